From an optimization exercise on the open Yosys and OpenROAD flow, aimed at small area, a short achievable clock period and few clock cycles per item; shortcuts taken in it are not production practice.
Where RTL was checked, it was by simulation tests only, not by an equivalence proof against the original.
Order is by start time. A run may have started before the one above it ended, and the first run may already hold edits.
Some runs may be left out. An edit can pass the tests and still lose a function that they never use.
No functional check of the RTL was part of runs 2 to 7 and 9.
Power figures rest on the tool's default switching activity, not on a simulated workload.

===== flow/design.v =====
package slet_pkg;
  localparam int FIELD_W = 32;
  localparam int SMALL_W = 7;
  typedef enum logic [1:0] {
    FN_INSERT   = 2'd0,
    FN_LOCATE   = 2'd1,
    FN_READ     = 2'd2,
    FN_SET_LINK = 2'd3
  } func_t;
  typedef enum logic [2:0] {
    ST_OK        = 3'd0,
    ST_FULL      = 3'd1,
    ST_NOT_FOUND = 3'd2,
    ST_BAD_POS   = 3'd3,
    ST_BAD_LINK  = 3'd4
  } status_t;
  typedef struct packed {
    logic signed [FIELD_W-1:0] key;
    logic signed [FIELD_W-1:0] page;
    logic signed [FIELD_W-1:0] slot;
  } entry_t;
  typedef struct packed {
    logic gt;    
    logic ge;    
  } cell_flags_t;
endpackage
module slet_cell
(
  input  logic                      clk,
  input  logic                      valid,       
  input  logic                      ins_en,      
  input  logic signed [slet_pkg::FIELD_W-1:0] probe_key,
  input  slet_pkg::entry_t                    new_entry,
  input  slet_pkg::entry_t                    left_entry,
  input  logic                      left_gt,     
  output slet_pkg::entry_t                    entry,
  output slet_pkg::cell_flags_t               flags
);
  slet_pkg::entry_t entry_r;
  slet_pkg::entry_t entry_nxt;
  always_comb begin
    flags.gt = !valid || (entry_r.key > probe_key);
    flags.ge = valid && (entry_r.key >= probe_key);
  end
  always_comb begin
    entry_nxt = entry_r;
    if (ins_en && flags.gt) begin
      entry_nxt = left_gt ? left_entry : new_entry;
    end
  end
  always_ff @(posedge clk) begin
    entry_r <= entry_nxt;
  end
  assign entry = entry_r;
endmodule
module sorted_leaf_entry_table
#(
  parameter int CAPACITY = 16
) (
  input  logic                      clk,
  input  logic                      rst_n,
  input  logic                      in_valid,
  output logic                      in_ready,
  input  logic [1:0]                in_func,
  input  logic signed [slet_pkg::FIELD_W-1:0] in_key,
  input  logic signed [slet_pkg::FIELD_W-1:0] in_rec_page,
  input  logic signed [slet_pkg::FIELD_W-1:0] in_rec_slot,
  input  logic [slet_pkg::SMALL_W-1:0]        in_position,
  input  logic signed [slet_pkg::FIELD_W-1:0] in_link_in,
  output logic                      out_valid,
  input  logic                      out_ready,
  output logic [2:0]                out_status,
  output logic [slet_pkg::SMALL_W-1:0]        out_found_position,
  output logic signed [slet_pkg::FIELD_W-1:0] out_key_out,
  output logic signed [slet_pkg::FIELD_W-1:0] out_page_out,
  output logic signed [slet_pkg::FIELD_W-1:0] out_slot_out,
  output logic [slet_pkg::SMALL_W-1:0]        out_entry_count,
  output logic signed [slet_pkg::FIELD_W-1:0] out_link_out
);
  localparam int CW = $clog2(CAPACITY + 1);
  logic [CW-1:0]             count_r, count_nxt;
  logic signed [slet_pkg::FIELD_W-1:0] link_r, link_nxt;
  logic                      out_valid_r;
  slet_pkg::status_t                   status_r, status_nxt;
  logic [CW-1:0]             found_r, found_nxt;
  slet_pkg::entry_t                    rd_r, rd_nxt;
  logic    accept;
  slet_pkg::func_t   func;
  logic    full;
  logic    ins_en;
  slet_pkg::entry_t  new_entry;
  localparam int EW = 3 * slet_pkg::FIELD_W;    
  logic [CAPACITY-1:0][EW-1:0] cell_entry;
  logic [CAPACITY-1:0]         cell_gt;
  logic [CAPACITY-1:0]         cell_ge;
  logic [CAPACITY-1:0][CW-1:0] hit_pos;    
  logic [CAPACITY-1:0][EW-1:0] rd_part;    
  logic [CW-1:0] hit_any;
  slet_pkg::entry_t        rd_any;
  logic          pos_bad;
  assign accept   = in_valid && in_ready;
  assign in_ready = !out_valid_r || out_ready;
  assign func     = slet_pkg::func_t'(in_func);
  assign full     = (count_r == CW'(CAPACITY));
  assign ins_en   = accept && (func == slet_pkg::FN_INSERT) && !full;
  assign new_entry.key  = in_key;
  assign new_entry.page = in_rec_page;
  assign new_entry.slot = in_rec_slot;
  for (genvar i = 0; i < CAPACITY; i++) begin : g_cell
    logic                  valid_i;
    slet_pkg::entry_t      entry_i;
    slet_pkg::cell_flags_t flags_i;
    assign valid_i       = (CW'(i) < count_r);
    assign cell_entry[i] = entry_i;
    assign cell_gt[i]    = flags_i.gt;
    assign cell_ge[i]    = flags_i.ge;
    if (i == 0) begin : g_first
      slet_cell u_cell (
        .clk        (clk),
        .valid      (valid_i),
        .ins_en     (ins_en),
        .probe_key  (in_key),
        .new_entry  (new_entry),
        .left_entry (new_entry),
        .left_gt    (1'b0),
        .entry      (entry_i),
        .flags      (flags_i)
      );
      assign hit_pos[i] = cell_ge[i] ? CW'(1) : '0;
    end else begin : g_rest
      slet_cell u_cell (
        .clk        (clk),
        .valid      (valid_i),
        .ins_en     (ins_en),
        .probe_key  (in_key),
        .new_entry  (new_entry),
        .left_entry (cell_entry[i-1]),
        .left_gt    (cell_gt[i-1]),
        .entry      (entry_i),
        .flags      (flags_i)
      );
      assign hit_pos[i] = (cell_ge[i] && !cell_ge[i-1]) ? CW'(i + 1) : '0;
    end
    assign rd_part[i] = (valid_i && (32'(in_position) == 32'(i + 1))) ? cell_entry[i] : EW'(0);
  end
  always_comb begin
    hit_any = '0;
    rd_any  = '0;
    for (int i = 0; i < CAPACITY; i++) begin
      hit_any = hit_any | hit_pos[i];
      rd_any  = rd_any | rd_part[i];
    end
  end
  assign pos_bad = (in_position == '0) || (32'(in_position) > 32'(count_r));
  always_comb begin
    count_nxt  = count_r;
    link_nxt   = link_r;
    status_nxt = slet_pkg::ST_OK;
    found_nxt  = '0;
    rd_nxt     = '0;
    case (func)
      slet_pkg::FN_INSERT: begin
        if (full) begin
          status_nxt = slet_pkg::ST_FULL;
        end else begin
          count_nxt = count_r + CW'(1);
        end
      end
      slet_pkg::FN_LOCATE: begin
        found_nxt = hit_any;
        if (hit_any == '0) begin
          status_nxt = slet_pkg::ST_NOT_FOUND;
        end
      end
      slet_pkg::FN_READ: begin
        if (pos_bad) begin
          status_nxt = slet_pkg::ST_BAD_POS;
        end else begin
          rd_nxt = rd_any;
        end
      end
      slet_pkg::FN_SET_LINK: begin
        if (in_link_in < -32'sd1) begin
          status_nxt = slet_pkg::ST_BAD_LINK;
        end else begin
          link_nxt = in_link_in;
        end
      end
      default: begin
        status_nxt = slet_pkg::ST_OK;
      end
    endcase
  end
  always_ff @(posedge clk) begin
    if (!rst_n) begin
      count_r     <= '0;
      link_r      <= -32'sd1;
      out_valid_r <= 1'b0;
    end else begin
      if (accept) begin
        count_r     <= count_nxt;
        link_r      <= link_nxt;
        out_valid_r <= 1'b1;
      end else if (out_ready) begin
        out_valid_r <= 1'b0;
      end
    end
  end
  always_ff @(posedge clk) begin
    if (accept) begin
      status_r <= status_nxt;
      found_r  <= found_nxt;
      rd_r     <= rd_nxt;
    end
  end
  assign out_valid          = out_valid_r;
  assign out_status         = status_r;
  assign out_found_position = slet_pkg::SMALL_W'(found_r);
  assign out_key_out        = rd_r.key;
  assign out_page_out       = rd_r.page;
  assign out_slot_out       = rd_r.slot;
  assign out_entry_count    = slet_pkg::SMALL_W'(count_r);
  assign out_link_out       = link_r;
endmodule

===== flow/run.sh =====
#!/bin/bash
# synth_recipe.tcl (not shown) runs the flow's synth.tcl, then flattens the netlist and writes it again
# the make line also repeats each setting of config.mk as NAME=value (left out here)
make -C /OpenROAD-flow-scripts/flow DESIGN_CONFIG=/design/flow/config.mk WORK_HOME=/design/flow/orfs CLKGATE_MAP_FILE= SYNTH_SCRIPT=/design/flow/synth_recipe.tcl finish

===== flow/config.mk =====
export PLATFORM = sky130hd
export DESIGN_NAME = sorted_leaf_entry_table
export DESIGN_NICKNAME = sorted_leaf_entry_table
export VERILOG_FILES = /design/flow/design.v
export SDC_FILE = /design/flow/constraint.sdc
export NUM_CORES = 4
export LEC_CHECK = 0
export CAP_MARGIN = 20
export CORE_MARGIN = 2
export CORE_UTILIZATION = 25
export PLACE_DENSITY = 0.35
export SLEW_MARGIN = 20

===== flow/constraint.sdc =====
create_clock -name core_clock -period 6.0 [get_ports {clk}]
set_input_delay 1.2000 -clock core_clock [delete_from_list [all_inputs] [get_ports {clk}]]
set_output_delay 1.2000 -clock core_clock [all_outputs]
set_load 0.01 [all_outputs]

==> metrics.cfg, run 1 <==
[floorplanning]
ioPinCount = 288
die-area_sq_um = 355000
core_sq_um = 349000
num_rows = 217
die_x_um = 595
die_height_um = 595
start_util_pct = 25.1

[setup_path]
worst-setup-path-type = primary input to flop
arrival_ns = 5.91
cp-end-kind = flop
crit_path_start_kind = primary input
critPathRequiredTime_ns = 6.64
cp_max_fo = 20

[global_route]
grt_use_met3_pct = 2.63
top_usage_layer = met2
antenna_found_initial = 29
grt_overflow = 0
grt_max_degree = 66
grt_pass1_vias = 64384
grt_pass1_wl_mm = 583
gr-usage-met2_pct = 38.9
grtUsageTotal_pct = 23.6
gr-usage-met1_pct = 32.8

[clocking]
ctsHoldBuffers = 0
cts.sink_count = 1678
cts_root_buf = clkbuf_16
cts-resized-gates = 0
insertion_delay_ns = 0.96
clkTransAtPathRegs_ns = 0.06
post_cts_buffers = 0
clock_path_buffers = 4
numCtsBuffers = 215
cts_max_level = 4
cts_tree = built

[logic_synthesis]
yosysSeqAreaShare_pct = 57.2
async_reset_ff_share_pct = 0
synthCells = 6388
synth_ff_type = edfxtp_1
synthTopCellsByArea = edfxtp_1 56%, mux2_2 15%, ha_1 7.4%, a22oi_1 2.5%, a222oi_1 2.2%
yosys.area.top_type_share_pct = 56.3
synth_top_cell_by_area = edfxtp_1
synth-seq-cells = 1678
synth-edff-count = 1640
synthesis.area_sq_um = 87500
netlist-cell-type-count = 75
yosysWarnings = 2
synth_area_per_cell_sq_um = 13.7

[pwr]
p_leak_nw = 36.3
power_density_nw_per_um2 = 261
vdd_drop_max_mv = 0.226

[route]
drtIter0Drc = 7581
wl_per_cell_um = 37.0
ant_nets = 0
wl_mm = 432
drc = 0
vias = 64177
viasPerCell = 5.49
dr.pass1.iters = 8

[sta]
post-route-period-util_pct = 87.8
hold_slack_ns = 0.463
slew_viol_final = 0
fin_setup_tns_ns = 0
fmax_mhz = 190
slew_headroom_pct = 15.2
fin_skew_ns = 0.0698
worstMarginPinSlew_ns = 1.27
grt_setup_unrepaired = no
hold_viol = 0
fin_crit_ns = 5.27
setup_violations = 0
setup_ws_ns = 0.734

[job]
drv_cap = 0

[layout]
final_common_cell = edfxtp_1
drive_gt1_share_pct = 27.9
num-nets-final = 7566
syn_to_final_growth_pct = 22.5
mostFrequentLayoutCells = 1640 x edfxtp_1, 1157 x mux2_2, 519 x ha_1

[outcome]
outcome = complete, no violations

[placement]
port_buffers = 283
place.detailed.hpwl_mm = 280
pre_cts_ws_ns = -0.186
place_congestion = 0.885

[worst_hold_path]
worstHoldPathType = flop to flop

report_power, final:
group          internal (mW)  leakage [nW]  switching, mW  total [mW]
clock network           6.96          3.19           5.67        12.6
registers               13.2          15.4          0.237        13.4
logic                  0.748          17.6           1.25        2.00
routing by layer:
layer,wire (um),up-vias
met1,194000,34116
met2,203000,2464
met4,12300,16
met5,101,-
li1,-,27035
met3,23000,546
registers in the layout (all words and copies together), names as in the netlist:
name	count
g_cell.g_rest.u_cell.entry_r	1440
g_cell.g_first.u_cell.entry_r	96
rd_r	96
link_r	32
count_r	5
found_r	5
status_r	3
out_valid_r	1
path summary, 6_finish.rpt:
path / startpoint / to / slack (ns) / cells after the start
setup reg to reg: g_cell[8].g_rest.u_cell.entry_r[73]$_DFFE_PP_ / g_cell[9].g_rest.u_cell.entry_r[74]$_DFFE_PP_ / 1.56 / 10
hold / removal: link_r[0]$_SDFFE_PN1P_ / link_r[0]$_SDFFE_PN1P_ / 0.46 / 2
hold reg to reg: link_r[0]$_SDFFE_PN1P_ / link_r[0]$_SDFFE_PN1P_ / 0.46 / 2
setup / recovery: in_key[16] / g_cell[9].g_rest.u_cell.entry_r[74]$_DFFE_PP_ / 0.73 / 13
stage by stage:
| stage | power (mW) | cell area [sq um] | std cells | util, % |
|---|---|---|---|---|
| after floorplan | 14.4 | 87500 | 6391 | - |
| after global placement | 15.6 | 101000 | 11288 | 28.8 |
| after detailed placement | 15.6 | 101000 | 11288 | 28.8 |
| after CTS | 28.3 | 107000 | 11674 | 30.7 |
| after global routing | 28.9 | 107000 | 11679 | 30.7 |
| final | 28.0 | 107000 | 11685 | 30.7 |
logic make-up after synthesis:
| group | Yosys count | share of synthesized area, % |
|---|---|---|
| other cells | 1 | 0.00429 |
| fa+ha+maj | 519 | 7.42 |
| mux | 1162 | 15.0 |
| buf+inv | 529 | 2.42 |
| compound gates | 1509 | 12.2 |
| flops | 1678 | 57.2 |
| xor+xnor | 9 | 0.0901 |
| simple gates | 981 | 5.74 |
area by class of cell:
type | count | area, sq um
fill | 34721 | 242000
sequential | 1678 | 50000
clock inverter | 122 | 873
clock buffer | 264 | 5650
antenna | 11 | 27.5
multi-input combinational | 4184 | 35700
timing repair buffer | 747 | 8880
inverter | 80 | 308
tap | 4599 | 5750
critical path, cell delays in order:
cell and delay (ns):
clkdlybuf4s50_1 0.78, clkinv_1 0.27, buf_4 0.28, ha_1 0.22
a211oi_1 0.28, nor2_1 0.08, nor3_1 0.17, nor2_1 0.08
a211oi_1 0.72, a21oi_1 0.38, a21oi_4 0.41, buf_4 0.51
mux2_2 0.40
synth_stat cells, types with 11 or more instances:
master    instances
nor2_1           69
and2_1           17
a31oi_1         108
a221oi_1        110
a22oi_1         288
clkbuf_1        340
buf_1            12
nand4_1          94
a211oi_1         20
o211ai_1         21
o21ai_0         362
nand2_1         463
clkinv_1         31
a221o_1          11
ha_1            519
nor4_1           25
nor2b_1          22
buf_2            92
mux2_2         1157
nor3_1           30
a222oi_1        192
a21oi_1         186
a211o_1          12
inv_1            49
nand3_1          84
a21o_1           47
a22o_1           97
edfxtp_1       1640
and4_1          118
dfxtp_1          38
nand2b_1         14
Testbench counts, summed over its fixed seeds: cycles 5,184, items 5,120.
==> inputs of run 2 (changes only) <==
==> flow/design.v (replaced) <==
package slet_pkg;
  localparam int FIELD_W = 32;
  localparam int SMALL_W = 7;
  typedef enum logic [1:0] {
    FN_INSERT   = 2'd0,
    FN_LOCATE   = 2'd1,
    FN_READ     = 2'd2,
    FN_SET_LINK = 2'd3
  } func_t;
  typedef enum logic [2:0] {
    ST_OK        = 3'd0,
    ST_FULL      = 3'd1,
    ST_NOT_FOUND = 3'd2,
    ST_BAD_POS   = 3'd3,
    ST_BAD_LINK  = 3'd4
  } status_t;
  typedef struct packed {
    logic signed [FIELD_W-1:0] key;
    logic signed [FIELD_W-1:0] page;
    logic signed [FIELD_W-1:0] slot;
  } entry_t;
  typedef struct packed {
    logic gt;    
    logic ge;    
  } cell_flags_t;
endpackage
module slet_cell
(
  input  logic                                clk,
  input  logic                                valid,      
  input  logic                                wr_en,      
  input  slet_pkg::entry_t                    new_entry,
  input  logic signed [slet_pkg::FIELD_W-1:0] probe_key,
  input  logic                                cmp_le,     
  output logic                                below,      
  input  logic                                rank_wr,    
  input  logic [3:0]                          new_rank,
  input  logic                                rank_inc,   
  output logic [15:0]                         rank_dec,   
  input  logic [3:0]                          rd_rank,
  input  logic                                rd_en,
  output slet_pkg::entry_t                    rd_entry    
);
  slet_pkg::entry_t entry_r;
  logic [3:0]       rank_r;
  assign below = valid && ((entry_r.key < probe_key) || (cmp_le && (entry_r.key == probe_key)));
  always_ff @(posedge clk) begin
    if (wr_en) entry_r <= new_entry;
  end
  always_ff @(posedge clk) begin
    if (rank_wr)       rank_r <= new_rank;
    else if (rank_inc) rank_r <= rank_r + 4'd1;
  end
  always_comb begin
    rank_dec = '0;
    rank_dec[rank_r] = 1'b1;
  end
  assign rd_entry = (rd_en && valid && (rank_r == rd_rank)) ? entry_r : '0;
endmodule
module sorted_leaf_entry_table
#(
  parameter int CAPACITY = 16
) (
  input  logic                      clk,
  input  logic                      rst_n,
  input  logic                      in_valid,
  output logic                      in_ready,
  input  logic [1:0]                in_func,
  input  logic signed [slet_pkg::FIELD_W-1:0] in_key,
  input  logic signed [slet_pkg::FIELD_W-1:0] in_rec_page,
  input  logic signed [slet_pkg::FIELD_W-1:0] in_rec_slot,
  input  logic [slet_pkg::SMALL_W-1:0]        in_position,
  input  logic signed [slet_pkg::FIELD_W-1:0] in_link_in,
  output logic                      out_valid,
  input  logic                      out_ready,
  output logic [2:0]                out_status,
  output logic [slet_pkg::SMALL_W-1:0]        out_found_position,
  output logic signed [slet_pkg::FIELD_W-1:0] out_key_out,
  output logic signed [slet_pkg::FIELD_W-1:0] out_page_out,
  output logic signed [slet_pkg::FIELD_W-1:0] out_slot_out,
  output logic [slet_pkg::SMALL_W-1:0]        out_entry_count,
  output logic signed [slet_pkg::FIELD_W-1:0] out_link_out
);
  localparam int CW = $clog2(CAPACITY + 1);
  localparam int EW = 3 * slet_pkg::FIELD_W;
  logic adv;       
  logic accept;
  logic [CAPACITY:0]                   alloc_r;    
  logic [CW-1:0]                       count_r;    
  logic [CAPACITY-1:0]                 vmask_r;    
  logic signed [slet_pkg::FIELD_W-1:0] link_r;     
  logic                                r1_v;
  logic [1:0]                          r1_func;
  logic signed [slet_pkg::FIELD_W-1:0] r1_key, r1_link;
  logic [slet_pkg::SMALL_W-1:0]        r1_pos;
  logic                                r2_v;
  logic [1:0]                          r2_func;
  logic                                r2_ins;       
  logic                                r2_bad;       
  logic [CAPACITY-1:0]                 r2_below;
  logic [3:0]                          r2_rd_rank;
  logic                                r2_rd_en;
  logic                                out_v;
  slet_pkg::status_t                   status_r;
  logic [CW-1:0]                       found_r;
  logic [EW-1:0]                       rd_r;
  logic [CW-1:0]                       ocount_r;
  logic signed [slet_pkg::FIELD_W-1:0] olink_r;
  assign adv      = !out_v || out_ready;
  assign in_ready = adv;
  assign accept   = in_valid && adv;
  logic                         full, ins1, rd_ok1, link_bad1;
  logic [slet_pkg::SMALL_W-1:0] pos_m1;
  logic [CAPACITY-1:0]          below;
  slet_pkg::entry_t             new_entry;
  assign full      = vmask_r[CAPACITY-1];
  assign ins1      = (r1_func == slet_pkg::FN_INSERT) && !full;
  assign pos_m1    = r1_pos - slet_pkg::SMALL_W'(1);
  assign rd_ok1    = (r1_pos != '0) && (r1_pos <= slet_pkg::SMALL_W'(count_r));
  assign link_bad1 = r1_link[slet_pkg::FIELD_W-1] && !(&r1_link[slet_pkg::FIELD_W-2:0]);
  assign new_entry.key  = in_key;
  assign new_entry.page = in_rec_page;
  assign new_entry.slot = in_rec_slot;
  logic [CAPACITY-1:0]               top;         
  logic [CAPACITY-1:0][CAPACITY-1:0] rank_dec;    
  logic [CAPACITY-1:0][EW-1:0]       rd_part;
  logic [EW-1:0]                     rd_any;
  logic [CAPACITY-1:0]               pos_below;   
  logic [CAPACITY-1:0]               edge_p;      
  logic [CW-1:0]                     nbelow, found_nxt;
  logic                              ins2, none_above;
  assign ins2 = adv && r2_v && r2_ins;
  assign top  = vmask_r ^ {1'b0, vmask_r[CAPACITY-1:1]};
  for (genvar i = 0; i < CAPACITY; i++) begin : g_cell
    slet_cell u_cell (
      .clk       (clk),
      .valid     (vmask_r[i]),
      .wr_en     (alloc_r[i]),
      .new_entry (new_entry),
      .probe_key (r1_key),
      .cmp_le    (r1_func == slet_pkg::FN_INSERT),
      .below     (below[i]),
      .rank_wr   (ins2 && top[i]),
      .new_rank  (nbelow[3:0]),
      .rank_inc  (ins2 && vmask_r[i] && !top[i] && !r2_below[i]),
      .rank_dec  (rank_dec[i]),
      .rd_rank   (r2_rd_rank),
      .rd_en     (r2_rd_en),
      .rd_entry  (rd_part[i])
    );
  end
  always_comb begin
    pos_below = '0;
    for (int p = 0; p < CAPACITY; p++)
      for (int i = 0; i < CAPACITY; i++)
        pos_below[p] = pos_below[p] | (r2_below[i] && rank_dec[i][p]);
  end
  assign edge_p = pos_below & ~{1'b0, pos_below[CAPACITY-1:1]};
  always_comb begin
    nbelow = '0;
    for (int p = 0; p < CAPACITY; p++)
      if (edge_p[p]) nbelow = nbelow | CW'(p + 1);
  end
  always_comb begin
    found_nxt = pos_below[0] ? '0 : CW'(1);
    for (int p = 0; p < CAPACITY - 1; p++)
      if (edge_p[p]) found_nxt = found_nxt | CW'(p + 2);
  end
  assign none_above = &(r2_below | ~vmask_r);
  always_comb begin
    rd_any = '0;
    for (int i = 0; i < CAPACITY; i++) rd_any = rd_any | rd_part[i];
  end
  always_ff @(posedge clk) begin
    if (!rst_n) begin
      r1_v    <= 1'b0;
      r2_v    <= 1'b0;
      out_v   <= 1'b0;
      alloc_r <= (CAPACITY+1)'(1);
      count_r <= '0;
      vmask_r <= '0;
      link_r  <= -32'sd1;
    end else if (adv) begin
      r1_v  <= in_valid;
      r2_v  <= r1_v;
      out_v <= r2_v;
      if (in_valid && in_func == slet_pkg::FN_INSERT && !alloc_r[CAPACITY])
        alloc_r <= {alloc_r[CAPACITY-1:0], 1'b0};
      if (r1_v && ins1) begin
        count_r <= count_r + CW'(1);
        vmask_r <= {vmask_r[CAPACITY-2:0], 1'b1};
      end
      if (r1_v && r1_func == slet_pkg::FN_SET_LINK && !link_bad1) link_r <= r1_link;
    end
  end
  always_ff @(posedge clk) begin
    if (adv) begin
      r1_func <= in_func;
      r1_key  <= in_key;
      r1_pos  <= in_position;
      r1_link <= in_link_in;
      r2_func    <= r1_func;
      r2_ins     <= ins1;
      r2_below   <= below;
      r2_rd_rank <= pos_m1[3:0];
      r2_rd_en   <= (r1_func == slet_pkg::FN_READ) && rd_ok1;
      case (r1_func)
        slet_pkg::FN_INSERT: r2_bad <= full;
        slet_pkg::FN_READ:   r2_bad <= !rd_ok1;
        default:             r2_bad <= link_bad1;
      endcase
      ocount_r <= count_r;
      olink_r  <= link_r;
      found_r  <= (r2_func == slet_pkg::FN_LOCATE && !none_above) ? found_nxt : '0;
      rd_r     <= rd_any;
      case (r2_func)
        slet_pkg::FN_INSERT: status_r <= r2_bad ? slet_pkg::ST_FULL : slet_pkg::ST_OK;
        slet_pkg::FN_LOCATE: status_r <= none_above ? slet_pkg::ST_NOT_FOUND : slet_pkg::ST_OK;
        slet_pkg::FN_READ:   status_r <= r2_bad ? slet_pkg::ST_BAD_POS : slet_pkg::ST_OK;
        default:             status_r <= r2_bad ? slet_pkg::ST_BAD_LINK : slet_pkg::ST_OK;
      endcase
    end
  end
  assign out_valid          = out_v;
  assign out_status         = status_r;
  assign out_found_position = slet_pkg::SMALL_W'(found_r);
  assign {out_key_out, out_page_out, out_slot_out} = rd_r;
  assign out_entry_count    = slet_pkg::SMALL_W'(ocount_r);
  assign out_link_out       = olink_r;
endmodule
--- a/flow/config.mk
+++ b/flow/config.mk
@@ -7,6 +7,7 @@
 export LEC_CHECK = 0
 export CAP_MARGIN = 20
 export CORE_MARGIN = 2
-export CORE_UTILIZATION = 25
-export PLACE_DENSITY = 0.35
+export CORE_UTILIZATION = 45
+export PLACE_DENSITY = 0.55
+export SETUP_SLACK_MARGIN = 3.0
 export SLEW_MARGIN = 20
==> metrics.cfg, run 2 <==
[setup_path]
critPathRequiredTime_ns = 6.55  ; -0.09 ns
cp-end-kind = flop
regToRegSetupSlack_ns = 2.27  ; +0.71 ns
cp_max_fo = 16  ; -20%
r2r_cells = 12  ; +2
crit_chain = inv_1, ha_4, buf_4, nand3_2, o22ai_1, nor4_2, nand4_1, or4_1, a22oi_2, nor4b_4, buf_12, mux2i_1
arrival_ns = 4.28  ; -1.63 ns
r2r_start = g_cell[4].u_cell.rank_r[0]$_DFFE_PP_
crit_path_start_kind = flop
cp-endpoint = g_cell[9].u_cell.rank_r[0]$_DFFE_PP_
r2r-end = g_cell[9].u_cell.rank_r[0]$_DFFE_PP_
critPathSlowestCell = or4_1
worst-setup-path-type = flop to flop
slowest_delay_ns = 0.47  ; -0.31 ns
cp-startpoint = g_cell[4].u_cell.rank_r[0]$_DFFE_PP_

[global_route]
grt_pass1_wl_mm = 482  ; -17%
antenna_found_initial = 27  ; -6.9%
grt_max_degree = 99  ; +50%
grt_overflow = 0  ; unchanged
grtUsageTotal_pct = 34.9  ; +11 points
grt_pass1_vias = 60653  ; -5.8%

[route]
wl_mm = 357  ; -17%
ant_nets = 0  ; unchanged
drc = 0  ; unchanged
viasPerCell = 6.68  ; +22%
drtIter0Drc = 7866  ; +3.8%
vias = 62903  ; -2.0%
dr.pass1.iters = 6  ; -2
wl_per_cell_um = 37.9  ; +2.6%

[logic_synthesis]
synth_area_per_cell_sq_um = 14.4  ; +5.5%
async_reset_ff_share_pct = 0  ; unchanged
synth_common_cells = 1839 x edfxtp_1, 599 x ha_1, 320 x nand2_1, 316 x a22oi_1, 264 x nand4_1
yosysWarnings = 2  ; unchanged
yosysSeqAreaShare_pct = 65.5  ; +8.3 points
netlist-cell-type-count = 95  ; +27%
yosys.area.top_type_share_pct = 63.8  ; +7.5 points
synth_top_cell_by_area = edfxtp_1
synthTopCellsByArea = edfxtp_1 64%, ha_1 8.7%, a22oi_1 2.7%, nand4_1 1.9%, a21o_1 1.8%
synthCells = 5993  ; -6.2%
synthesis.area_sq_um = 86600  ; -1.0%
yosysMostFrequentCell = edfxtp_1
synth_ff_type = edfxtp_1
synth-seq-cells = 1912  ; +14%
synth-edff-count = 1839  ; +12%

[worst_hold_path]
min_path_cells = 0  ; -2
hp-start = link_r[15]$_SDFFE_PN1P_
worstHoldPathType = flop to flop

[pwr]
p_int_mw = 22.3  ; +6.8%
seqPwrFrac_pct = 51.6  ; +3.8 points
vdd_drop_max_mv = 0.303  ; +34%
pwr-share-comb_pct = 5.4  ; -1.7 points
p_leak_nw = 37.6  ; +3.6%
clockPowerShare_pct = 42.9  ; -2.2 points
power_density_nw_per_um2 = 269  ; +2.9%
swShare_pct = 22.5  ; -3.0 points
switchingPower_mw = 6.47  ; -9.6%

[layout]
mostFrequentLayoutCells = 1839 x edfxtp_1, 556 x ha_1, 402 x buf_4
final_common_cell = edfxtp_1
largest_reg_flops = 1536  ; +6.7%
num-nets-final = 7470  ; -1.3%
fin_area_sq_um = 107000  ; -0.25%
reg.largest.list = g_cell.u_cell.entry_r: 1536 flops, rd_r: 96 flops, g_cell.u_cell.rank_r: 64 flops
syn_to_final_growth_pct = 23.5
drive_gt1_share_pct = 20.2  ; -7.7 points
top_register = g_cell.u_cell.entry_r
fillers = 15580  ; -55%

[clocking]
cts.sink_count = 1912  ; +14%
cts_tree = built
cts_root_buf = clkbuf_16
insertion_delay_ns = 0.89  ; -0.07 ns
clkTransAtPathRegs_ns = 0.06  ; about the same
numCtsBuffers = 197  ; -8.4%
clock_path_buffers = 3  ; -1
ctsHoldBuffers = 0  ; unchanged
cts_max_level = 4  ; unchanged

[sta]
worstMarginPinSlew_ns = 1.19  ; -0.0706 ns
slew_headroom_pct = 20.3  ; +5.1 points
fmax_mhz = 268  ; +41%
hold_viol = 0  ; unchanged
slew_viol_final = 0  ; unchanged
hold_slack_ns = 0.416  ; -0.0469 ns
fin_crit_ns = 3.73  ; -1.53 ns
fin_skew_ns = 0.0951  ; +0.0253 ns
fin_setup_tns_ns = 0  ; unchanged
post-route-period-util_pct = 62.2  ; -26 points
grt_setup_unrepaired = yes
setup_violations = 0  ; unchanged

[floorplanning]
start_util_pct = 45.4  ; +20 points
die_x_um = 443  ; -26%
ioPinCount = 288  ; unchanged
core_sq_um = 191000  ; -45%
num_rows = 160  ; -26%
die_height_um = 443  ; -26%
die-area_sq_um = 196000  ; -45%

[outcome]
outcome = complete, no violations

[placement]
placed_area_sq_um = 93200  ; -7.4%
place_congestion = 1.06  ; +20%
port_buffers = 283  ; unchanged
place.detailed.hpwl_mm = 206  ; -26%

[job]
drv_cap = 0  ; unchanged

-- run 2: kinds of logic (layout without fill, tap and decap cells) --
group                      count (synthesis)  in the layout  synth area share (%)
muxes                                     66             66                 0.792
and+or+nand+nor                         1318           1318                  8.51
xor gates and xnor gates                 100            100                  1.01
adders and majority gates                599            599                  8.66
buffers and inverters                    438           1340                  2.00
AOI/OAI and AO/OA                       1559           1559                  13.5
other                                      1             15               0.00433
DFF                                     1912           1912                  65.5
-- run 2: power groups by stage --
stage                     clock network [mW]  registers [mW]  logic, mW
after floorplan                            0            15.1      0.568
after global placement                     0            15.1       1.22
after detailed placement                   0            15.1       1.24
after CTS                               12.5            14.8       1.43
after global routing                    13.0            14.9       1.65
final                                   12.3            14.8       1.56
-- run 2: layout make-up --
class / count / area [sq um] / area share, %
timing repair inverter: 5 / 109 / 0.102
clock buffer: 246 / 5160 / 4.83
antenna: 11 / 27.5 / 0.0257
sequential: 1912 / 56700 / 53.1
timing repair buffer: 836 / 8480 / 7.93
clock inverter: 121 / 1330 / 1.25
inverter: 132 / 648 / 0.606
tap: 2511 / 3140 / 2.94
multi-input combinational: 3646 / 31300 / 29.2
-- run 2: per-layer routing --
metal	routed length (um)	global-route usage (%)	part of all wire (%)
met1	141000	47.2	40
met2	161000	54.0	45
met3	32700	6.41	9.2
met4	22000	18.0	6.1
met5	161	0	0.045
-- run 2: worst min-delay path by stage --
stage / slack, ns / end
after global placement: 0.41 / olink_r[25]$_DFFE_PN_
after detailed placement: 0.42 / olink_r[14]$_DFFE_PN_
final: 0.42 / olink_r[15]$_DFFE_PN_
after global routing: 0.42 / olink_r[15]$_DFFE_PN_
after floorplan: 0.41 / olink_r[0]$_DFFE_PN_
after CTS: 0.41 / olink_r[15]$_DFFE_PN_
-- run 2: repair_timing --
item | 4_1_cts | 5_1_grt
setup buffers | 310 | 83
endpoints found under the setup margin | 330 | 245
gates resized for setup | 602 | 237
gates cloned | 14 | 15
pin swaps | 67 | 94
-- run 2: through the flow --
| stage | total power, mW | utilization (%) | setup WS [ns] | std cells |
|---|---|---|---|---|
| 6_report | 28.7 | 56.1 | 2.27 | 9420 |
| 5_1_grt | 29.5 | 56.1 | 2.22 | 9417 |
| 4_1_cts | 28.8 | 55.0 | 2.39 | 9311 |
| 3_5_place_dp | 16.4 | 48.9 | 1.48 | 8620 |
| 3_3_place_gp | 16.3 | 48.9 | 1.40 | 8618 |
| 2_1_floorplan | 15.7 | - | 2.69 | 5996 |
-- run 2: critical path, delay by kind of cell, from the launching register on --
| kind | cells | cell delay [ns] |
|---|---|---|
| AOI/OAI and AO/OA | 2 | 0.41 |
| adders and majority gates | 1 | 0.22 |
| buffers and inverters | 3 | 0.54 |
| DFF | 1 | 0.43 |
| muxes | 1 | 0.11 |
| and+or+nand+nor | 5 | 1.62 |
==> inputs of run 3 (changes only) <==
--- a/flow/config.mk
+++ b/flow/config.mk
@@ -9,5 +9,4 @@
 export CORE_MARGIN = 2
 export CORE_UTILIZATION = 45
 export PLACE_DENSITY = 0.55
-export SETUP_SLACK_MARGIN = 3.0
 export SLEW_MARGIN = 20
==> metrics.cfg, run 3 <==
[layout]
largest_reg_flops = 1536  ; unchanged
mostFrequentLayoutCells = 1839 x edfxtp_1, 599 x ha_1, 320 x nand2_1
reg.largest.list = g_cell.u_cell.entry_r: 1536 flops, rd_r: 96 flops, g_cell.u_cell.rank_r: 64 flops
syn_to_final_growth_pct = 14.8
drive_gt1_share_pct = 8.45  ; -12 points
top_register = g_cell.u_cell.entry_r
final_common_cell = edfxtp_1
num-nets-final = 7072  ; -5.3%

[floorplanning]
core_sq_um = 191000  ; unchanged
ioPinCount = 288  ; unchanged
num_rows = 160  ; unchanged
die_x_um = 443  ; unchanged
die_height_um = 443  ; unchanged
start_util_pct = 45.4  ; unchanged
die-area_sq_um = 196000  ; unchanged

[sta]
grt_setup_unrepaired = no
slew_headroom_pct = 10.1  ; -10 points
fin_crit_ns = 5.24  ; +1.51 ns
fmax_mhz = 191  ; -29%
fin_skew_ns = 0.0985  ; +0.00343 ns
worstMarginPinSlew_ns = 1.31  ; +0.120 ns
hold_viol = 0  ; unchanged
slew_viol_final = 0  ; unchanged
hold_slack_ns = 0.427  ; +0.0109 ns
post-route-period-util_pct = 87.3  ; +25 points
fin_setup_tns_ns = 0  ; unchanged
setup_violations = 0  ; unchanged

[clocking]
cts-resized-gates = 0  ; -100%
clkTransAtPathRegs_ns = 0.06  ; about the same
cts.sink_count = 1912  ; unchanged
post_cts_buffers = 0  ; -100%
cts_max_level = 4  ; unchanged
cts_tree = built
insertion_delay_ns = 0.88  ; about the same
clock_path_buffers = 3  ; unchanged
numCtsBuffers = 196  ; -0.51%
ctsHoldBuffers = 0  ; unchanged
cts_root_buf = clkbuf_16

[setup_path]
critPathRequiredTime_ns = 6.54  ; about the same
r2r-end = g_cell[9].u_cell.rank_r[1]$_DFFE_PP_
crit_path_start_kind = flop
cp_max_fo = 16  ; unchanged
regToRegSetupSlack_ns = 0.76  ; -1.51 ns
r2r_start = g_cell[6].u_cell.rank_r[0]$_DFFE_PP_
cp-end-kind = flop
worst-setup-path-type = flop to flop
r2r_cells = 10  ; -2
arrival_ns = 5.78  ; +1.50 ns

[logic_synthesis]
synthMuxAreaShare_pct = 0.792  ; unchanged
synth_top_cell_by_area = edfxtp_1
synth_area_per_cell_sq_um = 14.4  ; unchanged
synth-seq-cells = 1912  ; unchanged
yosysSeqAreaShare_pct = 65.5  ; unchanged
synth_common_cells = 1839 x edfxtp_1, 599 x ha_1, 320 x nand2_1, 316 x a22oi_1, 264 x nand4_1
synthTopCellsByArea = edfxtp_1 64%, ha_1 8.7%, a22oi_1 2.7%, nand4_1 1.9%, a21o_1 1.8%
synth_compound_area_share_pct = 13.5  ; unchanged
synthesis.area_sq_um = 86600  ; unchanged
synth_comb_area_leader = compound AO/OA/AOI/OAI gates
yosysMostFrequentCell = edfxtp_1
yosys.area.top_type_share_pct = 63.8  ; unchanged
synth_ff_type = edfxtp_1
synthCells = 5993  ; unchanged
netlist-cell-type-count = 95  ; unchanged
async_reset_ff_share_pct = 0  ; unchanged
synth_xor_area_share_pct = 1.01  ; unchanged
synth-adder-area-share_pct = 8.66  ; unchanged
yosysWarnings = 2  ; unchanged
synth-edff-count = 1839  ; unchanged
yosys.area_share.simple_pct = 8.51  ; unchanged

[global_route]
antenna_found_initial = 24  ; -11%
grt_max_degree = 97  ; -2.0%
gr-usage-met2_pct = 52.8  ; -1.2 points
grt_use_met3_pct = 5.31  ; -1.1 points
grtUsageTotal_pct = 33.6  ; -1.4 points
grt_overflow = 0  ; unchanged
grt_pass1_wl_mm = 464  ; -3.8%
top_usage_layer = met2
gr-usage-met1_pct = 45.6  ; -1.6 points
grt_pass1_vias = 57988  ; -4.4%

[worst_hold_path]
min_path_cells = 0  ; unchanged
hp-start = link_r[18]$_SDFFE_PN1P_
worstHoldPathType = flop to flop
hold-path-endpoint = olink_r[18]$_DFFE_PN_

[route]
viasPerCell = 6.62  ; -0.85%
wl_per_cell_um = 37.2  ; -1.8%
vias = 59682  ; -5.1%
drtIter0Drc = 7835  ; -0.39%
ant_nets = 0  ; unchanged
wl_mm = 336  ; -6.1%
drc = 0  ; unchanged
dr.pass1.iters = 7  ; +1

[job]
drv_cap = 0  ; unchanged

[outcome]
outcome = complete, no violations

[pwr]
vdd_drop_max_mv = 0.290  ; -4.1%
p_leak_nw = 34.3  ; -8.7%
p_total_mw = 28.0  ; -2.6%
power_density_nw_per_um2 = 282  ; +4.8%

[placement]
place.detailed.hpwl_mm = 214  ; +3.8%
port_buffers = 283  ; unchanged
place_congestion = 1.06  ; +0.30%

run 3: through the flow:
step | cells | area [sq um] | utilization [%] | setup WS [ns]
finish | 9014 | 99300 | 52.1 | 0.760
global route | 9013 | 99300 | 52.1 | 0.858
floorplan | 5996 | 86600 | - | 0.419
CTS | 9008 | 99300 | 52.1 | 1.09
detailed placement | 8645 | 93100 | 48.9 | 1.14
global placement | 8642 | 93100 | 48.8 | 0.970
run 3: logic make-up after synthesis:
| family | after synthesis |
|---|---|
| xor gates and xnor gates | 100 |
| and+or+nand+nor | 1318 |
| muxes | 66 |
| adders and majority gates | 599 |
| buffers and inverters | 438 |
| DFF | 1912 |
| other | 1 |
| AOI/OAI and AO/OA | 1559 |
run 3: routing by layer:
layer	routed length (um)	part of all wire, %
met5	58	0.017
met4	18700	5.6
met3	26900	8.0
met2	153000	46
met1	137000	41
run 3: cell type report:
cell class | count | area (sq um)
fillers | 16017 | 91300
flip-flops and latches | 1912 | 56700
multi-input cells | 3646 | 28300
clock buffers | 240 | 5190
repair buffers | 444 | 4420
well taps | 2511 | 3140
clock inverters | 123 | 1010
inverters | 132 | 508
diodes | 6 | 15.0
run 3: worst max-delay path by stage:
stage | start | endpoint | slack [ns] | depth (start not counted)
floorplan | out_ready | alloc_r[15]$_SDFFE_PN0P_ | 0.42 | 6
global placement | g_cell[0].u_cell.rank_r[0]$_DFFE_PP_ | g_cell[12].u_cell.rank_r[1]$_DFFE_PP_ | 0.97 | 11
detailed placement | g_cell[6].u_cell.rank_r[0]$_DFFE_PP_ | g_cell[13].u_cell.rank_r[1]$_DFFE_PP_ | 1.14 | 10
CTS | g_cell[6].u_cell.rank_r[0]$_DFFE_PP_ | g_cell[9].u_cell.rank_r[1]$_DFFE_PP_ | 1.09 | 10
global route | g_cell[7].u_cell.rank_r[0]$_DFFE_PP_ | g_cell[11].u_cell.rank_r[1]$_DFFE_PP_ | 0.86 | 10
finish | g_cell[6].u_cell.rank_r[0]$_DFFE_PP_ | g_cell[9].u_cell.rank_r[1]$_DFFE_PP_ | 0.76 | 10
run 3: critical path, stage by stage (launching register included):
cell and delay (ns):
edfxtp_1 0.59, inv_1 0.15, ha_1 0.47, nand2_1 0.32
a2bb2o_1 0.32, nor4_1 0.59, nand4_1 0.34, or4_1 0.59
a22oi_1 0.43, nand4b_4 0.59, mux2_2 0.53
run 3: power breakdown:
part | total, mW | switching [mW] | internal (mW)
combinational | 1.28 | 0.848 | 0.435
sequential | 14.9 | 0.0963 | 14.8
clock | 11.9 | 5.36 | 6.49
total | 28.0 | 6.30 | 21.7
==> inputs of run 4 (changes only) <==
--- a/flow/design.v
+++ b/flow/design.v
@@ -34,28 +34,34 @@
   input  logic                                cmp_le,     
   output logic                                below,      
   input  logic                                rank_wr,    
-  input  logic [3:0]                          new_rank,
+  input  logic [3:0]                          new_lo,
+  input  logic [3:0]                          new_hi,
   input  logic                                rank_inc,   
   output logic [15:0]                         rank_dec,   
-  input  logic [3:0]                          rd_rank,
+  input  logic [3:0]                          rd_lo,      
+  input  logic [3:0]                          rd_hi,
   input  logic                                rd_en,
   output slet_pkg::entry_t                    rd_entry    
 );
   slet_pkg::entry_t entry_r;
-  logic [3:0]       rank_r;
+  logic [3:0]       lo_r, hi_r;
   assign below = valid && ((entry_r.key < probe_key) || (cmp_le && (entry_r.key == probe_key)));
   always_ff @(posedge clk) begin
     if (wr_en) entry_r <= new_entry;
   end
   always_ff @(posedge clk) begin
-    if (rank_wr)       rank_r <= new_rank;
-    else if (rank_inc) rank_r <= rank_r + 4'd1;
-  end
-  always_comb begin
-    rank_dec = '0;
-    rank_dec[rank_r] = 1'b1;
-  end
-  assign rd_entry = (rd_en && valid && (rank_r == rd_rank)) ? entry_r : '0;
+    if (rank_wr) begin
+      lo_r <= new_lo;
+      hi_r <= new_hi;
+    end else if (rank_inc) begin
+      lo_r <= {lo_r[2:0], lo_r[3]};
+      if (lo_r[3]) hi_r <= {hi_r[2:0], hi_r[3]};
+    end
+  end
+  for (genvar p = 0; p < 16; p++) begin : g_dec
+    assign rank_dec[p] = hi_r[p / 4] && lo_r[p % 4];
+  end
+  assign rd_entry = (rd_en && valid && (|(lo_r & rd_lo)) && (|(hi_r & rd_hi))) ? entry_r : '0;
 endmodule
 module sorted_leaf_entry_table
 #(
@@ -89,6 +95,10 @@
   logic [CW-1:0]                       count_r;    
   logic [CAPACITY-1:0]                 vmask_r;    
   logic signed [slet_pkg::FIELD_W-1:0] link_r;     
+  logic                                sk_v;
+  logic [1:0]                          sk_func;
+  logic signed [slet_pkg::FIELD_W-1:0] sk_key, sk_link;
+  logic [slet_pkg::SMALL_W-1:0]        sk_pos;
   logic                                r1_v;
   logic [1:0]                          r1_func;
   logic signed [slet_pkg::FIELD_W-1:0] r1_key, r1_link;
@@ -98,7 +108,7 @@
   logic                                r2_ins;       
   logic                                r2_bad;       
   logic [CAPACITY-1:0]                 r2_below;
-  logic [3:0]                          r2_rd_rank;
+  logic [3:0]                          r2_rd_lo, r2_rd_hi;
   logic                                r2_rd_en;
   logic                                out_v;
   slet_pkg::status_t                   status_r;
@@ -107,8 +117,8 @@
   logic [CW-1:0]                       ocount_r;
   logic signed [slet_pkg::FIELD_W-1:0] olink_r;
   assign adv      = !out_v || out_ready;
-  assign in_ready = adv;
-  assign accept   = in_valid && adv;
+  assign in_ready = !sk_v;
+  assign accept   = in_valid && !sk_v;
   logic                         full, ins1, rd_ok1, link_bad1;
   logic [slet_pkg::SMALL_W-1:0] pos_m1;
   logic [CAPACITY-1:0]          below;
@@ -127,7 +137,8 @@
   logic [EW-1:0]                     rd_any;
   logic [CAPACITY-1:0]               pos_below;   
   logic [CAPACITY-1:0]               edge_p;      
-  logic [CW-1:0]                     nbelow, found_nxt;
+  logic [CW-1:0]                     found_nxt;
+  logic [3:0]                        nb_lo, nb_hi;    
   logic                              ins2, none_above;
   assign ins2 = adv && r2_v && r2_ins;
   assign top  = vmask_r ^ {1'b0, vmask_r[CAPACITY-1:1]};
@@ -141,10 +152,12 @@
       .cmp_le    (r1_func == slet_pkg::FN_INSERT),
       .below     (below[i]),
       .rank_wr   (ins2 && top[i]),
-      .new_rank  (nbelow[3:0]),
+      .new_lo    (nb_lo),
+      .new_hi    (nb_hi),
       .rank_inc  (ins2 && vmask_r[i] && !top[i] && !r2_below[i]),
       .rank_dec  (rank_dec[i]),
-      .rd_rank   (r2_rd_rank),
+      .rd_lo     (r2_rd_lo),
+      .rd_hi     (r2_rd_hi),
       .rd_en     (r2_rd_en),
       .rd_entry  (rd_part[i])
     );
@@ -157,9 +170,12 @@
   end
   assign edge_p = pos_below & ~{1'b0, pos_below[CAPACITY-1:1]};
   always_comb begin
-    nbelow = '0;
-    for (int p = 0; p < CAPACITY; p++)
-      if (edge_p[p]) nbelow = nbelow | CW'(p + 1);
+    nb_lo = {3'b000, !pos_below[0]};
+    nb_hi = {3'b000, !pos_below[3]};
+    for (int p = 0; p < CAPACITY - 1; p++) begin
+      if (edge_p[p]) nb_lo[(p + 1) % 4] = 1'b1;
+      if (edge_p[p] && p >= 3) nb_hi[(p + 1) / 4] = 1'b1;
+    end
   end
   always_comb begin
     found_nxt = pos_below[0] ? '0 : CW'(1);
@@ -173,6 +189,7 @@
   end
   always_ff @(posedge clk) begin
     if (!rst_n) begin
+      sk_v    <= 1'b0;
       r1_v    <= 1'b0;
       r2_v    <= 1'b0;
       out_v   <= 1'b0;
@@ -180,12 +197,16 @@
       count_r <= '0;
       vmask_r <= '0;
       link_r  <= -32'sd1;
-    end else if (adv) begin
-      r1_v  <= in_valid;
+    end else begin
+      if (accept && in_func == slet_pkg::FN_INSERT && !alloc_r[CAPACITY])
+        alloc_r <= {alloc_r[CAPACITY-1:0], 1'b0};
+      if (adv)         sk_v <= 1'b0;
+      else if (accept) sk_v <= 1'b1;
+    end
+    if (rst_n && adv) begin
+      r1_v  <= sk_v || in_valid;
       r2_v  <= r1_v;
       out_v <= r2_v;
-      if (in_valid && in_func == slet_pkg::FN_INSERT && !alloc_r[CAPACITY])
-        alloc_r <= {alloc_r[CAPACITY-1:0], 1'b0};
       if (r1_v && ins1) begin
         count_r <= count_r + CW'(1);
         vmask_r <= {vmask_r[CAPACITY-2:0], 1'b1};
@@ -194,15 +215,22 @@
     end
   end
   always_ff @(posedge clk) begin
+    if (!sk_v) begin
+      sk_func <= in_func;
+      sk_key  <= in_key;
+      sk_pos  <= in_position;
+      sk_link <= in_link_in;
+    end
     if (adv) begin
-      r1_func <= in_func;
-      r1_key  <= in_key;
-      r1_pos  <= in_position;
-      r1_link <= in_link_in;
+      r1_func <= sk_v ? sk_func : in_func;
+      r1_key  <= sk_v ? sk_key  : in_key;
+      r1_pos  <= sk_v ? sk_pos  : in_position;
+      r1_link <= sk_v ? sk_link : in_link_in;
       r2_func    <= r1_func;
       r2_ins     <= ins1;
       r2_below   <= below;
-      r2_rd_rank <= pos_m1[3:0];
+      r2_rd_lo   <= 4'b0001 << pos_m1[1:0];
+      r2_rd_hi   <= 4'b0001 << pos_m1[3:2];
       r2_rd_en   <= (r1_func == slet_pkg::FN_READ) && rd_ok1;
       case (r1_func)
         slet_pkg::FN_INSERT: r2_bad <= full;
--- a/flow/config.mk
+++ b/flow/config.mk
@@ -9,4 +9,5 @@
 export CORE_MARGIN = 2
 export CORE_UTILIZATION = 45
 export PLACE_DENSITY = 0.55
+export SETUP_SLACK_MARGIN = 3.0
 export SLEW_MARGIN = 20
==> metrics.cfg, run 4 <==
[outcome]
outcome = complete, no violations

[sta]
post-route-period-util_pct = 56.3  ; -31 points
fin_crit_ns = 3.38  ; -1.86 ns
setup_ws_ns = 2.62  ; +1.86 ns
fmax_mhz = 296  ; +55%
fin_setup_tns_ns = 0  ; unchanged
worstMarginPinSlew_ns = 1.08  ; -0.237 ns
setup_violations = 0  ; unchanged
slew_headroom_pct = 28.2  ; +18 points
slew_viol_final = 0  ; unchanged
grt_setup_unrepaired = yes
fin_skew_ns = 0.0693  ; -0.0292 ns
hold_viol = 0  ; unchanged

[layout]
multi_input_area_sq_um = 27400  ; -3.1%
drive_gt1_share_pct = 18.4  ; +9.9 points
final_core_util_pct = 54.8  ; +2.7 points
fillers = 15601  ; -2.6%
largest_reg_flops = 1536  ; unchanged
fin_cells = 9034  ; +0.22%
num-nets-final = 6975  ; -1.4%
syn_to_final_growth_pct = 21.0
reg.largest.list = g_cell.u_cell.entry_r: 1536 flops, rd_r: 96 flops
mostFrequentLayoutCells = 1910 x edfxtp_1, 504 x ha_1, 420 x a22o_1
final-seq-area_sq_um = 60300  ; +6.3%
top_register = g_cell.u_cell.entry_r
final_common_cell = edfxtp_1

[logic_synthesis]
synthTopCellsByArea = edfxtp_1 66%, ha_1 7.4%, a22o_1 4.3%, a221oi_1 4.2%, dfxtp_1 3.3%
synth-seq-cells = 2054  ; +7.4%
synth-edff-count = 1910  ; +3.9%
synth-adder-area-share_pct = 7.45  ; -1.2 points
synth_compound_area_share_pct = 12.2  ; -1.3 points
synth_area_per_cell_sq_um = 15.3  ; +6.2%
synthesis.area_sq_um = 87200  ; +0.73%
synth_comb_area_leader = compound AO/OA/AOI/OAI gates
yosysMostFrequentCell = edfxtp_1
synth_ff_type = edfxtp_1
yosys.area.top_type_share_pct = 65.8  ; +2.0 points
netlist-cell-type-count = 63  ; -34%
synthCells = 5683  ; -5.2%
async_reset_ff_share_pct = 0  ; unchanged
yosysSeqAreaShare_pct = 69.1  ; +3.6 points
synth_common_cells = 1910 x edfxtp_1, 519 x ha_1, 427 x a22o_1, 418 x a221oi_1, 326 x nand3_1
synth_top_cell_by_area = edfxtp_1
synth_xor_area_share_pct = 0.311  ; -0.70 points
yosys.area_share.simple_pct = 6.64  ; -1.9 points
yosysWarnings = 2  ; unchanged
synthMuxAreaShare_pct = 2.47  ; +1.7 points

[global_route]
grt_pass1_vias = 56812  ; -2.0%
grtUsageTotal_pct = 31.9  ; -1.7 points
grt_max_degree = 100  ; +3.1%
grt_pass1_wl_mm = 443  ; -4.5%
grt_overflow = 0  ; unchanged
antenna_found_initial = 28  ; +17%

[route]
dr.pass1.iters = 8  ; +1
viasPerCell = 6.57  ; -0.76%
ant_nets = 0  ; unchanged
drtIter0Drc = 7641  ; -2.5%
vias = 59359  ; -0.54%
wl_per_cell_um = 36.3  ; -2.4%
wl_mm = 328  ; -2.2%
drc = 0  ; unchanged

[floorplanning]
num_rows = 161  ; +0.63%
die-area_sq_um = 197000  ; +0.72%
die_height_um = 444  ; +0.36%
ioPinCount = 288  ; unchanged
die_x_um = 444  ; +0.36%
core_sq_um = 193000  ; +1.0%
start_util_pct = 45.3  ; -0.14 points

[setup_path]
cp-end-kind = flop
r2r_start = r1_key[31]$_DFFE_PN_
arrival_ns = 4.01  ; -1.77 ns
cp_max_fo = 6  ; -10
critPathRequiredTime_ns = 6.63  ; +0.09 ns
crit_path_start_kind = flop
cp-startpoint = r1_key[31]$_DFFE_PN_
worst-setup-path-type = flop to flop

[worst_hold_path]
hp-start = link_r[16]$_DFF_P_
worstHoldPathType = flop to flop

[clocking]
ctsHoldBuffers = 0  ; unchanged
clkTransAtPathRegs_ns = 0.06  ; about the same
cts_max_level = 4  ; unchanged
numCtsBuffers = 212  ; +8.2%
clock_path_buffers = 3  ; unchanged
cts_tree = built
cts.sink_count = 2054  ; +7.4%
insertion_delay_ns = 0.92  ; +0.04 ns
cts_root_buf = clkbuf_16

[placement]
place_inst = 8319  ; -3.8%
pre_cts_ws_ns = 1.40  ; +0.265 ns
port_buffers = 283  ; unchanged
place_congestion = 0.988  ; -6.8%
place.detailed.hpwl_mm = 186  ; -13%

[pwr]
p_leak_nw = 36.3  ; +5.9%
vdd_drop_max_mv = 0.253  ; -13%
power_density_nw_per_um2 = 299  ; +6.0%

[job]
drv_cap = 0  ; unchanged

-- run 4: path summary, 6_finish.rpt --
check                                               to  slack [ns]  cells after the start
worst max-delay path            r2_below[12]$_DFFE_PN_        2.62                      9
worst min-delay path             olink_r[16]$_DFFE_PN_        0.41                      0
worst max register to register  r2_below[12]$_DFFE_PN_        2.62                      9
worst min register to register   olink_r[16]$_DFFE_PN_        0.41                      0
-- run 4: where the power goes --
| part | switching (mW) | internal [mW] |
|---|---|---|
| combinational | 1.44 | 0.815 |
| clock | 5.78 | 7.54 |
| sequential | 0.109 | 15.8 |
| total | 7.33 | 24.2 |
-- run 4: through the flow --
step           power, mW  cell area [sq um]  hold slack, ns
3_3_place_gp        18.0              93500           0.417
2_1_floorplan       17.1              87500           0.408
5_1_grt             32.3             105000           0.413
4_1_cts             31.5             103000           0.399
3_5_place_dp        18.1              93500           0.416
6_report            31.5             105000           0.408
-- run 4: timing repair --
action	CTS	global route
setup buffers	191	97
resized for setup	344	201
gates cloned	7	12
setup endpoints to repair	437	123
pin swaps	47	92
-- run 4: worst max-delay path: stages (launching register included) --
cell	delay (ns)
edfxtp_1	0.37
clkinvlp_4	0.23
buf_8	0.22
ha_4	0.26
nand4_1	0.30
or4_4	0.64
o211ai_1	0.56
a21oi_1	0.11
xnor2_1	0.17
a32o_2	0.26
-- run 4: layer usage --
layer  wire length (um)  track usage (%)  up-vias
met3              29700             5.49      746
li1                   -                -    24830
met4              16000             13.3       26
met2             153000             51.2     3285
met1             129000             43.1    30472
met5                198                0        -
-- run 4: layout make-up --
class,count,share of cell area (%)
antenna,9,0.0214
clock buffer,292,5.50
clock inverter,106,1.19
inverter,109,0.495
multi-input combinational,3234,26.0
sequential,2054,57.2
tap,2526,3.00
timing repair buffer,704,6.64
-- run 4: cells by family after synthesis --
| family | count (synthesis) |
|---|---|
| other | 1 |
| adder cells (fa/ha/maj) | 519 |
| buffers and inverters | 398 |
| multiplexers | 190 |
| flip-flops | 2054 |
| AO/OA/AOI/OAI | 1387 |
| AND/OR/NAND/NOR | 1103 |
| XOR/XNOR | 31 |
==> inputs of run 5 (changes only) <==
--- a/flow/config.mk
+++ b/flow/config.mk
@@ -8,6 +8,9 @@
 export CAP_MARGIN = 20
 export CORE_MARGIN = 2
 export CORE_UTILIZATION = 45
+export CTS_BUF_LIST = sky130_fd_sc_hd__clkbuf_8 sky130_fd_sc_hd__clkbuf_16
+export CTS_CLUSTER_DIAMETER = 60
+export CTS_CLUSTER_SIZE = 30
 export PLACE_DENSITY = 0.55
 export SETUP_SLACK_MARGIN = 3.0
 export SLEW_MARGIN = 20
==> metrics.cfg, run 5 <==
[floorplanning]
die_height_um = 444  ; unchanged
start_util_pct = 45.3  ; unchanged
die_x_um = 444  ; unchanged
num_rows = 161  ; unchanged
ioPinCount = 288  ; unchanged
core_sq_um = 193000  ; unchanged
die-area_sq_um = 197000  ; unchanged

[setup_path]
crit_chain = clkinvlp_4, ha_4, nand4_1, or4_4, nor3_4, o41ai_4, nor4b_4, xnor2_2, a22o_4
crit_buf_inv = 1  ; -1
r2r_start = r1_key[31]$_DFFE_PN_
r2r_cells = 9  ; unchanged
r2r-end = r2_below[9]$_DFFE_PN_
regToRegSetupSlack_ns = 2.69  ; +0.07 ns
crit_family = simple AND/OR/NAND/NOR gates
worst-setup-path-type = flop to flop
critPathRequiredTime_ns = 6.58  ; -0.05 ns
slowest_delay_ns = 0.65  ; about the same
cp_max_fo = 4  ; -2
arrival_ns = 3.89  ; -0.12 ns
cp-end-kind = flop
crit_path_start_kind = flop
critPathSlowestCell = or4_4

[logic_synthesis]
synthCells = 5683  ; unchanged
synthesis.area_sq_um = 87200  ; unchanged
synth_compound_area_share_pct = 12.2  ; unchanged
yosysWarnings = 2  ; unchanged
yosysSeqAreaShare_pct = 69.1  ; unchanged
netlist-cell-type-count = 63  ; unchanged
synthMuxAreaShare_pct = 2.47  ; unchanged
synth-edff-count = 1910  ; unchanged
synth-adder-area-share_pct = 7.45  ; unchanged
synth_comb_area_leader = compound AO/OA/AOI/OAI gates
synth_ff_type = edfxtp_1
yosys.area.top_type_share_pct = 65.8  ; unchanged
yosysMostFrequentCell = edfxtp_1
synth_top_cell_by_area = edfxtp_1
synthTopCellsByArea = edfxtp_1 66%, ha_1 7.4%, a22o_1 4.3%, a221oi_1 4.2%, dfxtp_1 3.3%
yosys.area_share.simple_pct = 6.64  ; unchanged
async_reset_ff_share_pct = 0  ; unchanged
synth_area_per_cell_sq_um = 15.3  ; unchanged
synth-seq-cells = 2054  ; unchanged
synth_xor_area_share_pct = 0.311  ; unchanged
synth_common_cells = 1910 x edfxtp_1, 519 x ha_1, 427 x a22o_1, 418 x a221oi_1, 326 x nand3_1

[sta]
hold_viol = 0  ; unchanged
hold_slack_ns = 0.416  ; +0.00819 ns
post-route-period-util_pct = 55.2  ; -1.1 points
fmax_mhz = 302  ; +2.1%
worstMarginPinSlew_ns = 1.17  ; +0.0951 ns
fin_crit_ns = 3.31  ; -0.0685 ns
slew_viol_final = 0  ; unchanged
slew_headroom_pct = 21.1  ; -7.1 points
fin_skew_ns = 0.0571  ; -0.0122 ns
grt_setup_unrepaired = yes
setup_violations = 0  ; unchanged

[pwr]
power_density_nw_per_um2 = 283  ; -5.4%
vdd_drop_max_mv = 0.233  ; -7.7%
p_total_mw = 29.1  ; -7.5%
p_leak_nw = 35.0  ; -3.5%

[layout]
final_common_cell = edfxtp_1
fin_cells = 8885  ; -1.6%
top_register = g_cell.u_cell.entry_r
largest_reg_flops = 1536  ; unchanged
drive_gt1_share_pct = 17.3  ; -1.1 points
fillers = 15773  ; +1.1%
mostFrequentLayoutCells = 1910 x edfxtp_1, 503 x ha_1, 424 x a22o_1
reg.largest.list = g_cell.u_cell.entry_r: 1536 flops, rd_r: 96 flops
num-nets-final = 6889  ; -1.2%
syn_to_final_growth_pct = 18.2

[global_route]
grtUsageTotal_pct = 31.6  ; -0.32 points
grt_pass1_wl_mm = 439  ; -0.90%
grt_overflow = 0  ; unchanged
antenna_found_initial = 23  ; -18%
grt_max_degree = 100  ; unchanged
grt_pass1_vias = 56300  ; -0.90%

[placement]
place.detailed.hpwl_mm = 186  ; unchanged
place_congestion = 0.988  ; unchanged
port_buffers = 283  ; unchanged
place_inst = 8319  ; unchanged

[worst_hold_path]
worstHoldPathType = flop to flop
min_path_cells = 0  ; unchanged
hold-path-endpoint = olink_r[25]$_DFFE_PN_
hp-start = link_r[25]$_DFF_P_

[route]
viasPerCell = 6.59  ; +0.36%
wl_mm = 320  ; -2.6%
drc = 0  ; unchanged
dr.pass1.iters = 6  ; -2
ant_nets = 0  ; unchanged
drtIter0Drc = 7225  ; -5.4%
wl_per_cell_um = 36.0  ; -1.0%
vias = 58590  ; -1.3%

[clocking]
cts_root_buf = clkbuf_16
cts.sink_count = 2054  ; unchanged
clkTransAtPathRegs_ns = 0.09  ; +0.03 ns
ctsHoldBuffers = 0  ; unchanged
numCtsBuffers = 148  ; -30%
insertion_delay_ns = 0.87  ; -0.05 ns
clock_path_buffers = 3  ; unchanged
cts_tree = built
cts_max_level = 4  ; unchanged

[job]
drv_cap = 0  ; unchanged

[outcome]
outcome = complete, no violations

## run 5: metrics by stage
| step | utilization, % | TNS (ns) | setup WS [ns] | cell area [sq um] |
|---|---|---|---|---|
| 2_1_floorplan | - | -29.93 | -0.253 | 87500 |
| 3_5_place_dp | 48.6 | 0 | 1.40 | 93500 |
| 4_1_cts | 52.9 | 0 | 2.73 | 102000 |
| 6_report | 53.5 | 0 | 2.69 | 103000 |
| 3_3_place_gp | 48.6 | 0 | 1.37 | 93500 |
| 5_1_grt | 53.5 | 0 | 2.67 | 103000 |
## run 5: routing by layer
| layer | vias up | global-route usage [%] | wire [um] |
|---|---|---|---|
| met4 | 24 | 13.4 | 14900 |
| met2 | 2954 | 50.5 | 150000 |
| met1 | 30336 | 42.7 | 128000 |
| met3 | 648 | 5.32 | 26100 |
| li1 | 24628 | - | - |
| met5 | - | 0 | 156 |
## run 5: worst max path at each step
stage	startpoint	to	slack, ns	depth (start not counted)
after floorplan	out_ready	g_cell[8].u_cell.lo_r[2]$_DFFE_PP_	-0.25	7
final	r1_key[31]$_DFFE_PN_	r2_below[9]$_DFFE_PN_	2.69	9
after detailed placement	r1_key[30]$_DFFE_PN_	r2_below[14]$_DFFE_PN_	1.40	9
after global routing	r1_key[29]$_DFFE_PN_	r2_below[14]$_DFFE_PN_	2.67	9
after global placement	r1_key[30]$_DFFE_PN_	r2_below[14]$_DFFE_PN_	1.37	9
after CTS	r1_key[29]$_DFFE_PN_	r2_below[9]$_DFFE_PN_	2.73	9
## run 5: power breakdown
group	internal [mW]	switching (mW)
clock	5.27	5.66
combinational	0.837	1.46
sequential	15.8	0.112
total	21.9	7.23
## run 5: area by class of cell
cell class | count | area [sq um] | share of cell area, %
antenna | 6 | 15.0 | 0.0146
clock buffer | 153 | 3820 | 3.70
clock inverter | 121 | 1420 | 1.38
inverter | 109 | 522 | 0.506
multi-input combinational | 3235 | 27100 | 26.3
sequential | 2054 | 60300 | 58.5
tap | 2526 | 3160 | 3.07
timing repair buffer | 681 | 6670 | 6.47
## run 5: what timing repair did
action,CTS,global route
resized for setup,290,129
setup buffers,217,59
cloned,5,4
setup endpoints to repair,476,140
hold endpoints to repair,0,0
pin swaps,57,57
## run 5: cell families after synthesis
kind of cell	Yosys count
flip-flops	2054
multiplexers	190
other	1
buffers and inverters	398
adder cells (fa/ha/maj)	519
XOR/XNOR	31
AND/OR/NAND/NOR	1103
AO/OA/AOI/OAI	1387
## run 5: worst reg2reg max path, stage by stage, from the launching register on
cell        delay [ns]
edfxtp_1          0.38
clkinvlp_4        0.20
ha_4              0.35
nand4_1           0.27
or4_4             0.65
nor3_4            0.30
o41ai_4           0.20
nor4b_4           0.19
xnor2_2           0.22
a22o_4            0.31
==> inputs of run 6 (changes only) <==
--- a/flow/design.v
+++ b/flow/design.v
@@ -91,18 +91,9 @@
   localparam int EW = 3 * slet_pkg::FIELD_W;
   logic adv;       
   logic accept;
-  logic [CAPACITY:0]                   alloc_r;    
   logic [CW-1:0]                       count_r;    
   logic [CAPACITY-1:0]                 vmask_r;    
   logic signed [slet_pkg::FIELD_W-1:0] link_r;     
-  logic                                sk_v;
-  logic [1:0]                          sk_func;
-  logic signed [slet_pkg::FIELD_W-1:0] sk_key, sk_link;
-  logic [slet_pkg::SMALL_W-1:0]        sk_pos;
-  logic                                r1_v;
-  logic [1:0]                          r1_func;
-  logic signed [slet_pkg::FIELD_W-1:0] r1_key, r1_link;
-  logic [slet_pkg::SMALL_W-1:0]        r1_pos;
   logic                                r2_v;
   logic [1:0]                          r2_func;
   logic                                r2_ins;       
@@ -117,17 +108,20 @@
   logic [CW-1:0]                       ocount_r;
   logic signed [slet_pkg::FIELD_W-1:0] olink_r;
   assign adv      = !out_v || out_ready;
-  assign in_ready = !sk_v;
-  assign accept   = in_valid && !sk_v;
-  logic                         full, ins1, rd_ok1, link_bad1;
+  assign in_ready = adv;
+  assign accept   = in_valid && adv;
+  logic                         full, is_ins0, ins0, rd_ok0, link_bad0;
   logic [slet_pkg::SMALL_W-1:0] pos_m1;
+  logic [CAPACITY-1:0]          wsel;      
   logic [CAPACITY-1:0]          below;
   slet_pkg::entry_t             new_entry;
   assign full      = vmask_r[CAPACITY-1];
-  assign ins1      = (r1_func == slet_pkg::FN_INSERT) && !full;
-  assign pos_m1    = r1_pos - slet_pkg::SMALL_W'(1);
-  assign rd_ok1    = (r1_pos != '0) && (r1_pos <= slet_pkg::SMALL_W'(count_r));
-  assign link_bad1 = r1_link[slet_pkg::FIELD_W-1] && !(&r1_link[slet_pkg::FIELD_W-2:0]);
+  assign is_ins0   = (in_func == slet_pkg::FN_INSERT);
+  assign ins0      = is_ins0 && !full;
+  assign pos_m1    = in_position - slet_pkg::SMALL_W'(1);
+  assign rd_ok0    = (in_position != '0) && (in_position <= slet_pkg::SMALL_W'(count_r));
+  assign link_bad0 = in_link_in[slet_pkg::FIELD_W-1] && !(&in_link_in[slet_pkg::FIELD_W-2:0]);
+  assign wsel      = vmask_r ^ {vmask_r[CAPACITY-2:0], 1'b1};
   assign new_entry.key  = in_key;
   assign new_entry.page = in_rec_page;
   assign new_entry.slot = in_rec_slot;
@@ -146,10 +140,10 @@
     slet_cell u_cell (
       .clk       (clk),
       .valid     (vmask_r[i]),
-      .wr_en     (alloc_r[i]),
+      .wr_en     (wsel[i]),
       .new_entry (new_entry),
-      .probe_key (r1_key),
-      .cmp_le    (r1_func == slet_pkg::FN_INSERT),
+      .probe_key (in_key),
+      .cmp_le    (is_ins0),
       .below     (below[i]),
       .rank_wr   (ins2 && top[i]),
       .new_lo    (nb_lo),
@@ -189,53 +183,33 @@
   end
   always_ff @(posedge clk) begin
     if (!rst_n) begin
-      sk_v    <= 1'b0;
-      r1_v    <= 1'b0;
       r2_v    <= 1'b0;
       out_v   <= 1'b0;
-      alloc_r <= (CAPACITY+1)'(1);
       count_r <= '0;
       vmask_r <= '0;
       link_r  <= -32'sd1;
-    end else begin
-      if (accept && in_func == slet_pkg::FN_INSERT && !alloc_r[CAPACITY])
-        alloc_r <= {alloc_r[CAPACITY-1:0], 1'b0};
-      if (adv)         sk_v <= 1'b0;
-      else if (accept) sk_v <= 1'b1;
-    end
-    if (rst_n && adv) begin
-      r1_v  <= sk_v || in_valid;
-      r2_v  <= r1_v;
+    end else if (adv) begin
+      r2_v  <= in_valid;
       out_v <= r2_v;
-      if (r1_v && ins1) begin
+      if (in_valid && ins0) begin
         count_r <= count_r + CW'(1);
         vmask_r <= {vmask_r[CAPACITY-2:0], 1'b1};
       end
-      if (r1_v && r1_func == slet_pkg::FN_SET_LINK && !link_bad1) link_r <= r1_link;
-    end
-  end
-  always_ff @(posedge clk) begin
-    if (!sk_v) begin
-      sk_func <= in_func;
-      sk_key  <= in_key;
-      sk_pos  <= in_position;
-      sk_link <= in_link_in;
-    end
+      if (in_valid && in_func == slet_pkg::FN_SET_LINK && !link_bad0) link_r <= in_link_in;
+    end
+  end
+  always_ff @(posedge clk) begin
     if (adv) begin
-      r1_func <= sk_v ? sk_func : in_func;
-      r1_key  <= sk_v ? sk_key  : in_key;
-      r1_pos  <= sk_v ? sk_pos  : in_position;
-      r1_link <= sk_v ? sk_link : in_link_in;
-      r2_func    <= r1_func;
-      r2_ins     <= ins1;
+      r2_func    <= in_func;
+      r2_ins     <= ins0;
       r2_below   <= below;
       r2_rd_lo   <= 4'b0001 << pos_m1[1:0];
       r2_rd_hi   <= 4'b0001 << pos_m1[3:2];
-      r2_rd_en   <= (r1_func == slet_pkg::FN_READ) && rd_ok1;
-      case (r1_func)
+      r2_rd_en   <= (in_func == slet_pkg::FN_READ) && rd_ok0;
+      case (in_func)
         slet_pkg::FN_INSERT: r2_bad <= full;
-        slet_pkg::FN_READ:   r2_bad <= !rd_ok1;
-        default:             r2_bad <= link_bad1;
+        slet_pkg::FN_READ:   r2_bad <= !rd_ok0;
+        default:             r2_bad <= link_bad0;
       endcase
       ocount_r <= count_r;
       olink_r  <= link_r;
--- a/flow/config.mk
+++ b/flow/config.mk
@@ -8,9 +8,6 @@
 export CAP_MARGIN = 20
 export CORE_MARGIN = 2
 export CORE_UTILIZATION = 45
-export CTS_BUF_LIST = sky130_fd_sc_hd__clkbuf_8 sky130_fd_sc_hd__clkbuf_16
-export CTS_CLUSTER_DIAMETER = 60
-export CTS_CLUSTER_SIZE = 30
 export PLACE_DENSITY = 0.55
 export SETUP_SLACK_MARGIN = 3.0
 export SLEW_MARGIN = 20
==> metrics.cfg, run 6 <==
[floorplanning]
die_height_um = 431  ; -3.0%
ioPinCount = 288  ; unchanged
die_x_um = 431  ; -3.0%
start_util_pct = 45.3  ; +0.048 points
core_sq_um = 181000  ; -6.0%
die-area_sq_um = 186000  ; -5.9%
num_rows = 156  ; -3.1%

[setup_path]
worst-setup-path-type = flop to flop
cp_max_fo = 21  ; +17
critPathRequiredTime_ns = 6.65  ; +0.07 ns
crit_path_start_kind = flop
arrival_ns = 3.88  ; about the same
cp-end-kind = flop

[pwr]
power_density_nw_per_um2 = 290  ; +2.7%
vdd_drop_max_mv = 0.270  ; +16%
p_leak_nw = 34.0  ; -2.9%

[layout]
final_core_util_pct = 54.7  ; +1.2 points
num-nets-final = 6575  ; -4.6%
top_register = g_cell.u_cell.entry_r
mostFrequentLayoutCells = 1834 x edfxtp_1, 481 x ha_1, 417 x a22o_1
syn_to_final_growth_pct = 20.8
final_common_cell = edfxtp_1
largest_reg_flops = 1536  ; unchanged
drive_gt1_share_pct = 17.7  ; +0.42 points
reg.largest.list = g_cell.u_cell.entry_r: 1536 flops, rd_r: 96 flops

[clocking]
clkTransAtPathRegs_ns = 0.06  ; -0.03 ns
cts.sink_count = 1889  ; -8.0%
cts_tree = built
cts_root_buf = clkbuf_16
insertion_delay_ns = 0.87  ; about the same
cts_max_level = 4  ; unchanged
clock_path_buffers = 3  ; unchanged
numCtsBuffers = 196  ; +32%

[logic_synthesis]
synth_common_cells = 1834 x edfxtp_1, 519 x ha_1, 426 x a221oi_1, 417 x a22o_1, 266 x nand3_1
synth_top_cell_by_area = edfxtp_1
synth-seq-cells = 1889  ; -8.0%
yosysSeqAreaShare_pct = 68.5  ; -0.59 points
yosysMostFrequentCell = edfxtp_1
yosysWarnings = 2  ; unchanged
async_reset_ff_share_pct = 0  ; unchanged
synthTopCellsByArea = edfxtp_1 67%, ha_1 7.9%, a221oi_1 4.6%, a22o_1 4.5%, nand4_1 2.0%
yosys.area.top_type_share_pct = 67.2  ; +1.4 points
synthCells = 5311  ; -6.5%
synth_ff_type = edfxtp_1
synth_area_per_cell_sq_um = 15.4  ; +0.64%
netlist-cell-type-count = 70  ; +11%
synth-edff-count = 1834  ; -4.0%
synthesis.area_sq_um = 82000  ; -5.9%

[route]
wl_per_cell_um = 37.6  ; +4.7%
drtIter0Drc = 7618  ; +5.4%
viasPerCell = 6.71  ; +1.8%
ant_nets = 0  ; unchanged
wl_mm = 318  ; -0.46%
drc = 0  ; unchanged
vias = 56733  ; -3.2%
dr.pass1.iters = 6  ; unchanged

[placement]
port_buffers = 283  ; unchanged
place.detailed.hpwl_mm = 176  ; -5.6%
place_congestion = 1.00  ; +1.6%

[global_route]
grt_pass1_wl_mm = 430  ; -2.2%
gr-usage-met2_pct = 51.4  ; +0.88 points
gr-usage-met1_pct = 44.9  ; +2.1 points
grt_max_degree = 97  ; -3.0%
grt_overflow = 0  ; unchanged
grt_pass1_vias = 54267  ; -3.6%
antenna_found_initial = 18  ; -22%
grt_use_met3_pct = 6.33  ; +1.0 points
grtUsageTotal_pct = 33.1  ; +1.5 points
top_usage_layer = met2

[outcome]
outcome = complete, no violations

[sta]
fin_setup_tns_ns = 0  ; unchanged
post-route-period-util_pct = 53.8  ; -1.4 points
slew_headroom_pct = 23.3  ; +2.2 points
setup_violations = 0  ; unchanged
slew_viol_final = 0  ; unchanged
worstMarginPinSlew_ns = 1.15  ; -0.0267 ns
grt_setup_unrepaired = yes
fmax_mhz = 310  ; +2.5%
fin_skew_ns = 0.0436  ; -0.0135 ns
hold_viol = 0  ; unchanged
fin_crit_ns = 3.23  ; -0.0811 ns

[job]
drv_cap = 0  ; unchanged

[worst_hold_path]
worstHoldPathType = flop to flop

[run 6: what timing repair did]
item	CTS	global route
setup endpoints to repair	446	136
hold buffers	0	0
pin swaps	84	91
gates resized for setup	434	151
setup buffers	208	31
cloned	13	7
[run 6: area by class of cell]
cell class,count,area [sq um]
fill,14668,81900
sequential,1889,56200
tap,2370,2970
antenna,2,5.00
clock inverter,104,1100
timing repair buffer,667,6660
inverter,87,449
timing repair inverter,1,7.51
multi-input combinational,3073,26300
clock buffer,257,5330
[run 6: cells by family after synthesis]
group                      after synthesis  share of synthesized area [%]
buffers and inverters                  355                           1.79
AOI/OAI and AO/OA                     1382                           13.2
other                                    1                        0.00457
DFF                                   1889                           68.5
muxes                                  131                           1.78
and+or+nand+nor                       1008                           6.54
adders and majority gates              519                           7.92
xor gates and xnor gates                26                          0.278
[run 6: path summary, 6_finish.rpt]
path,start,end,slack [ns],cells past startpoint
min reg2reg,link_r[23]$_SDFFE_PN1P_,olink_r[23]$_DFFE_PN_,0.43,0
max reg2reg,vmask_r[10]$_SDFFE_PN0P_,rd_r[94]$_DFFE_PN_,2.77,6
max,vmask_r[10]$_SDFFE_PN0P_,rd_r[94]$_DFFE_PN_,2.77,6
min,link_r[23]$_SDFFE_PN1P_,olink_r[23]$_DFFE_PN_,0.43,0
[run 6: worst max-delay path: stages (launching register included)]
cell and delay [ns]:
dfxtp_2 0.70, nand2_1 0.32, nor3_4 0.69, buf_4 0.57, a22o_1 0.25, a221oi_1 0.05, nand4_1 0.33
[run 6: power by group]
group | switching [mW] | total [mW] | internal, mW
logic | 1.16 | 1.84 | 0.681
clock network | 5.24 | 12.3 | 7.01
registers | 0.0645 | 14.7 | 14.6
[run 6: through the flow]
step	std cells	total power [mW]	setup slack, ns	cell area (sq um)	hold slack (ns)
after detailed placement	7828	16.4	0.767	88500	0.414
after CTS	8410	28.8	2.90	98100	0.429
after global routing	8449	29.5	2.90	99000	0.433
after global placement	7827	16.4	0.455	88500	0.410
after floorplan	5314	15.6	0.676	82500	0.408
final	8450	28.7	2.77	99000	0.428
[run 6: metal layers]
metal  part of all wire (%)  vias to the layer above  wire length, um
li1                       -                    23431                -
met1                     40                    29211           126000
met2                     46                     3349           145000
met3                    9.4                      720            29900
met4                    5.2                       22            16400
met5                  0.048                        -              153
==> inputs of run 7 (changes only) <==
--- a/flow/config.mk
+++ b/flow/config.mk
@@ -8,6 +8,9 @@
 export CAP_MARGIN = 20
 export CORE_MARGIN = 2
 export CORE_UTILIZATION = 45
+export CTS_BUF_LIST = sky130_fd_sc_hd__clkbuf_8 sky130_fd_sc_hd__clkbuf_16
+export CTS_CLUSTER_DIAMETER = 60
+export CTS_CLUSTER_SIZE = 30
 export PLACE_DENSITY = 0.55
 export SETUP_SLACK_MARGIN = 3.0
 export SLEW_MARGIN = 20
==> metrics.cfg, run 7 <==
[clocking]
cts.sink_count = 1889  ; unchanged
ctsHoldBuffers = 0  ; unchanged
insertion_delay_ns = 0.87  ; about the same
cts_max_level = 4  ; unchanged
clkTransAtPathRegs_ns = 0.08  ; +0.02 ns
clock_path_buffers = 3  ; unchanged
numCtsBuffers = 144  ; -27%
cts_root_buf = clkbuf_16
cts_tree = built

[sta]
fin_crit_ns = 3.21  ; -0.0218 ns
grt_setup_unrepaired = yes
fin_setup_tns_ns = 0  ; unchanged
worstMarginPinSlew_ns = 1.18  ; +0.0300 ns
hold_viol = 0  ; unchanged
slew_viol_final = 0  ; unchanged
setup_violations = 0  ; unchanged
slew_headroom_pct = 21.3  ; -2.0 points
fmax_mhz = 312  ; +0.68%
post-route-period-util_pct = 53.5  ; -0.36 points
fin_skew_ns = 0.0447  ; +0.00109 ns
setup_ws_ns = 2.79  ; +0.0218 ns

[floorplanning]
die_x_um = 431  ; unchanged
core_sq_um = 181000  ; unchanged
die-area_sq_um = 186000  ; unchanged
die_height_um = 431  ; unchanged
ioPinCount = 288  ; unchanged
start_util_pct = 45.3  ; unchanged
num_rows = 156  ; unchanged

[route]
dr.pass1.iters = 9  ; +3
drtIter0Drc = 7663  ; +0.59%
ant_nets = 0  ; unchanged
vias = 56549  ; -0.32%
viasPerCell = 6.75  ; +0.57%
drc = 0  ; unchanged
wl_per_cell_um = 38.4  ; +1.9%
wl_mm = 321  ; +0.98%

[layout]
num-nets-final = 6536  ; -0.59%
reg.largest.list = g_cell.u_cell.entry_r: 1536 flops, rd_r: 96 flops
top_register = g_cell.u_cell.entry_r
drive_gt1_share_pct = 18.1  ; +0.46 points
final_common_cell = edfxtp_1
largest_reg_flops = 1536  ; unchanged
final_core_util_pct = 54.2  ; -0.51 points
mostFrequentLayoutCells = 1834 x edfxtp_1, 475 x ha_1, 417 x a22o_1
syn_to_final_growth_pct = 19.7

[setup_path]
arrival_ns = 3.80  ; -0.08 ns
cp_max_fo = 6  ; -71%
cp-startpoint = in_key[23]
worst-setup-path-type = primary input to flop
critPathRequiredTime_ns = 6.59  ; -0.06 ns
r2r_start = r2_rd_lo[2]$_SDFFCE_PN0N_
crit_path_start_kind = primary input
cp-end-kind = flop

[pwr]
power_density_nw_per_um2 = 276  ; -5.0%
vdd_drop_max_mv = 0.237  ; -12%
p_leak_nw = 33.5  ; -1.4%

[placement]
port_buffers = 283  ; unchanged
place_congestion = 1.00  ; unchanged
pre_cts_ws_ns = 0.767  ; unchanged
place.detailed.hpwl_mm = 176  ; unchanged

[logic_synthesis]
synth_top_cell_by_area = edfxtp_1
synthCells = 5311  ; unchanged
yosysWarnings = 2  ; unchanged
synth-seq-cells = 1889  ; unchanged
yosysSeqAreaShare_pct = 68.5  ; unchanged
yosys.area.top_type_share_pct = 67.2  ; unchanged
synth_area_per_cell_sq_um = 15.4  ; unchanged
async_reset_ff_share_pct = 0  ; unchanged
synth-edff-count = 1834  ; unchanged
netlist-cell-type-count = 70  ; unchanged
synthesis.area_sq_um = 82000  ; unchanged
synthTopCellsByArea = edfxtp_1 67%, ha_1 7.9%, a221oi_1 4.6%, a22o_1 4.5%, nand4_1 2.0%
yosysMostFrequentCell = edfxtp_1
synth_ff_type = edfxtp_1
synth_common_cells = 1834 x edfxtp_1, 519 x ha_1, 426 x a221oi_1, 417 x a22o_1, 266 x nand3_1

[worst_hold_path]
worstHoldPathType = flop to flop
hp-start = link_r[22]$_SDFFE_PN1P_

[job]
drv_cap = 0  ; unchanged

[global_route]
antenna_found_initial = 16  ; -2
grt_overflow = 0  ; unchanged
grt_pass1_vias = 53651  ; -1.1%
grtUsageTotal_pct = 33.0  ; -0.033 points
grt_max_degree = 97  ; unchanged
grt_pass1_wl_mm = 428  ; -0.30%

[outcome]
outcome = complete, no violations

-- run 7: final cells by class --
type | instances | area, sq um
diodes | 8 | 20.0
clock buffers | 147 | 3680
clock inverters | 120 | 1500
fillers | 14701 | 82800
inverters | 87 | 449
multi-input cells | 3073 | 26500
flip-flops and latches | 1889 | 56200
well taps | 2370 | 2970
repair buffers | 680 | 6860
repair inverters | 1 | 7.51
-- run 7: cell families after synthesis --
family / Yosys count / synth area share (%)
flip-flops: 1889 / 68.5
AO/OA/AOI/OAI: 1382 / 13.2
AND/OR/NAND/NOR: 1008 / 6.54
adder cells (fa/ha/maj): 519 / 7.92
buffers and inverters: 355 / 1.79
multiplexers: 131 / 1.78
XOR/XNOR: 26 / 0.278
other: 1 / 0.00457
-- run 7: power breakdown --
| part | switching, mW | internal [mW] |
|---|---|---|
| Clock | 5.40 | 5.17 |
| Combinational | 1.17 | 0.685 |
| Sequential | 0.0650 | 14.6 |
| Total | 6.63 | 20.4 |
-- run 7: final timing paths --
kind                             to  slack [ns]  depth (start not counted)
max          r2_below[14]$_DFFE_PN_        2.79                         12
min reg2reg   olink_r[22]$_DFFE_PN_        0.43                          0
max reg2reg      rd_r[95]$_DFFE_PN_        2.81                          8
min           olink_r[22]$_DFFE_PN_        0.43                          0
-- run 7: metal layers --
layer  global-route usage [%]  vias to the layer above  wire, um  share of wire (%)
li1                         -                    23351         -                  -
met3                     6.33                      720     31400                9.8
met4                     14.5                       16     15400                4.8
met1                     44.8                    29049    127000                 40
met5                        0                        -       108              0.034
met2                     51.9                     3413    147000                 46
-- run 7: through the flow --
step / hold slack [ns] / area [sq um] / total power [mW] / instances
2_1_floorplan: 0.408 / 82500 / 15.6 / 5314
3_3_place_gp: 0.410 / 88500 / 16.4 / 7827
3_5_place_dp: 0.414 / 88500 / 16.4 / 7828
4_1_cts: 0.430 / 96800 / 27.1 / 8309
5_1_grt: 0.445 / 98100 / 27.7 / 8370
6_report: 0.430 / 98100 / 27.1 / 8375
-- run 7: worst max-delay path: stages --
cell and delay, ns:
buf_2 0.09, buf_6 0.11, clkinvlp_4 0.16, buf_12 0.20, ha_4 0.27, nand4_1 0.25, or3_4 0.49, nor2_4 0.28
o31a_1 0.36, nor4_4 0.06, xor2_1 0.20, a21boi_1 0.11
-- run 7: what timing repair did --
item	4_1_cts	5_1_grt
endpoints found under the setup margin	437	134
gates cloned	14	12
setup buffers	200	46
pin swaps	84	91
gates resized for setup	435	181
==> inputs of run 8 (changes only) <==
--- a/flow/design.v
+++ b/flow/design.v
@@ -38,9 +38,9 @@
   input  logic [3:0]                          new_hi,
   input  logic                                rank_inc,   
   output logic [15:0]                         rank_dec,   
-  input  logic [3:0]                          rd_lo,      
-  input  logic [3:0]                          rd_hi,
-  input  logic                                rd_en,
+  output logic [3:0]                          rank_lo,    
+  output logic [3:0]                          rank_hi,
+  input  logic                                rd_sel,     
   output slet_pkg::entry_t                    rd_entry    
 );
   slet_pkg::entry_t entry_r;
@@ -61,7 +61,9 @@
   for (genvar p = 0; p < 16; p++) begin : g_dec
     assign rank_dec[p] = hi_r[p / 4] && lo_r[p % 4];
   end
-  assign rd_entry = (rd_en && valid && (|(lo_r & rd_lo)) && (|(hi_r & rd_hi))) ? entry_r : '0;
+  assign rank_lo  = lo_r;
+  assign rank_hi  = hi_r;
+  assign rd_entry = rd_sel ? entry_r : '0;
 endmodule
 module sorted_leaf_entry_table
 #(
@@ -99,8 +101,7 @@
   logic                                r2_ins;       
   logic                                r2_bad;       
   logic [CAPACITY-1:0]                 r2_below;
-  logic [3:0]                          r2_rd_lo, r2_rd_hi;
-  logic                                r2_rd_en;
+  logic [CAPACITY-1:0]                 r2_sel;       
   logic                                out_v;
   slet_pkg::status_t                   status_r;
   logic [CW-1:0]                       found_r;
@@ -111,21 +112,43 @@
   assign in_ready = adv;
   assign accept   = in_valid && adv;
   logic                         full, is_ins0, ins0, rd_ok0, link_bad0;
-  logic [slet_pkg::SMALL_W-1:0] pos_m1;
   logic [CAPACITY-1:0]          wsel;      
   logic [CAPACITY-1:0]          below;
   slet_pkg::entry_t             new_entry;
   assign full      = vmask_r[CAPACITY-1];
   assign is_ins0   = (in_func == slet_pkg::FN_INSERT);
   assign ins0      = is_ins0 && !full;
-  assign pos_m1    = in_position - slet_pkg::SMALL_W'(1);
   assign rd_ok0    = (in_position != '0) && (in_position <= slet_pkg::SMALL_W'(count_r));
   assign link_bad0 = in_link_in[slet_pkg::FIELD_W-1] && !(&in_link_in[slet_pkg::FIELD_W-2:0]);
   assign wsel      = vmask_r ^ {vmask_r[CAPACITY-2:0], 1'b1};
   assign new_entry.key  = in_key;
   assign new_entry.page = in_rec_page;
   assign new_entry.slot = in_rec_slot;
-  logic [CAPACITY-1:0]               top;         
+  logic [CAPACITY-1:0][3:0]     rank_lo, rank_hi;   
+  logic                         pend;         
+  logic [CAPACITY-1:0]          moves;        
+  logic [CAPACITY-1:0]          old_hit;      
+  logic [CAPACITY-1:0]          sel0;
+  logic [3:0]                   q_lo, q_hi, qm1_lo, qm1_hi;   
+  logic [CAPACITY-1:0]          top;          
+  assign pend   = r2_v && r2_ins;
+  assign top    = vmask_r ^ {1'b0, vmask_r[CAPACITY-1:1]};
+  assign moves  = {CAPACITY{pend}} & vmask_r & ~top & ~r2_below;
+  logic [3:0] p_lo, p_hi;
+  assign p_lo   = 4'b0001 << in_position[1:0];
+  assign p_hi   = 4'b0001 << in_position[3:2];
+  assign q_lo   = {p_lo[0], p_lo[3:1]};
+  assign q_hi   = p_lo[0] ? {p_hi[0], p_hi[3:1]} : p_hi;
+  assign qm1_lo = {p_lo[1:0], p_lo[3:2]};
+  assign qm1_hi = (in_position[slet_pkg::SMALL_W-1:1] == '0) ? 4'b0000 :
+                  (p_lo[0] || p_lo[1]) ? {p_hi[0], p_hi[3:1]} : p_hi;
+  for (genvar i = 0; i < CAPACITY; i++) begin : g_hit
+    assign old_hit[i] = vmask_r[i] && !(pend && top[i]) &&
+                        (moves[i] ? (|(rank_lo[i] & qm1_lo)) && (|(rank_hi[i] & qm1_hi))
+                                  : (|(rank_lo[i] & q_lo))   && (|(rank_hi[i] & q_hi)));
+  end
+  assign sel0 = {CAPACITY{(in_func == slet_pkg::FN_READ) && rd_ok0}} &
+                (old_hit | ({CAPACITY{pend && !(|old_hit)}} & top));
   logic [CAPACITY-1:0][CAPACITY-1:0] rank_dec;    
   logic [CAPACITY-1:0][EW-1:0]       rd_part;
   logic [EW-1:0]                     rd_any;
@@ -134,8 +157,7 @@
   logic [CW-1:0]                     found_nxt;
   logic [3:0]                        nb_lo, nb_hi;    
   logic                              ins2, none_above;
-  assign ins2 = adv && r2_v && r2_ins;
-  assign top  = vmask_r ^ {1'b0, vmask_r[CAPACITY-1:1]};
+  assign ins2 = adv && pend;
   for (genvar i = 0; i < CAPACITY; i++) begin : g_cell
     slet_cell u_cell (
       .clk       (clk),
@@ -148,11 +170,11 @@
       .rank_wr   (ins2 && top[i]),
       .new_lo    (nb_lo),
       .new_hi    (nb_hi),
-      .rank_inc  (ins2 && vmask_r[i] && !top[i] && !r2_below[i]),
+      .rank_inc  (adv && moves[i]),
       .rank_dec  (rank_dec[i]),
-      .rd_lo     (r2_rd_lo),
-      .rd_hi     (r2_rd_hi),
-      .rd_en     (r2_rd_en),
+      .rank_lo   (rank_lo[i]),
+      .rank_hi   (rank_hi[i]),
+      .rd_sel    (r2_sel[i]),
       .rd_entry  (rd_part[i])
     );
   end
@@ -203,9 +225,7 @@
       r2_func    <= in_func;
       r2_ins     <= ins0;
       r2_below   <= below;
-      r2_rd_lo   <= 4'b0001 << pos_m1[1:0];
-      r2_rd_hi   <= 4'b0001 << pos_m1[3:2];
-      r2_rd_en   <= (in_func == slet_pkg::FN_READ) && rd_ok0;
+      r2_sel     <= sel0;
       case (in_func)
         slet_pkg::FN_INSERT: r2_bad <= full;
         slet_pkg::FN_READ:   r2_bad <= !rd_ok0;
==> metrics.cfg, run 8 <==
[global_route]
grtUsageTotal_pct = 33.7  ; +0.72 points
grt_max_degree = 97  ; unchanged
grt_pass1_vias = 56482  ; +5.3%
grt_overflow = 0  ; unchanged
grt_pass1_wl_mm = 451  ; +5.3%
antenna_found_initial = 22  ; +6

[floorplanning]
die_x_um = 435  ; +0.94%
die-area_sq_um = 189000  ; +1.9%
ioPinCount = 288  ; unchanged
die_height_um = 435  ; +0.94%
num_rows = 158  ; +1.3%
core_sq_um = 185000  ; +2.3%
start_util_pct = 45.2  ; -0.16 points

[worst_hold_path]
worstHoldPathType = flop to flop

[sta]
grt_setup_unrepaired = yes
fin_crit_ns = 3.12  ; -0.0902 ns
slew_headroom_pct = 16.8  ; -4.5 points
fin_skew_ns = 0.0475  ; +0.00284 ns
post-route-period-util_pct = 52.0  ; -1.5 points
worstMarginPinSlew_ns = 1.25  ; +0.0725 ns
fin_setup_tns_ns = 0  ; unchanged
fmax_mhz = 321  ; +2.9%
setup_violations = 0  ; unchanged
hold_slack_ns = 0.427  ; -0.00350 ns
hold_viol = 0  ; unchanged
slew_viol_final = 0  ; unchanged

[clocking]
cts_tree = built
cts.sink_count = 1896  ; +0.37%
cts_root_buf = clkbuf_16
clkTransAtPathRegs_ns = 0.08  ; about the same
insertion_delay_ns = 0.84  ; -0.03 ns
ctsHoldBuffers = 0  ; unchanged
clock_path_buffers = 3  ; unchanged
cts_max_level = 4  ; unchanged
numCtsBuffers = 142  ; -1.4%

[route]
ant_nets = 0  ; unchanged
wl_mm = 326  ; +1.6%
drc = 0  ; unchanged
dr.pass1.iters = 6  ; -3
wl_per_cell_um = 37.6  ; -1.8%
vias = 58003  ; +2.6%
viasPerCell = 6.69  ; -0.93%
drtIter0Drc = 7294  ; -4.8%

[setup_path]
cp_max_fo = 3  ; -3
worst-setup-path-type = primary input to flop
cp-end-kind = flop
crit_chain = clkdlybuf4s15_1, buf_8, clkinvlp_4, buf_4, buf_4, ha_1, nand4_1, buf_4, o31ai_1, a21oi_1, o21ai_0, nand2_1, o21ai_1, a41oi_2
arrival_ns = 3.67  ; -0.13 ns
critPathRequiredTime_ns = 6.55  ; -0.04 ns
crit_buf_inv = 6  ; +2
crit_top_cell = buf_4
critPathSlowestCell = o21ai_0
crit_path_start_kind = primary input
crit_family = compound AO/OA/AOI/OAI gates
slowest_delay_ns = 0.38  ; -0.11 ns

[logic_synthesis]
yosys.area.top_type_share_pct = 66.2  ; -1.0 points
synth_area_per_cell_sq_um = 15.1  ; -2.2%
synth_common_cells = 1841 x edfxtp_1, 518 x ha_1, 391 x a221oi_1, 385 x a22o_1, 294 x nand3_1
async_reset_ff_share_pct = 0  ; unchanged
synth_ff_type = edfxtp_1
synth-edff-count = 1841  ; +0.38%
yosysMostFrequentCell = edfxtp_1
yosysSeqAreaShare_pct = 67.5  ; -1.0 points
synthCells = 5534  ; +4.2%
synthesis.area_sq_um = 83600  ; +1.9%
synth_top_cell_by_area = edfxtp_1
netlist-cell-type-count = 82  ; +17%
yosysWarnings = 2  ; unchanged
synth-seq-cells = 1896  ; +0.37%
synthTopCellsByArea = edfxtp_1 66%, ha_1 7.8%, a221oi_1 4.1%, a22o_1 4.0%, nand4_1 2.0%

[job]
drv_cap = 0  ; unchanged

[placement]
place.detailed.hpwl_mm = 194  ; +10%
place_congestion = 1.00  ; -0.46%
port_buffers = 283  ; unchanged

[layout]
mostFrequentLayoutCells = 1841 x edfxtp_1, 490 x ha_1, 386 x a221oi_1
reg.largest.list = g_cell.u_cell.entry_r: 1536 flops, rd_r: 96 flops
drive_gt1_share_pct = 17.0  ; -1.1 points
num-nets-final = 6724  ; +2.9%
largest_reg_flops = 1536  ; unchanged
syn_to_final_growth_pct = 18.4
fillers = 15300  ; +4.1%
final_common_cell = edfxtp_1
top_register = g_cell.u_cell.entry_r

[pwr]
p_total_mw = 28.3  ; +4.6%
vdd_drop_max_mv = 0.207  ; -13%
power_density_nw_per_um2 = 286  ; +3.8%
p_leak_nw = 33.9  ; +0.97%

[outcome]
outcome = complete, no violations

-- run 8: changes by cell type after synthesis, sizes merged, moves of 32 or more --
cell    delta
nor2      +91
o21ai     +43
a22o      -32
a221oi    -35
a21o      +66
-- run 8: report_power, final --
part           internal, mW  switching, mW
sequential             14.7          0.140
clock                  5.29           5.39
combinational          1.05           1.69
total                  21.1           7.22
-- run 8: cell type report --
| class | count | area [sq um] | area share, % |
|---|---|---|---|
| sequential | 1896 | 56400 | 57.0 |
| multi-input combinational | 3249 | 27000 | 27.3 |
| timing repair buffer | 679 | 6620 | 6.69 |
| clock buffer | 148 | 3680 | 3.72 |
| tap | 2480 | 3100 | 3.14 |
| clock inverter | 115 | 1550 | 1.56 |
| inverter | 97 | 584 | 0.591 |
| antenna | 7 | 17.5 | 0.0177 |
-- run 8: cell families (layout without fill, tap and decap cells) --
group | Yosys count | count (layout) | share of synthesized area, %
xor gates and xnor gates | 20 | 20 | 0.210
other | 1 | 11 | 0.00449
DFF | 1896 | 1896 | 67.5
and+or+nand+nor | 1123 | 1123 | 7.03
buffers and inverters | 393 | 1039 | 1.92
AOI/OAI and AO/OA | 1449 | 1450 | 13.4
adders and majority gates | 518 | 518 | 7.76
muxes | 134 | 134 | 2.17
-- run 8: routing by layer --
metal,up-vias,global-route usage (%),share of wire [%]
met5,-,0,0.032
met4,16,17.4,6.1
met3,805,5.37,8.1
met2,3321,54.4,47
met1,29844,44.3,39
li1,24017,-,-
-- run 8: final timing paths --
| path | slack (ns) | startpoint | endpoint | depth (start not counted) |
|---|---|---|---|---|
| setup / recovery | 2.88 | in_key[28] | r2_below[9]$_DFFE_PN_ | 14 |
| hold / removal | 0.43 | link_r[10]$_SDFFE_PN1P_ | olink_r[10]$_DFFE_PN_ | 0 |
| setup reg to reg | 3.02 | r2_below[5]$_DFFE_PN_ | g_cell[0].u_cell.lo_r[3]$_DFFE_PP_ | 8 |
| hold reg to reg | 0.43 | link_r[10]$_SDFFE_PN1P_ | olink_r[10]$_DFFE_PN_ | 0 |
-- run 8: what timing repair did --
item                                   CTS  global route
pin swaps                               80            83
cloned                                   5             1
setup buffers                          199            53
setup endpoints to repair              400           167
endpoints found under the hold margin    0             0
resized for setup                      463           157
-- run 8: through the flow --
step           utilization [%]  cell area, sq um  instances  setup slack, ns
6_report                  53.5             98900       8671             2.88
5_1_grt                   53.5             98900       8669             2.88
4_1_cts                   52.9             97800       8610             2.88
3_5_place_dp              48.5             89700       8143            0.187
3_3_place_gp              48.5             89700       8143            0.168
2_1_floorplan                -             83700       5537            0.498
Testbench counts for the RTL of run 8, summed over its fixed seeds: cycles 5,248, items 5,120.
==> inputs of run 9 (changes only) <==
--- a/flow/design.v
+++ b/flow/design.v
@@ -45,9 +45,15 @@
 );
   slet_pkg::entry_t entry_r;
   logic [3:0]       lo_r, hi_r;
-  assign below = valid && ((entry_r.key < probe_key) || (cmp_le && (entry_r.key == probe_key)));
-  always_ff @(posedge clk) begin
-    if (wr_en) entry_r <= new_entry;
+  logic [slet_pkg::FIELD_W:0] diff;
+  assign diff  = {1'b0, entry_r.key} + {1'b0, probe_key[slet_pkg::FIELD_W-1], ~probe_key[slet_pkg::FIELD_W-2:0]}
+               + (slet_pkg::FIELD_W+1)'(!cmp_le);
+  assign below = valid && !diff[slet_pkg::FIELD_W];
+  always_ff @(posedge clk) begin
+    if (wr_en) begin
+      entry_r      <= new_entry;
+      entry_r.key  <= {~new_entry.key[slet_pkg::FIELD_W-1], new_entry.key[slet_pkg::FIELD_W-2:0]};
+    end
   end
   always_ff @(posedge clk) begin
     if (rank_wr) begin
@@ -63,7 +69,8 @@
   end
   assign rank_lo  = lo_r;
   assign rank_hi  = hi_r;
-  assign rd_entry = rd_sel ? entry_r : '0;
+  assign rd_entry = rd_sel ? {~entry_r.key[slet_pkg::FIELD_W-1], entry_r.key[slet_pkg::FIELD_W-2:0],
+                              entry_r.page, entry_r.slot} : '0;
 endmodule
 module sorted_leaf_entry_table
 #(
==> metrics.cfg, run 9 <==
[outcome]
outcome = complete, no violations

[logic_synthesis]
synthCells = 5444  ; -1.6%
synthesis.area_sq_um = 83000  ; -0.62%
netlist-cell-type-count = 76  ; -7.3%
yosysWarnings = 2  ; unchanged
synthTopCellsByArea = edfxtp_1 67%, ha_1 7.8%, a221oi_1 4.3%, a22o_1 4.0%, nand4_1 1.8%
synth_common_cells = 1841 x edfxtp_1, 518 x ha_1, 403 x a221oi_1, 382 x a22o_1, 244 x nand3_1
synth-seq-cells = 1896  ; unchanged
yosysSeqAreaShare_pct = 67.9  ; +0.42 points
synth_ff_type = edfxtp_1
synth_top_cell_by_area = edfxtp_1
async_reset_ff_share_pct = 0  ; unchanged
yosys.area.top_type_share_pct = 66.6  ; +0.41 points
yosysMostFrequentCell = edfxtp_1
synth-edff-count = 1841  ; unchanged
synth_area_per_cell_sq_um = 15.3  ; +1.0%

[floorplanning]
die_x_um = 434  ; -0.31%
die_height_um = 434  ; -0.31%
core_sq_um = 183000  ; -0.95%
ioPinCount = 288  ; unchanged
num_rows = 157  ; -0.63%
die-area_sq_um = 188000  ; -0.61%
start_util_pct = 45.3  ; +0.15 points

[setup_path]
crit_path_start_kind = flop
cp-startpoint = r2_below[2]$_DFFE_PN_
cp_max_fo = 8  ; +5
arrival_ns = 3.68  ; about the same
worst-setup-path-type = flop to flop
critPathRequiredTime_ns = 6.55  ; about the same
cp-end-kind = flop
r2r_start = r2_below[2]$_DFFE_PN_

[placement]
placed_area_sq_um = 89000  ; -0.84%
place.detailed.hpwl_mm = 181  ; -6.7%
place_congestion = 0.971  ; -2.9%
port_buffers = 283  ; unchanged

[route]
drtIter0Drc = 7024  ; -3.7%
vias = 56422  ; -2.7%
viasPerCell = 6.61  ; -1.2%
drc = 0  ; unchanged
wl_per_cell_um = 36.5  ; -3.2%
dr.pass1.iters = 10  ; +4
wl_mm = 311  ; -4.7%
ant_nets = 0  ; unchanged

[layout]
reg.largest.list = g_cell.u_cell.entry_r: 1536 flops, rd_r: 96 flops
mostFrequentLayoutCells = 1841 x edfxtp_1, 493 x ha_1, 388 x a221oi_1
fin_area_sq_um = 98300  ; -0.61%
fillers = 15042  ; -1.7%
multi_input_area_sq_um = 26800  ; -0.80%
top_register = g_cell.u_cell.entry_r
final-seq-area_sq_um = 56400  ; about the same
num-nets-final = 6611  ; -1.7%
largest_reg_flops = 1536  ; unchanged
drive_gt1_share_pct = 17.4  ; +0.39 points
final_common_cell = edfxtp_1
syn_to_final_growth_pct = 18.4  ; about the same

[clocking]
numCtsBuffers = 142  ; unchanged
clkTransAtPathRegs_ns = 0.08  ; about the same
cts_tree = built
clock_path_buffers = 3  ; unchanged
insertion_delay_ns = 0.84  ; about the same
cts_max_level = 4  ; unchanged
ctsHoldBuffers = 0  ; unchanged
cts.sink_count = 1896  ; unchanged
cts_root_buf = clkbuf_16

[global_route]
grtUsageTotal_pct = 32.6  ; -1.1 points
gr-usage-met2_pct = 52.2  ; -2.2 points
grt_pass1_vias = 54613  ; -3.3%
grt_use_met3_pct = 6.11  ; +0.74 points
grt_overflow = 0  ; unchanged
grt_max_degree = 97  ; unchanged
grt_pass1_wl_mm = 429  ; -4.8%
antenna_found_initial = 32  ; +45%
top_usage_layer = met2
gr-usage-met1_pct = 44.6  ; +0.30 points

[sta]
setup_violations = 0  ; unchanged
slew_viol_final = 0  ; unchanged
fin_setup_tns_ns = 0  ; unchanged
grt_setup_unrepaired = yes
fin_skew_ns = 0.0483  ; +0.000754 ns
slew_headroom_pct = 26.4  ; +9.6 points
post-route-period-util_pct = 52.1  ; +0.15 points
fin_crit_ns = 3.13  ; +0.00907 ns
hold_viol = 0  ; unchanged
worstMarginPinSlew_ns = 1.10  ; -0.145 ns
hold_slack_ns = 0.392  ; -0.0346 ns
fmax_mhz = 320  ; -0.29%

[pwr]
power_density_nw_per_um2 = 283  ; -1.2%
p_leak_nw = 33.5  ; -1.1%
vdd_drop_max_mv = 0.256  ; +24%

[worst_hold_path]
hp-start = link_r[31]$_SDFFE_PN1P_
worstHoldPathType = flop to flop

[job]
drv_cap = 0  ; unchanged

## run 9: area by class of cell
type	count	area share [%]
Tap cell	2464	3.14
Antenna cell	4	0.0102
Sequential cell	1896	57.4
Timing Repair Buffer	657	6.55
Multi-Input combinational cell	3158	27.2
Clock buffer	147	3.73
Inverter	97	0.663
Clock inverter	114	1.34
## run 9: layer usage
metal,up-vias,share of wire (%)
li1,23650,-
met3,641,8.8
met5,-,0.033
met4,16,4.0
met2,3051,46
met1,29064,41
## run 9: power breakdown
part / internal, mW / switching [mW]
clock: 4.91 / 5.39
sequential: 14.7 / 0.119
combinational: 1.01 / 1.62
total: 20.7 / 7.13
## run 9: worst paths after layout
check / to / depth (start not counted) / slack (ns)
setup / recovery: g_cell[3].u_cell.hi_r[2]$_DFFE_PP_ / 7 / 2.87
hold / removal: olink_r[31]$_DFFE_PN_ / 0 / 0.39
setup reg to reg: g_cell[3].u_cell.hi_r[2]$_DFFE_PP_ / 7 / 2.87
hold reg to reg: olink_r[31]$_DFFE_PN_ / 0 / 0.39
## run 9: stage by stage
| step | setup WS [ns] | util [%] | power, mW | instances |
|---|---|---|---|---|
| 2_1_floorplan | 0.494 | - | 16.2 | 5447 |
| 3_3_place_gp | 0.460 | 48.5 | 17.4 | 8010 |
| 4_1_cts | 2.89 | 53.1 | 27.8 | 8492 |
| 6_report | 2.87 | 53.6 | 27.8 | 8537 |
| 3_5_place_dp | 0.367 | 48.5 | 17.4 | 8010 |
| 5_1_grt | 2.88 | 53.6 | 28.6 | 8534 |
## run 9: what timing repair did
action	4_1_cts	5_1_grt
hold endpoints to repair	0	0
resized for setup	468	167
setup buffers	211	40
endpoints found under the setup margin	419	261
pin swaps	85	89
gates cloned	10	1
## run 9: cells by family after synthesis
group	count (synthesis)	synth area share [%]
simple gates	990	6.08
buf+inv	398	1.90
xor+xnor	20	0.211
other cells	1	0.00452
fa+ha+maj	518	7.81
mux	152	2.41
flops	1896	67.9
compound gates	1469	13.7
## run 9: worst max-delay path: stages (launching register included)
cell      delay, ns
edfxtp_1       0.53
buf_12         0.20
nand3_1        0.13
nand4_1        0.26
or4_4          0.59
nor2b_4        0.17
or4_4          0.65
mux2_4         0.31
==> inputs of run 10 (changes only) <==
--- a/flow/design.v
+++ b/flow/design.v
@@ -30,7 +30,7 @@
   input  logic                                valid,      
   input  logic                                wr_en,      
   input  slet_pkg::entry_t                    new_entry,
-  input  logic signed [slet_pkg::FIELD_W-1:0] probe_key,
+  input  logic [15:0][3:0]                    pdig,       
   input  logic                                cmp_le,     
   output logic                                below,      
   input  logic                                rank_wr,    
@@ -45,10 +45,32 @@
 );
   slet_pkg::entry_t entry_r;
   logic [3:0]       lo_r, hi_r;
-  logic [slet_pkg::FIELD_W:0] diff;
-  assign diff  = {1'b0, entry_r.key} + {1'b0, probe_key[slet_pkg::FIELD_W-1], ~probe_key[slet_pkg::FIELD_W-2:0]}
-               + (slet_pkg::FIELD_W+1)'(!cmp_le);
-  assign below = valid && !diff[slet_pkg::FIELD_W];
+  logic [15:0] gd, ed;
+  always_comb begin
+    for (int d = 0; d < 16; d++) begin
+      logic k1, k0;
+      k1 = entry_r.key[2*d+1];
+      k0 = entry_r.key[2*d];
+      gd[d] = (pdig[d][0] & (k1 | k0)) | (pdig[d][1] & k1) | (pdig[d][2] & k1 & k0);
+      ed[d] = (pdig[d][0] & !k1 & !k0) | (pdig[d][1] & !k1 & k0) |
+              (pdig[d][2] & k1 & !k0)  | (pdig[d][3] & k1 & k0);
+    end
+  end
+  function automatic logic [1:0] ge_merge(input logic [1:0] hi, input logic [1:0] lo);
+    ge_merge = {hi[1] | (hi[0] & lo[1]), hi[0] & lo[0]};
+  endfunction
+  function automatic logic [1:0] ge_tree8(input logic [7:0] g, input logic [7:0] e);
+    logic [3:0][1:0] l1;
+    logic [1:0][1:0] l2;
+    for (int i = 0; i < 4; i++) l1[i] = ge_merge({g[2*i+1], e[2*i+1]}, {g[2*i], e[2*i]});
+    for (int i = 0; i < 2; i++) l2[i] = ge_merge(l1[2*i+1], l1[2*i]);
+    ge_tree8 = ge_merge(l2[1], l2[0]);
+  endfunction
+  logic [1:0] hi8, lo8, all16;
+  assign hi8   = ge_tree8(gd[15:8], ed[15:8]);
+  assign lo8   = ge_tree8(gd[7:0], ed[7:0]);
+  assign all16 = ge_merge(hi8, lo8);
+  assign below = valid && !(all16[1] || (all16[0] && !cmp_le));
   always_ff @(posedge clk) begin
     if (wr_en) begin
       entry_r      <= new_entry;
@@ -129,6 +151,12 @@
   assign link_bad0 = in_link_in[slet_pkg::FIELD_W-1] && !(&in_link_in[slet_pkg::FIELD_W-2:0]);
   assign wsel      = vmask_r ^ {vmask_r[CAPACITY-2:0], 1'b1};
   assign new_entry.key  = in_key;
+  logic [15:0][3:0] pdig;
+  logic [slet_pkg::FIELD_W-1:0] probe_u;
+  assign probe_u = {~in_key[slet_pkg::FIELD_W-1], in_key[slet_pkg::FIELD_W-2:0]};
+  for (genvar d = 0; d < 16; d++) begin : g_pdig
+    assign pdig[d] = 4'b0001 << probe_u[2*d +: 2];
+  end
   assign new_entry.page = in_rec_page;
   assign new_entry.slot = in_rec_slot;
   logic [CAPACITY-1:0][3:0]     rank_lo, rank_hi;   
@@ -171,7 +199,7 @@
       .valid     (vmask_r[i]),
       .wr_en     (wsel[i]),
       .new_entry (new_entry),
-      .probe_key (in_key),
+      .pdig      (pdig),
       .cmp_le    (is_ins0),
       .below     (below[i]),
       .rank_wr   (ins2 && top[i]),
==> metrics.cfg, run 10 <==
[outcome]
outcome = complete, no violations

[clocking]
cts_max_level = 4  ; unchanged
insertion_delay_ns = 0.85  ; about the same
numCtsBuffers = 144  ; +1.4%
clock_path_buffers = 3  ; unchanged
cts.sink_count = 1896  ; unchanged
clkTransAtPathRegs_ns = 0.09  ; about the same
cts_root_buf = clkbuf_16
cts_tree = built

[logic_synthesis]
yosysSeqAreaShare_pct = 68.5  ; +0.57 points
yosys.area.top_type_share_pct = 67.1  ; +0.56 points
synth-seq-cells = 1896  ; unchanged
yosysMostFrequentCell = edfxtp_1
synth_top_cell_by_area = edfxtp_1
synth-edff-count = 1841  ; unchanged
synth_area_per_cell_sq_um = 14.2  ; -6.7%
yosysWarnings = 2  ; unchanged
synthCells = 5787  ; +6.3%
synth_ff_type = edfxtp_1
synthTopCellsByArea = edfxtp_1 67%, a221oi_1 4.3%, a22o_1 3.8%, nand3_1 1.9%, xnor2_1 1.8%
synth_common_cells = 1841 x edfxtp_1, 405 x a221oi_1, 357 x a22o_1, 316 x nand3_1, 274 x nand2_1
synthesis.area_sq_um = 82300  ; -0.84%
netlist-cell-type-count = 91  ; +20%
async_reset_ff_share_pct = 0  ; unchanged

[global_route]
grt_overflow = 0  ; unchanged
grt_pass1_wl_mm = 448  ; +4.3%
grtUsageTotal_pct = 34.0  ; +1.4 points
grt_max_degree = 97  ; unchanged
grt_pass1_vias = 56404  ; +3.3%
antenna_found_initial = 26  ; -19%

[layout]
top_register = g_cell.u_cell.entry_r
mostFrequentLayoutCells = 1841 x edfxtp_1, 401 x a221oi_1, 357 x a22o_1
final-seq-area_sq_um = 56400  ; about the same
drive_gt1_share_pct = 15.6  ; -1.8 points
syn_to_final_growth_pct = 16.9
final_common_cell = edfxtp_1
largest_reg_flops = 1536  ; unchanged
reg.largest.list = g_cell.u_cell.entry_r: 1536 flops, rd_r: 96 flops
fillers = 15070  ; +0.19%
num-nets-final = 6272  ; -5.1%
multi_input_area_sq_um = 24900  ; -7.1%

[setup_path]
cp-endpoint = g_cell[2].u_cell.lo_r[2]$_DFFE_PP_
critPathRequiredTime_ns = 6.58  ; +0.03 ns
critPathSlowestCell = or4_4
crit_chain = buf_6, nand3_1, nand4_1, nor4_4, buf_4, nor2b_2, or4_4, buf_12, mux2_2
r2r-end = g_cell[2].u_cell.lo_r[2]$_DFFE_PP_
crit_path_start_kind = flop
cp-end-kind = flop
r2r_cells = 9  ; +2
slowest_delay_ns = 0.61  ; -0.04 ns
worst-setup-path-type = flop to flop
cp_max_fo = 19  ; +11
cp-startpoint = r2_below[13]$_DFFE_PN_
regToRegSetupSlack_ns = 2.86  ; -0.02 ns
arrival_ns = 3.72  ; +0.04 ns
r2r_start = r2_below[13]$_DFFE_PN_

[floorplanning]
die_x_um = 432  ; -0.42%
start_util_pct = 45.1  ; -0.19 points
ioPinCount = 288  ; unchanged
die-area_sq_um = 186000  ; -0.83%
core_sq_um = 182000  ; -0.43%
num_rows = 157  ; unchanged
die_height_um = 432  ; -0.42%

[pwr]
p_leak_nw = 30.7  ; -8.2%
power_density_nw_per_um2 = 291  ; +3.0%
vdd_drop_max_mv = 0.305  ; +19%

[sta]
slew_headroom_pct = 19.2  ; -7.2 points
fmax_mhz = 318  ; -0.48%
setup_violations = 0  ; unchanged
hold_viol = 0  ; unchanged
fin_crit_ns = 3.14  ; +0.0152 ns
fin_setup_tns_ns = 0  ; unchanged
grt_setup_unrepaired = yes
hold_slack_ns = 0.432  ; +0.0395 ns
worstMarginPinSlew_ns = 1.20  ; +0.0991 ns
fin_skew_ns = 0.0428  ; -0.00554 ns
slew_viol_final = 0  ; unchanged
post-route-period-util_pct = 52.4  ; +0.25 points

[route]
wl_per_cell_um = 37.5  ; +2.9%
viasPerCell = 6.84  ; +3.4%
ant_nets = 0  ; unchanged
wl_mm = 324  ; +4.2%
drc = 0  ; unchanged
vias = 59093  ; +4.7%
drtIter0Drc = 8302  ; +18%
dr.pass1.iters = 8  ; -2

[job]
drv_cap = 0  ; unchanged

[placement]
port_buffers = 283  ; unchanged
place.detailed.hpwl_mm = 187  ; +3.3%
place_congestion = 1.00  ; +3.5%

[worst_hold_path]
worstHoldPathType = flop to flop

==> run 10: cell count changes in the layout (fill, tap and decap cells not counted), moves of 36 or more <==
cell      before  now
xor2_1         0   97
maj3_1         0   94
o21ai_0       79  129
inv_1         56  137
ha_1         493    5
nand2b_1      10   60
nand2_1      177  272
nand3_1      238  308
a21o_1       132   21
buf_4        288  218
a21oi_1      159  202
mux2i_1       41    5
xnor2_1       19  163
nor2b_1       34   72
==> run 10: what timing repair did <==
action	CTS	global route
setup buffers	85	56
pin swaps	43	57
cloned	16	6
gates resized for setup	332	157
hold buffers	0	0
setup endpoints to repair	457	240
==> run 10: critical path, delay by kind of cell (launching register included) <==
family	cells	cell delay, ns
mux	1	0.27
buf+inv	3	0.62
flops	1	0.54
simple gates	5	1.46
==> run 10: worst min path at each step <==
stage,slack (ns),endpoint,from,cells past startpoint
after floorplan,0.41,olink_r[0]$_DFFE_PN_,link_r[0]$_SDFFE_PN1P_,0
after global placement,0.41,olink_r[25]$_DFFE_PN_,link_r[25]$_SDFFE_PN1P_,0
after detailed placement,0.41,olink_r[17]$_DFFE_PN_,link_r[17]$_SDFFE_PN1P_,0
after CTS,0.43,olink_r[17]$_DFFE_PN_,link_r[17]$_SDFFE_PN1P_,0
after global routing,0.43,olink_r[23]$_DFFE_PN_,link_r[23]$_SDFFE_PN1P_,0
final,0.43,olink_r[17]$_DFFE_PN_,link_r[17]$_SDFFE_PN1P_,0
==> run 10: cell families (layout without fill, tap and decap cells) <==
family,after synthesis,count (layout),share of synthesized area [%]
DFF,1896,1896,68.5
adders and majority gates,123,123,1.52
muxes,131,132,2.18
AOI/OAI and AO/OA,1529,1530,14.3
xor gates and xnor gates,264,264,2.81
other,1,18,0.00455
buffers and inverters,571,1021,2.81
and+or+nand+nor,1272,1274,7.89
==> run 10: metrics by stage <==
step                      cells  worst slack, ns  instance area [sq um]  util, %  power (mW)
after CTS                  8567             2.80                  95200     52.2        28.0
after global placement     8201             1.03                  88100     48.3        17.5
final                      8643             2.86                  96300     52.8        28.0
after global routing       8638             2.91                  96300     52.8        28.7
after detailed placement   8201             1.01                  88100     48.3        17.5
after floorplan            5790             2.61                  83000        -        16.2
==> run 10: routing by layer <==
metal,up-vias,share of wire (%),GRT usage (%)
li1,24093,-,-
met1,30332,39,45.4
met2,3764,46,53.5
met3,882,9.3,6.43
met4,22,6.1,16.8
met5,-,0.043,0
==> run 10: cell type report <==
cell class                 instances  share of cell area, %
sequential                      1896                   58.6
clock inverter                   114                   1.41
timing repair buffer             581                   6.16
multi-input combinational       3327                   25.8
tap                             2385                   3.10
timing repair inverter             4                 0.0559
antenna                           14                 0.0364
clock buffer                     151                   3.90
inverter                         171                  0.954
==> run 10: where the power goes <==
part	leakage (nW)	internal (mW)	switching (mW)	total [mW]
combinational	11.1	0.977	1.64	2.62
clock	2.49	5.16	5.37	10.5
sequential	17.1	14.8	0.126	14.9
total	30.7	20.9	7.14	28.0
Testbench counts for the RTL of run 10, summed over its fixed seeds: cycles 5,248, items 5,120.
==> inputs of run 11 (changes only) <==
--- a/flow/config.mk
+++ b/flow/config.mk
@@ -7,10 +7,10 @@
 export LEC_CHECK = 0
 export CAP_MARGIN = 20
 export CORE_MARGIN = 2
-export CORE_UTILIZATION = 45
+export CORE_UTILIZATION = 55
 export CTS_BUF_LIST = sky130_fd_sc_hd__clkbuf_8 sky130_fd_sc_hd__clkbuf_16
 export CTS_CLUSTER_DIAMETER = 60
 export CTS_CLUSTER_SIZE = 30
-export PLACE_DENSITY = 0.55
+export PLACE_DENSITY = 0.65
 export SETUP_SLACK_MARGIN = 3.0
 export SLEW_MARGIN = 20
==> metrics.cfg, run 11 <==
[outcome]
outcome = complete, no violations

[setup_path]
critPathRequiredTime_ns = 6.53  ; -0.05 ns
worst-setup-path-type = flop to flop
crit_family = simple AND/OR/NAND/NOR gates
arrival_ns = 3.69  ; -0.03 ns
cp-end-kind = flop
crit_buf_inv = 3  ; unchanged
slowest_delay_ns = 0.70  ; +0.09 ns
critPathSlowestCell = or4_4
crit_path_start_kind = flop
cp_max_fo = 10  ; -9
crit_top_cell = buf_4
crit_chain = buf_4, buf_12, nand3_1, nand4_1, nor4_4, buf_4, nor2b_4, or4_4, mux2_2

[placement]
place_congestion = 1.07  ; +6.1%
place.detailed.hpwl_mm = 179  ; -4.3%
pre_cts_ws_ns = 0.987  ; -0.0281 ns
port_buffers = 283  ; unchanged

[pwr]
pwr-share-comb_pct = 9.6  ; +0.2 points
power_density_nw_per_um2 = 287  ; -1.3%
seqPwrFrac_pct = 54.6  ; +1.5 points
p_int_mw = 20.3  ; -2.8%
switchingPower_mw = 6.95  ; -2.6%
swShare_pct = 25.5  ; +0.031 points
clockPowerShare_pct = 35.8  ; -1.8 points
p_leak_nw = 30.3  ; -1.3%
vdd_drop_max_mv = 0.343  ; +13%

[layout]
drive_gt1_share_pct = 14.6  ; -0.96 points
mostFrequentLayoutCells = 1841 x edfxtp_1, 398 x a221oi_1, 357 x a22o_1
syn_to_final_growth_pct = 15.2
num-nets-final = 6235  ; -0.59%
multi_input_area_sq_um = 24700  ; -0.64%
top_register = g_cell.u_cell.entry_r
largest_reg_flops = 1536  ; unchanged
final_core_util_pct = 64.0  ; +11 points
final_common_cell = edfxtp_1
fillers = 10962  ; -27%
reg.largest.list = g_cell.u_cell.entry_r: 1536 flops, rd_r: 96 flops
final-seq-area_sq_um = 56400  ; about the same

[logic_synthesis]
async_reset_ff_share_pct = 0  ; unchanged
synth-edff-count = 1841  ; unchanged
yosysSeqAreaShare_pct = 68.5  ; unchanged
synth_top_cell_by_area = edfxtp_1
synth_area_per_cell_sq_um = 14.2  ; unchanged
synthTopCellsByArea = edfxtp_1 67%, a221oi_1 4.3%, a22o_1 3.8%, nand3_1 1.9%, xnor2_1 1.8%
synthCells = 5787  ; unchanged
yosys.area.top_type_share_pct = 67.1  ; unchanged
yosysWarnings = 2  ; unchanged
synth_ff_type = edfxtp_1
synth_common_cells = 1841 x edfxtp_1, 405 x a221oi_1, 357 x a22o_1, 316 x nand3_1, 274 x nand2_1
netlist-cell-type-count = 91  ; unchanged
synthesis.area_sq_um = 82300  ; unchanged
yosysMostFrequentCell = edfxtp_1
synth-seq-cells = 1896  ; unchanged

[global_route]
antenna_found_initial = 21  ; -19%
grt_pass1_wl_mm = 426  ; -5.0%
grtUsageTotal_pct = 39.5  ; +5.4 points
grt_pass1_vias = 55791  ; -1.1%
grt_overflow = 0  ; unchanged
grt_max_degree = 97  ; unchanged

[floorplanning]
start_util_pct = 55.6  ; +10 points
ioPinCount = 288  ; unchanged
die_height_um = 391  ; -9.5%
num_rows = 141  ; -10%
die_x_um = 391  ; -9.5%
core_sq_um = 148000  ; -19%
die-area_sq_um = 153000  ; -18%

[job]
drv_cap = 0  ; unchanged

[sta]
slew_headroom_pct = 19.8  ; +0.60 points
hold_slack_ns = 0.434  ; +0.00180 ns
hold_viol = 0  ; unchanged
fin_setup_tns_ns = 0  ; unchanged
post-route-period-util_pct = 52.7  ; +0.34 points
setup_violations = 0  ; unchanged
fmax_mhz = 316  ; -0.64%
fin_crit_ns = 3.16  ; +0.0204 ns
slew_viol_final = 0  ; unchanged
worstMarginPinSlew_ns = 1.20  ; -0.00695 ns
setup_ws_ns = 2.84  ; -0.0204 ns
grt_setup_unrepaired = yes
fin_skew_ns = 0.0618  ; +0.0191 ns

[route]
ant_nets = 0  ; unchanged
viasPerCell = 7.32  ; +7.0%
drc = 0  ; unchanged
vias = 59517  ; +0.72%
dr.pass1.iters = 9  ; +1
wl_mm = 307  ; -5.3%
drtIter0Drc = 9907  ; +19%
wl_per_cell_um = 37.7  ; +0.65%

[worst_hold_path]
worstHoldPathType = flop to flop

[clocking]
clock_path_buffers = 3  ; unchanged
numCtsBuffers = 134  ; -6.9%
cts_root_buf = clkbuf_16
ctsHoldBuffers = 0  ; unchanged
insertion_delay_ns = 0.82  ; -0.03 ns
cts_tree = built
cts.sink_count = 1896  ; unchanged
clkTransAtPathRegs_ns = 0.08  ; about the same
cts_max_level = 4  ; unchanged

## run 11: kinds of logic after synthesis
family,share of synthesized area (%)
flops,68.5
compound gates,14.3
simple gates,7.89
buf+inv,2.81
xor+xnor,2.81
mux,2.18
fa+ha+maj,1.52
other cells,0.00455
## run 11: metrics by stage
step	cell area, sq um	power (mW)	cells
CTS	93900	27.1	8075
global route	94900	27.8	8128
detailed placement	87500	17.4	7737
floorplan	83000	16.2	5790
finish	94900	27.3	8135
global placement	87500	17.4	7737
## run 11: area by class of cell
cell class / count / share of cell area, %
Antenna cell: 8 / 0.0211
Clock inverter: 104 / 1.23
Inverter: 171 / 0.895
Multi-Input combinational cell: 3329 / 26.0
Sequential cell: 1896 / 59.4
Timing Repair inverter: 5 / 0.0620
Clock buffer: 141 / 3.70
Tap cell: 1930 / 2.55
Timing Repair Buffer: 551 / 6.07
## run 11: worst register-to-register path, delay by kind of cell, from the launching register on
family / cells / cell delay, ns
and+or+nand+nor: 5 / 1.65
DFF: 1 / 0.36
muxes: 1 / 0.34
buffers and inverters: 3 / 0.55
## run 11: final timing paths
check                    startpoint                            endpoint  slack, ns  depth (start not counted)
max          r2_below[10]$_DFFE_PN_  g_cell[6].u_cell.hi_r[2]$_DFFE_PP_       2.84                          9
min reg2reg  link_r[6]$_SDFFE_PN1P_                olink_r[6]$_DFFE_PN_       0.43                          0
max reg2reg  r2_below[10]$_DFFE_PN_  g_cell[6].u_cell.hi_r[2]$_DFFE_PP_       2.84                          9
min          link_r[6]$_SDFFE_PN1P_                olink_r[6]$_DFFE_PN_       0.43                          0
## run 11: power by group through the flow
stage,Clock [mW],Combinational [mW],Sequential (mW)
after CTS,9.81,2.42,14.9
after global routing,10.2,2.69,14.9
after global placement,0,2.23,15.2
after detailed placement,0,2.24,15.2
final,9.75,2.62,14.9
after floorplan,0,1.04,15.2
## run 11: layer usage
metal	vias to the layer above	GRT usage, %	share of wire (%)
li1	23994	-	-
met1	30026	54.4	38
met2	4605	59.4	45
met3	876	9.03	12
met4	16	19.2	5.7
met5	-	0	0.032
## run 11: what timing repair did
action,in CTS,in global routing
cloned,15,6
pin swaps,29,35
endpoints found under the hold margin,0,0
setup buffers,78,44
endpoints found under the setup margin,484,347
gates resized for setup,294,154
==> inputs of run 12 (changes only) <==
--- a/flow/design.v
+++ b/flow/design.v
@@ -141,7 +141,7 @@
   assign in_ready = adv;
   assign accept   = in_valid && adv;
   logic                         full, is_ins0, ins0, rd_ok0, link_bad0;
-  logic [CAPACITY-1:0]          wsel;      
+  logic [CAPACITY-1:0]          wsel_r;    
   logic [CAPACITY-1:0]          below;
   slet_pkg::entry_t             new_entry;
   assign full      = vmask_r[CAPACITY-1];
@@ -149,7 +149,6 @@
   assign ins0      = is_ins0 && !full;
   assign rd_ok0    = (in_position != '0) && (in_position <= slet_pkg::SMALL_W'(count_r));
   assign link_bad0 = in_link_in[slet_pkg::FIELD_W-1] && !(&in_link_in[slet_pkg::FIELD_W-2:0]);
-  assign wsel      = vmask_r ^ {vmask_r[CAPACITY-2:0], 1'b1};
   assign new_entry.key  = in_key;
   logic [15:0][3:0] pdig;
   logic [slet_pkg::FIELD_W-1:0] probe_u;
@@ -197,7 +196,7 @@
     slet_cell u_cell (
       .clk       (clk),
       .valid     (vmask_r[i]),
-      .wr_en     (wsel[i]),
+      .wr_en     (wsel_r[i]),
       .new_entry (new_entry),
       .pdig      (pdig),
       .cmp_le    (is_ins0),
@@ -244,6 +243,7 @@
       out_v   <= 1'b0;
       count_r <= '0;
       vmask_r <= '0;
+      wsel_r  <= CAPACITY'(1);
       link_r  <= -32'sd1;
     end else if (adv) begin
       r2_v  <= in_valid;
@@ -251,6 +251,7 @@
       if (in_valid && ins0) begin
         count_r <= count_r + CW'(1);
         vmask_r <= {vmask_r[CAPACITY-2:0], 1'b1};
+        wsel_r  <= {wsel_r[CAPACITY-2:0], 1'b0};
       end
       if (in_valid && in_func == slet_pkg::FN_SET_LINK && !link_bad0) link_r <= in_link_in;
     end
--- a/flow/config.mk
+++ b/flow/config.mk
@@ -7,10 +7,10 @@
 export LEC_CHECK = 0
 export CAP_MARGIN = 20
 export CORE_MARGIN = 2
-export CORE_UTILIZATION = 55
+export CORE_UTILIZATION = 45
 export CTS_BUF_LIST = sky130_fd_sc_hd__clkbuf_8 sky130_fd_sc_hd__clkbuf_16
 export CTS_CLUSTER_DIAMETER = 60
 export CTS_CLUSTER_SIZE = 30
-export PLACE_DENSITY = 0.65
+export PLACE_DENSITY = 0.55
 export SETUP_SLACK_MARGIN = 3.0
 export SLEW_MARGIN = 20
==> metrics.cfg, run 12 <==
[outcome]
outcome = complete, no violations

[setup_path]
critPathRequiredTime_ns = 6.66  ; +0.13 ns
cp-endpoint = r2_sel[14]$_DFFE_PN_
crit_family = simple AND/OR/NAND/NOR gates
cp-startpoint = in_position[5]
r2r_start = g_cell[6].u_cell.entry_r[84]$_DFFE_PP_
crit_cells = 9  ; unchanged
crit_path_start_kind = primary input
arrival_ns = 3.89  ; +0.20 ns
worst-setup-path-type = primary input to flop
crit_buf_inv = 1  ; -2
crit_chain = buf_6, or3_4, a22o_4, a222oi_1, o22ai_2, nor4_2, nand3_2, or4b_4, o21ai_2
r2r_cells = 8  ; -1
cp-end-kind = flop
r2r-end = r2_below[6]$_DFFE_PN_
cp_max_fo = 8  ; -2
regToRegSetupSlack_ns = 2.96  ; +0.12 ns
slowest_delay_ns = 0.70  ; about the same
critPathSlowestCell = or4b_4

[floorplanning]
ioPinCount = 288  ; unchanged
die-area_sq_um = 188000  ; +23%
die_height_um = 434  ; +11%
start_util_pct = 45.3  ; -10 points
num_rows = 157  ; +11%
die_x_um = 434  ; +11%
core_sq_um = 183000  ; +24%

[pwr]
p_int_mw = 21.0  ; +3.2%
clockPowerShare_pct = 37.9  ; +2.1 points
p_total_mw = 28.2  ; +3.6%
seqPwrFrac_pct = 53.1  ; -1.5 points
vdd_drop_max_mv = 0.282  ; -18%
power_density_nw_per_um2 = 290  ; +0.94%
p_leak_nw = 30.8  ; +1.7%
pwr-share-comb_pct = 9.0  ; -0.6 points
switchingPower_mw = 7.28  ; +4.7%
swShare_pct = 25.8  ; +0.28 points

[route]
drc = 0  ; unchanged
drtIter0Drc = 8331  ; -16%
ant_nets = 0  ; unchanged
wl_mm = 318  ; +3.6%
vias = 59256  ; -0.44%
wl_per_cell_um = 36.2  ; -4.1%
viasPerCell = 6.74  ; -7.8%
dr.pass1.iters = 8  ; -1

[logic_synthesis]
synth_area_per_cell_sq_um = 14.2  ; -0.27%
synth-edff-count = 1841  ; unchanged
synth_ff_type = edfxtp_1
netlist-cell-type-count = 85  ; -6.6%
synthTopCellsByArea = edfxtp_1 67%, a221oi_1 4.2%, a22o_1 4.1%, nand3_1 1.9%, xnor2_1 1.7%
yosys.area.top_type_share_pct = 66.5  ; -0.61 points
yosysWarnings = 2  ; unchanged
yosysSeqAreaShare_pct = 68.2  ; -0.24 points
synthCells = 5856  ; +1.2%
async_reset_ff_share_pct = 0  ; unchanged
synth-seq-cells = 1912  ; +0.84%
synth_common_cells = 1841 x edfxtp_1, 399 x a221oi_1, 385 x a22o_1, 318 x clkbuf_1, 309 x nand3_1
yosysMostFrequentCell = edfxtp_1
synthesis.area_sq_um = 83100  ; +0.92%
synth_top_cell_by_area = edfxtp_1

[placement]
port_buffers = 283  ; unchanged
place_congestion = 0.945  ; -11%
place.detailed.hpwl_mm = 190  ; +6.1%

[sta]
fin_setup_tns_ns = 0  ; unchanged
setup_violations = 0  ; unchanged
fin_skew_ns = 0.0565  ; -0.00532 ns
fmax_mhz = 310  ; -2.1%
slew_headroom_pct = 20.7  ; +0.91 points
slew_viol_final = 0  ; unchanged
fin_crit_ns = 3.23  ; +0.0686 ns
post-route-period-util_pct = 53.8  ; +1.1 points
grt_setup_unrepaired = yes
hold_viol = 0  ; unchanged
worstMarginPinSlew_ns = 1.19  ; -0.00709 ns

[global_route]
grt_max_degree = 97  ; unchanged
grt_pass1_wl_mm = 440  ; +3.3%
grt_overflow = 0  ; unchanged
grtUsageTotal_pct = 33.1  ; -6.4 points
grt_pass1_vias = 56128  ; +0.60%
antenna_found_initial = 30  ; +43%

[job]
drv_cap = 0  ; unchanged

[layout]
fillers = 15169  ; +38%
largest_reg_flops = 1536  ; unchanged
final-seq-area_sq_um = 56800  ; +0.67%
reg.largest.list = g_cell.u_cell.entry_r: 1536 flops, rd_r: 96 flops
multi_input_area_sq_um = 25500  ; +3.2%
final_common_cell = edfxtp_1
drive_gt1_share_pct = 16.0  ; +1.4 points
mostFrequentLayoutCells = 1841 x edfxtp_1, 396 x a221oi_1, 383 x a22o_1
num-nets-final = 6335  ; +1.6%
syn_to_final_growth_pct = 17.2
top_register = g_cell.u_cell.entry_r

[clocking]
cts_max_level = 4  ; unchanged
numCtsBuffers = 147  ; +9.7%
insertion_delay_ns = 0.86  ; +0.04 ns
clock_path_buffers = 3  ; unchanged
cts_tree = built
clkTransAtPathRegs_ns = 0.08  ; about the same
ctsHoldBuffers = 0  ; unchanged
cts.sink_count = 1912  ; +0.84%
cts_root_buf = clkbuf_16

[worst_hold_path]
worstHoldPathType = flop to flop
hp-start = link_r[30]$_SDFFE_PN1P_

run 12: cell families after synthesis:
group / synth area share, %
multiplexers: 2.35
AO/OA/AOI/OAI: 14.7
other: 0.00451
AND/OR/NAND/NOR: 7.81
flip-flops: 68.2
XOR/XNOR: 2.79
adder cells (fa/ha/maj): 1.44
buffers and inverters: 2.66
run 12: what timing repair did:
item,CTS,global route
pin swaps,47,58
gates resized for setup,375,149
gates cloned,13,6
hold endpoints to repair,0,0
setup buffers,78,39
endpoints found under the setup margin,350,155
run 12: worst reg2reg max path: stages (launching register included):
cell       delay [ns]
edfxtp_1         0.50
xnor2_1          0.22
nand4_1          0.25
a2111oi_2        0.34
buf_4            0.21
nand4_1          0.28
a311oi_2         0.52
a2111oi_4        0.15
o221a_2          0.31
run 12: layout make-up:
type	count	share of cell area, %
clock inverter	121	1.50
antenna	14	0.0360
timing repair inverter	1	0.00771
clock buffer	151	3.88
timing repair buffer	595	6.31
sequential	1912	58.3
inverter	150	0.637
multi-input combinational	3381	26.2
tap	2464	3.17
run 12: stage by stage:
stage	hold WS, ns	instances	area (sq um)	util [%]	worst slack, ns
5_1_grt	0.442	8782	97400	53.1	2.72
3_3_place_gp	0.411	8365	89200	48.7	0.826
2_1_floorplan	0.408	5859	83600	-	0.753
3_5_place_dp	0.415	8367	89200	48.7	0.621
6_report	0.434	8789	97400	53.1	2.77
4_1_cts	0.435	8730	96400	52.6	2.90
run 12: worst min path at each step:
stage | depth (start not counted) | slack (ns) | end
2_1_floorplan | 0 | 0.41 | olink_r[0]$_DFFE_PN_
6_report | 0 | 0.43 | olink_r[30]$_DFFE_PN_
4_1_cts | 0 | 0.43 | olink_r[30]$_DFFE_PN_
5_1_grt | 0 | 0.44 | olink_r[29]$_DFFE_PN_
3_5_place_dp | 0 | 0.42 | olink_r[30]$_DFFE_PN_
3_3_place_gp | 0 | 0.41 | olink_r[22]$_DFFE_PN_
run 12: power groups by stage:
stage | logic, mW | clock network, mW | registers (mW)
finish | 2.55 | 10.7 | 15.0
global route | 2.65 | 11.3 | 15.0
CTS | 2.44 | 10.9 | 15.0
detailed placement | 2.26 | 0 | 15.3
global placement | 2.26 | 0 | 15.3
floorplan | 0.988 | 0 | 15.3
run 12: routing by layer:
metal / vias up / global-route usage, % / part of all wire, %
met5: - / 0 / 0.029
met4: 14 / 13.5 / 4.4
met3: 655 / 5.45 / 8.6
met2: 3452 / 51.6 / 46
met1: 30746 / 46.1 / 41
li1: 24389 / - / -
Testbench counts for the RTL of run 12, summed over its fixed seeds: cycles 5,248, items 5,120.

-- what the ideal ports hide --
No port has a modelled driver above. Below, the same layouts with a new extraction and two added sets of constraints.
Step 1 assumes that a clkbuf_16 drives the clock port and a buf_2 every other input.
Step 2 adds t to the input delays and takes it off the output delays; t is the mean of the earliest and latest rising clock arrival at the registers after step 1. Input paths then give back, and output paths get back, about the clock's delay inside the block.
Three values: no drivers, after step 1, after step 2; two values: the first two.
run | shift t [ns] | setup WS [ns] | hold WS [ns] | worst setup path after step 2 | cell pins on the clock port's net
run 1 | 1.023 | 0.734 / 0.806 / -0.217 | 0.463 / 0.463 / 0.463 | input to register | 1
run 2 | 0.931 | 2.267 / 2.267 / 1.805 | 0.416 / 0.416 / 0.416 | input to register | 1
run 3 | 0.926 | 0.760 / 0.760 / 0.760 | 0.427 / 0.427 / 0.427 | register to register | 1
run 4 | 0.970 | 2.621 / 2.621 / 2.138 | 0.408 / 0.408 / 0.408 | input to register | 1
run 5 | 0.937 | 2.690 / 2.690 / 2.194 | 0.416 / 0.416 / 0.416 | input to register | 1
run 6 | 0.952 | 2.771 / 2.771 / 1.942 | 0.428 / 0.428 / 0.428 | input to register | 1
run 7 | 0.922 | 2.792 / 2.783 / 1.860 | 0.430 / 0.430 / 0.430 | input to register | 1
run 8 | 0.893 | 2.883 / 2.865 / 1.972 | 0.427 / 0.427 / 0.427 | input to register | 1
run 9 | 0.906 | 2.874 / 2.800 / 1.894 | 0.392 / 0.392 / 0.392 | input to register | 1
run 10 | 0.920 | 2.858 / 2.858 / 2.023 | 0.432 / 0.432 / 0.432 | input to register | 1
run 11 | 0.872 | 2.838 / 2.838 / 2.061 | 0.434 / 0.434 / 0.434 | input to register | 1
run 12 | 0.916 | 2.769 / 2.823 / 1.907 | 0.434 / 0.434 / 0.434 | input to register | 1
Met with ideal ports but missed after step 2: setup timing in run 1. The setup slack of run 9, which loses most, moves by -0.074 ns with the drivers and by -0.980 ns with both steps.
